From an optimization exercise on the open Yosys and OpenROAD flow, aimed at small area, a short achievable clock period and few clock cycles per item; shortcuts taken in it are not production practice.
The RTL was checked by simulation tests, not by an equivalence proof against the original design.
The runs stand in the order in which they began. Some may have run side by side, so a run need not build on the results above it, and the first need not be the original design.
The series may have gaps, and a smaller design here may also do less where the tests do not look.
No activity file was given, so power comes from the tool's default toggle rates.

===== design/flow/run.sh =====
#!/bin/bash
# synth_recipe.tcl (not shown) runs the flow's synth.tcl, then flattens the netlist and writes it again
# the make line also repeats each setting of config.mk as NAME=value (left out here)
make -C /OpenROAD-flow-scripts/flow DESIGN_CONFIG=/design/flow/config.mk WORK_HOME=/design/flow/orfs CLKGATE_MAP_FILE= SYNTH_SCRIPT=/design/flow/synth_recipe.tcl finish

===== design/flow/config.mk =====
export PLATFORM = sky130hd
export DESIGN_NAME = lru_page_replacement
export DESIGN_NICKNAME = lru_page_replacement
export VERILOG_FILES = /design/flow/design.v
export SDC_FILE = /design/flow/constraint.sdc
export NUM_CORES = 4
export LEC_CHECK = 0
export CAP_MARGIN = 20
export CORE_MARGIN = 2
export CORE_UTILIZATION = 40
export SLEW_MARGIN = 20

===== design/flow/constraint.sdc =====
create_clock -name core_clock -period 10.0 [get_ports {clk}]
set_input_delay 2.0000 -clock core_clock [delete_from_list [all_inputs] [get_ports {clk}]]
set_output_delay 2.0000 -clock core_clock [all_outputs]
set_load 0.01 [all_outputs]

===== design/flow/design.v =====
`timescale 1ns / 1ps
package lpr_pkg;
  localparam int unsigned PAGE_W      = 16;
  localparam int unsigned IDX_OUT_W   = 4;
  localparam int unsigned STAMP_W     = 32;
  localparam int unsigned COUNT_W     = 32;
  localparam int unsigned CFG_W       = 5;
  localparam int unsigned FIELD_MAX   = 16;
  localparam int unsigned APB_DATA_W  = 32;
  localparam int unsigned APB_ADDR_W  = 3;
  localparam logic [STAMP_W-1:0] STAMP_MAX = '1;
  localparam logic [COUNT_W-1:0] COUNT_MAX = '1;
  localparam logic [CFG_W-1:0] FRAMES_IN_USE_RESET = 5'd4;
  typedef enum logic [0:0] {
    REG_FRAMES_IN_USE = 1'b0,
    REG_NONE          = 1'b1
  } reg_idx_t;
  typedef enum logic [2:0] {
    ST_IDLE  = 3'b001,
    ST_SCAN  = 3'b010,
    ST_WRITE = 3'b100
  } state_t;
endpackage
`timescale 1ns / 1ps
module lru_page_replacement #(
  parameter int unsigned FRAMES    = 16,
  parameter int unsigned PAGE_BITS = 16
) (
  input  logic                               clk,
  input  logic                               rst,
  input  logic                               req_valid,
  output logic                               req_ready,
  input  logic [lpr_pkg::PAGE_W-1:0]         req_page_number,
  output logic                               rsp_valid,
  input  logic                               rsp_ready,
  output logic                               rsp_hit,
  output logic [lpr_pkg::IDX_OUT_W-1:0]      rsp_frame_index,
  output logic                               rsp_evicted_valid,
  output logic [lpr_pkg::PAGE_W-1:0]         rsp_evicted_page,
  output logic [lpr_pkg::COUNT_W-1:0]        rsp_fault_count,
  output logic                               rsp_stamp_saturated,
  input  logic                               psel,
  input  logic                               penable,
  input  logic                               pwrite,
  input  logic [lpr_pkg::APB_ADDR_W-1:0]     paddr,
  input  logic [lpr_pkg::APB_DATA_W-1:0]     pwdata,
  output logic [lpr_pkg::APB_DATA_W-1:0]     prdata,
  output logic                               pready
);
  localparam int unsigned NF    = 16;
  localparam int unsigned NPAIR = NF * (NF - 1) / 2;
  function automatic integer pidx(input integer i, input integer j);
    pidx = i * NF - (i * (i + 1)) / 2 + (j - i - 1);
  endfunction
  logic [lpr_pkg::CFG_W-1:0] frames_in_use;
  logic                      cfg_write;
  assign pready    = 1'b1;
  assign cfg_write = psel && penable && pwrite && !paddr[2];
  always_ff @(posedge clk) begin
    if (rst)            frames_in_use <= lpr_pkg::FRAMES_IN_USE_RESET;
    else if (cfg_write) frames_in_use <= pwdata[lpr_pkg::CFG_W-1:0];
  end
  assign prdata = paddr[2] ? '0 : lpr_pkg::APB_DATA_W'(frames_in_use);
  logic [NF-1:0] active;
  always_comb begin
    for (int i = 0; i < NF; i++) begin
      active[i] = (i == 0) || (32'(frames_in_use) > i);
    end
  end
  logic                 hq_v, sq_v;
  logic [PAGE_BITS-1:0] hq_page, sq_page;
  logic                 acc, proc, head_load;
  assign req_ready = !sq_v;
  assign acc       = req_valid && !sq_v;
  assign proc      = hq_v && (!rsp_valid || rsp_ready);
  assign head_load = !hq_v || proc;
  always_ff @(posedge clk) begin
    if (rst) begin
      hq_v <= 1'b0;
      sq_v <= 1'b0;
    end else if (head_load) begin
      hq_v <= sq_v || acc;
      sq_v <= 1'b0;
    end else if (acc) begin
      sq_v <= 1'b1;
    end
  end
  always_ff @(posedge clk) begin
    if (head_load) begin
      hq_page <= sq_v ? sq_page : req_page_number;
    end
    if (!head_load && acc) begin
      sq_page <= req_page_number;
    end
  end
  logic [PAGE_BITS-1:0] page [NF];
  logic [NF-1:0]        valid;
  logic [NPAIR-1:0]     age;      
  logic [NF-1:0] match, first_hit, empty, first_empty, lru, slot;
  logic          hit, any_empty;
  logic [PAGE_BITS-1:0] lru_page;
  logic seen_h, seen_e;
  always_comb begin
    seen_h = 1'b0;
    seen_e = 1'b0;
    for (int i = 0; i < NF; i++) begin
      match[i]       = valid[i] && active[i] && (page[i] == hq_page);
      first_hit[i]   = match[i] && !seen_h;
      seen_h         = seen_h || match[i];
      empty[i]       = active[i] && !valid[i];
      first_empty[i] = empty[i] && !seen_e;
      seen_e         = seen_e || empty[i];
    end
    hit       = seen_h;
    any_empty = seen_e;
  end
  always_comb begin
    for (int i = 0; i < NF; i++) begin
      lru[i] = active[i];
      for (int j = 0; j < NF; j++) begin
        if (j != i) if (i < j) lru[i] = lru[i] && (!active[j] || age[pidx(i, j)]);
          else       lru[i] = lru[i] && (!active[j] || !age[pidx(j, i)]);
      end
    end
  end
  always_comb begin
    lru_page = '0;
    for (int i = 0; i < NF; i++) begin
      lru_page = lru_page | (lru[i] ? page[i] : '0);
    end
  end
  assign slot = hit ? first_hit : (any_empty ? first_empty : lru);
  always_ff @(posedge clk) begin
    if (rst) begin
      valid <= '0;
    end else if (proc) begin
      valid <= valid | slot;
    end
  end
  always_ff @(posedge clk) begin
    for (int i = 0; i < NF; i++) begin
      if (proc && slot[i]) page[i] <= hq_page;
    end
  end
  always_ff @(posedge clk) begin
    if (proc) begin
      for (int i = 0; i < NF; i++) begin
        for (int j = i + 1; j < NF; j++) begin
          if (slot[i])      age[pidx(i, j)] <= 1'b0;
          else if (slot[j]) age[pidx(i, j)] <= 1'b1;
        end
      end
    end
  end
  logic [lpr_pkg::STAMP_W-1:0] time_now;
  logic [lpr_pkg::COUNT_W-1:0] faults;
  logic [lpr_pkg::IDX_OUT_W-1:0] slot_idx;
  logic                        ev_valid;
  always_comb begin
    slot_idx = '0;
    for (int i = 0; i < NF; i++) begin
      if (slot[i]) slot_idx = slot_idx | lpr_pkg::IDX_OUT_W'(i);
    end
  end
  assign ev_valid = !hit && !any_empty;
  always_ff @(posedge clk) begin
    if (rst) begin
      time_now  <= '0;
      faults    <= '0;
      rsp_valid <= 1'b0;
    end else if (proc) begin
      if (time_now != lpr_pkg::STAMP_MAX) time_now <= time_now + 1'b1;
      if (!hit && faults != lpr_pkg::COUNT_MAX) faults <= faults + 1'b1;
      rsp_valid <= 1'b1;
    end else if (rsp_ready) begin
      rsp_valid <= 1'b0;
    end
  end
  assign rsp_fault_count = faults;
  always_ff @(posedge clk) begin
    if (proc) begin
      rsp_hit             <= hit;
      rsp_frame_index     <= slot_idx;
      rsp_evicted_valid   <= ev_valid;
      rsp_evicted_page    <= ev_valid ? lru_page : '0;
      rsp_stamp_saturated <= &time_now[lpr_pkg::STAMP_W-1:1];
    end
  end
endmodule

==> impl_metrics.env, run 1 <==
export IMPL_holdCritPathClass="register to register"
export IMPL_seq_area_frac_synth=0.563
export IMPL_grt_overflow_total=0
export IMPL_relSlewSlack=0.214
export IMPL_rows=93
export IMPL_drc=0
export IMPL_clk_latency_ns=0.63
export IMPL_nets=2409
export IMPL_fin_area_um2=29500
export IMPL_fin_crit_sh=0.596
export IMPL_n_fill_cell=5930
export IMPL_die_h_um=260
export IMPL_gp_congestion=0.949
export IMPL_status="timing/DRC/antenna clean"
export IMPL_setup_tns_ns=0
export IMPL_ir_worst_vdd_mv=0.130
export IMPL_synth_area_leaders="edfxtp_1 50%, dfxtp_1 6.7%, xor2_1 5.4%"
export IMPL_fin_total_pwr_uw=4730
export IMPL_r2r_slack_ns=4.04
export IMPL_die_w_um=260
export IMPL_viasPerCell=6.18
export IMPL_worst_slew_pin_slew_ns=1.18
export IMPL_core_area_um2=64500
export IMPL_setup_ws_ns=4.04
export IMPL_p_per_area_nw_per_um2=160
export IMPL_n_antenna_cell=0
export IMPL_worstPathArrival_ns=6.17
export IMPL_clk_path_buf_depth=3
export IMPL_rsz0062_at_grt="no"
export IMPL_cts_hold_buffers_added=0
export IMPL_ios=148
export IMPL_ys_seq_elements=519
export IMPL_ys_warn_count=2
export IMPL_netlist_area_um2=26100
export IMPL_clk_pin_slew_worst_paths_ns=0.06
export IMPL_yosysTopAreaCell="edfxtp_1"
export IMPL_ctsResizeCount=0
export IMPL_cp_data_required_time_ns=10.21
export IMPL_critPathMaxFanout=45
export IMPL_track_usage=0.259
export IMPL_crit_path_start_kind="register"
export IMPL_dp_hpwl_mm=63.0
export IMPL_ys_flop_type="edfxtp_1"
export IMPL_antenna_found_initial=3
export IMPL_max_freq_mhz=168
export IMPL_clock_sinks=519
export IMPL_synth_area_per_cell_um2=11.4
export IMPL_cts_root_buf="clkbuf_16"
export IMPL_tritoncts="done"
export IMPL_wl_per_cell_um=27.4
export IMPL_final_cell_count_no_fill=3250
export IMPL_synth_cell_type_count=92
export IMPL_dp_cells=3147
export IMPL_power_leakage_uw=0.00995
export IMPL_synth_edf_count=431
export IMPL_vias=20100
export IMPL_port_buffers=90
export IMPL_cts_setup_buffers=0
export IMPL_routed_wl_mm=89.1
export IMPL_grt_pass1_vias=19100
export IMPL_area_growth_pct=12.8
export IMPL_synth_async_reset_ratio=0
export IMPL_dr_pass1_iters=6
export IMPL_min_period_ns=5.96
export IMPL_place_ws_ns=4.22
export IMPL_drt_iter0_drc=2551
export IMPL_cts_buffers=54
export IMPL_drive_gt1_frac=0.0881
export IMPL_drv_cap=0
export IMPL_start_util=0.405
export IMPL_h_tree_depth=2
export IMPL_finalHoldViolations=0
export IMPL_synth_top_cell_area_share=0.495
export IMPL_dieArea_um2=67400
export IMPL_clock_skew_final_ns=0.0240
export IMPL_ant_nets=0
export IMPL_synthMostInstantiatedCell="edfxtp_1"
export IMPL_dpl_cell_area_um2=27700
export IMPL_synthTopCellsByCount="431 x edfxtp_1, 229 x nand2_1, 160 x xor2_1"
export IMPL_final_setup_viol_count=0
export IMPL_synth_cells=2286
export IMPL_finalMaxSlewViolations=0
export IMPL_endpoint_kind="register"
export IMPL_path_class="register to register"
export IMPL_grt_pass1_wl_mm=129
export IMPL_grt_max_degree=89
==> metrics by stage <==
| step | util | hold WS, ns |
|---|---|---|
| floorplan | - | 0.448 |
| global placement | 0.430 | 0.465 |
| detailed placement | 0.430 | 0.483 |
| CTS | 0.457 | 0.494 |
| global route | 0.457 | 0.522 |
| finish | 0.457 | 0.495 |
==> cell type report <==
type                    instances  area [um2]  area share
flip-flops and latches        519       14700       0.499
multi-input cells            1571       10400       0.353
clock inverters                41         370      0.0126
clock buffers                  61        1400      0.0474
well taps                     855        1070      0.0363
repair buffers                144        1300      0.0441
inverters                      59         221     0.00751
==> power breakdown <==
group	switching, uW	internal, uW
Combinational	214	97.5
Clock	903	1140
Sequential	12.3	2360
Total	1130	3600
==> cell usage in the layout, fill, tap and decap left out, drive strengths merged, types with 10 or more instances in the layout <==
cell type | netlist | routed
nor4b | 15 | 15
clkinv | 1 | 30
nor2b | 13 | 13
and2 | 15 | 15
and3 | 28 | 28
o22ai | 18 | 18
conb | 2 | 28
nand2 | 229 | 229
xnor2 | 131 | 131
nor4 | 64 | 64
a22oi | 11 | 11
xor2 | 160 | 160
clkdlybuf4s50 | 0 | 89
buf | 121 | 55
or2 | 10 | 10
a22o | 60 | 60
a221oi | 58 | 58
nor3b | 10 | 10
clkbuf | 42 | 61
nand4 | 79 | 79
edfxtp | 431 | 431
nand2b | 15 | 15
or4 | 23 | 23
inv | 58 | 62
nor3 | 54 | 54
and4 | 21 | 21
o21ai | 65 | 65
dfxtp | 88 | 88
mux2 | 18 | 18
nand3 | 63 | 63
a211oi | 11 | 11
a21oi | 88 | 88
nor2 | 136 | 136
or3 | 23 | 23
==> layer usage <==
metal,share of wire,wire length [um],GRT usage
met1,0.41,36800,0.363
met2,0.45,40000,0.398
met3,0.094,8360,0.0445
met4,0.044,3950,0.109
met5,0.00026,23,0
==> critical path: stages (launching register included) <==
cell and delay, ns:
dfxtp_2 0.31, buf_4 0.50, or2_1 0.65, nand2_1 0.61
nor4_1 0.45, a31oi_1 0.22, and3_1 0.42, a31oi_2 0.78
nand2b_1 0.90, inv_1 0.66
==> path summary, 6_finish.rpt <==
kind,startpoint,endpoint,cells after the start
max,frames_in_use[3],page[0][6],9
min,valid[11],valid[11],2
min reg2reg,valid[11],valid[11],2
max reg2reg,frames_in_use[3],page[0][6],9
==> logic make-up (layout without fill, tap and decap cells) <==
logic type / Yosys count / count (layout) / synth area share
buffers and inverters: 222 / 305 / 0.0448
XOR/XNOR: 291 / 291 / 0.0975
other: 2 / 28 / 0.000287
adder cells (fa/ha/maj): 5 / 5 / 0.00211
AND/OR/NAND/NOR: 818 / 818 / 0.168
flip-flops: 519 / 519 / 0.563
AO/OA/AOI/OAI: 405 / 405 / 0.115
multiplexers: 24 / 24 / 0.0101
==> registers in the layout, indices dropped and copies added (netlist names), 16 cells and up <==
register and count:
time_now 32, rsp_evicted_page 16, page 256, sq_page 16
age 120, faults 32, valid 16, hq_page 16
Testbench counts, summed over its fixed seeds: cycles 9,696, items 9,600.
==> inputs of run 2 (changes only) <==
--- a/design/flow/design.v
+++ b/design/flow/design.v
@@ -69,9 +69,8 @@
   end
-  logic                 hq_v, sq_v;
-  logic [PAGE_BITS-1:0] hq_page, sq_page;
-  logic                 acc, proc, head_load;
-  assign req_ready = !sq_v;
-  assign acc       = req_valid && !sq_v;
+  logic                 hq_v;
+  logic [PAGE_BITS-1:0] hq_page;
+  logic                 proc, acc;
   assign proc      = hq_v && (!rsp_valid || rsp_ready);
-  assign head_load = !hq_v || proc;
+  assign req_ready = !hq_v || !rsp_valid || rsp_ready;
+  assign acc       = req_valid && req_ready;
   always_ff @(posedge clk) begin
@@ -79,8 +78,4 @@
       hq_v <= 1'b0;
-      sq_v <= 1'b0;
-    end else if (head_load) begin
-      hq_v <= sq_v || acc;
-      sq_v <= 1'b0;
-    end else if (acc) begin
-      sq_v <= 1'b1;
+    end else if (req_ready) begin
+      hq_v <= req_valid;
     end
@@ -88,7 +83,4 @@
   always_ff @(posedge clk) begin
-    if (head_load) begin
-      hq_page <= sq_v ? sq_page : req_page_number;
-    end
-    if (!head_load && acc) begin
-      sq_page <= req_page_number;
+    if (acc) begin
+      hq_page <= req_page_number;
     end
@@ -98,19 +90,18 @@
   logic [NPAIR-1:0]     age;      
-  logic [NF-1:0] match, first_hit, empty, first_empty, lru, slot;
-  logic          hit, any_empty;
+  logic [NF-1:0] match, first_hit, empty, first_empty, lru, victim, slot, use_slot;
+  logic          hit, any_empty, fault;
   logic [PAGE_BITS-1:0] lru_page;
-  logic seen_h, seen_e;
   always_comb begin
-    seen_h = 1'b0;
-    seen_e = 1'b0;
+    logic seen;
+    seen = 1'b0;
     for (int i = 0; i < NF; i++) begin
-      match[i]       = valid[i] && active[i] && (page[i] == hq_page);
-      first_hit[i]   = match[i] && !seen_h;
-      seen_h         = seen_h || match[i];
-      empty[i]       = active[i] && !valid[i];
-      first_empty[i] = empty[i] && !seen_e;
-      seen_e         = seen_e || empty[i];
+      match[i]     = valid[i] && active[i] && (page[i] == hq_page);
+      first_hit[i] = match[i] && !seen;
+      seen         = seen || match[i];
+      empty[i]     = active[i] && !valid[i];
+      if (i == 0) first_empty[i] = empty[i];
+      else        first_empty[i] = empty[i] && valid[i-1];
     end
-    hit       = seen_h;
-    any_empty = seen_e;
+    hit       = |match;
+    any_empty = |empty;
   end
@@ -120,4 +111,6 @@
       for (int j = 0; j < NF; j++) begin
-        if (j != i) if (i < j) lru[i] = lru[i] && (!active[j] || age[pidx(i, j)]);
+        if (j != i) begin
+          if (i < j) lru[i] = lru[i] && (!active[j] || age[pidx(i, j)]);
           else       lru[i] = lru[i] && (!active[j] || !age[pidx(j, i)]);
+        end
       end
@@ -131,3 +124,6 @@
   end
-  assign slot = hit ? first_hit : (any_empty ? first_empty : lru);
+  assign victim   = any_empty ? first_empty : lru;
+  assign slot     = hit ? first_hit : victim;
+  assign fault    = proc && !hit;
+  assign use_slot = proc ? slot : '0;
   always_ff @(posedge clk) begin
@@ -135,4 +131,4 @@
       valid <= '0;
-    end else if (proc) begin
-      valid <= valid | slot;
+    end else if (fault) begin
+      valid <= valid | victim;
     end
@@ -141,3 +137,3 @@
     for (int i = 0; i < NF; i++) begin
-      if (proc && slot[i]) page[i] <= hq_page;
+      if (fault && victim[i]) page[i] <= hq_page;
     end
@@ -145,8 +141,5 @@
   always_ff @(posedge clk) begin
-    if (proc) begin
-      for (int i = 0; i < NF; i++) begin
-        for (int j = i + 1; j < NF; j++) begin
-          if (slot[i])      age[pidx(i, j)] <= 1'b0;
-          else if (slot[j]) age[pidx(i, j)] <= 1'b1;
-        end
+    for (int i = 0; i < NF; i++) begin
+      for (int j = i + 1; j < NF; j++) begin
+        age[pidx(i, j)] <= use_slot[j] || (age[pidx(i, j)] && !use_slot[i]);
       end
@@ -165,2 +158,15 @@
   assign ev_valid = !hit && !any_empty;
+  logic [lpr_pkg::STAMP_W-1:0] time_carry;
+  logic [lpr_pkg::COUNT_W-1:0] fault_carry;
+  logic                        time_inc, fault_inc;
+  always_comb begin
+    time_carry[0]  = 1'b1;
+    fault_carry[0] = 1'b1;
+    for (int k = 1; k < 32; k++) begin
+      time_carry[k]  = time_carry[k-1] && time_now[k-1];
+      fault_carry[k] = fault_carry[k-1] && faults[k-1];
+    end
+  end
+  assign time_inc  = proc && !(time_carry[31] && time_now[31]);
+  assign fault_inc = proc && !hit && !(fault_carry[31] && faults[31]);
   always_ff @(posedge clk) begin
@@ -170,8 +176,6 @@
       rsp_valid <= 1'b0;
-    end else if (proc) begin
-      if (time_now != lpr_pkg::STAMP_MAX) time_now <= time_now + 1'b1;
-      if (!hit && faults != lpr_pkg::COUNT_MAX) faults <= faults + 1'b1;
-      rsp_valid <= 1'b1;
-    end else if (rsp_ready) begin
-      rsp_valid <= 1'b0;
+    end else begin
+      time_now  <= time_now ^ (time_carry & {lpr_pkg::STAMP_W{time_inc}});
+      faults    <= faults ^ (fault_carry & {lpr_pkg::COUNT_W{fault_inc}});
+      rsp_valid <= proc || (rsp_valid && !rsp_ready);
     end
--- a/design/flow/config.mk
+++ b/design/flow/config.mk
@@ -9,3 +9,4 @@
 export CORE_MARGIN = 2
-export CORE_UTILIZATION = 40
+export CORE_UTILIZATION = 60
+export SETUP_SLACK_MARGIN = 5
 export SLEW_MARGIN = 20
==> run 2 against run 1 <==
  * Setup slack better by 0.95 ns
  * Clock skew rose by 0.011 ns
  * Sequential share of layout area decreased by 2.9 points
  * Final area decreased by 6.0%
  * Count of clock-buffer cells in the layout rose by 11
  * Global-route usage grew 11 points
  * Maximum frequency rose by 19%
  * Wire length is 9.7% lower
  * Power decreased by 2.6%
  * Largest power group unchanged
==> impl_metrics.env, run 2 <==
export IMPL_status="timing/DRC/antenna clean"
export IMPL_yosysTopAreaCell="edfxtp_1"
export IMPL_dp_cells=2783
export IMPL_path_cells="buf_4 > nor2_2 > nand2_1 > a221oi_1 > o2111a_1 > a21oi_1 > a211oi_2 > and2_1 > o21bai_1"
export IMPL_clk_path_buf_depth=3
export IMPL_top_regs="page x256, age x120"
export IMPL_path_class="register to register"
export IMPL_synth_top_cell_area_share=0.360
export IMPL_cts_hold_buffers_added=0
export IMPL_n_antenna_cell=0
export IMPL_n_fill_cell=3184
export IMPL_clockPowerShare=0.437
export IMPL_area_growth_pct=12.7
export IMPL_largest_reg_flops=256
export IMPL_max_freq_mhz=200
export IMPL_min_to="age[31]"
export IMPL_viasPerCell=6.83
export IMPL_r2r_start="frames_in_use[3]"
export IMPL_dp_hpwl_mm=55.7
export IMPL_seq_area_frac_synth=0.529
export IMPL_p_per_area_nw_per_um2=166
export IMPL_regMostFlops="page"
export IMPL_drt_iter0_drc=2619
export IMPL_clock_skew_final_ns=0.0348
export IMPL_critPathMaxFanout=48
export IMPL_ios=148
export IMPL_crit_path_start_kind="register"
export IMPL_rows=74
export IMPL_fin_crit_sh=0.501
export IMPL_gp_congestion=0.981
export IMPL_synth_async_reset_ratio=0
export IMPL_timing_rr_end="age[119]"
export IMPL_antenna_found_initial=0
export IMPL_grt_pass1_vias=18300
export IMPL_final_setup_viol_count=0
export IMPL_grt_pass1_wl_mm=117
export IMPL_synthMostInstantiatedCell="edfxtp_1"
export IMPL_rsz0062_at_grt="no"
export IMPL_synth_cell_type_count=94
export IMPL_multi_input_area_um2=10700
export IMPL_drc=0
export IMPL_min_period_ns=5.01
export IMPL_cts_buffers=52
export IMPL_vias=19700
export IMPL_synth_area_per_cell_um2=11.0
export IMPL_dieArea_um2=42600
export IMPL_synth_area_leaders="edfxtp_1 36%, dfxtp_1 17%, xnor2_1 5.8%"
export IMPL_holdCritPathClass="register to register"
export IMPL_synth_edf_count=295
export IMPL_final_common_cell="edfxtp_1"
export IMPL_ys_seq_elements=502
export IMPL_grt_max_degree=92
export IMPL_crit_slowest_cell="o2111a_1"
export IMPL_routed_wl_mm=80.5
export IMPL_swShare=0.242
export IMPL_cts_root_buf="clkbuf_16"
export IMPL_finalMaxSlewViolations=0
export IMPL_clock_sinks=502
export IMPL_max_stage_delay_ns=1.05
export IMPL_fin_area_um2=27700
export IMPL_track_usage=0.374
export IMPL_port_buffers=90
export IMPL_cp_data_required_time_ns=10.51
export IMPL_internal_power_uw=3490
export IMPL_ys_flop_type="edfxtp_1"
export IMPL_netlist_area_um2=24600
export IMPL_worstPathArrival_ns=5.52
export IMPL_place_ws_ns=4.63
export IMPL_grt_overflow_total=0
export IMPL_hold_depth=1
export IMPL_synthTopCellsByCount="295 x edfxtp_1, 207 x dfxtp_1, 163 x xnor2_1"
export IMPL_core_area_um2=40600
export IMPL_die_w_um=206
export IMPL_fin_util=0.682
export IMPL_drv_cap=0
export IMPL_tritoncts="done"
export IMPL_synth_cells=2226
export IMPL_p_seq_frac=0.481
export IMPL_nets=2366
export IMPL_holdCritStartpoint="age[31]"
export IMPL_endpoint_kind="register"
export IMPL_clk_latency_ns=0.62
export IMPL_die_h_um=206
export IMPL_drive_gt1_frac=0.0945
export IMPL_worst_slew_pin_slew_ns=1.18
export IMPL_h_tree_depth=2
export IMPL_seqCellArea_um2=13000
export IMPL_power_switching_uw=1110
export IMPL_clk_pin_slew_worst_paths_ns=0.06
export IMPL_ys_warn_count=2
export IMPL_dr_pass1_iters=6
export IMPL_start_util=0.605
export IMPL_reg2reg_depth=9
export IMPL_setup_tns_ns=0
export IMPL_setup_ws_ns=4.99
export IMPL_ant_nets=0
export IMPL_power_frac_comb=0.082
export IMPL_ir_worst_vdd_mv=0.168
export IMPL_cts_setup_buffers=0
export IMPL_power_leakage_uw=0.0100
export IMPL_final_cell_count_no_fill=2881
export IMPL_r2r_slack_ns=4.99
export IMPL_relSlewSlack=0.211
export IMPL_finalHoldViolations=0
export IMPL_dpl_cell_area_um2=25900
export IMPL_final_cell_mix="295 x edfxtp_1, 206 x dfxtp_1, 163 x xnor2_1, 154 x nor2_1, 139 x xor2_1"
export IMPL_wl_per_cell_um=27.9
## run 2: cell types whose count changed in the layout (fill, tap and decap cells not counted), sizes merged, moves of 20 or more
cell and change:
edfxtp -136, dfxtp +119, xor2 -21, a21oi -20, nand2 -130, a22oi +22, a21o +68, xnor2 +32
nor2 +22
## run 2: area by class of cell
class | count | share of cell area
Inverter | 49 | 0.00664
Tap cell | 532 | 0.0240
Timing Repair Buffer | 152 | 0.0491
Clock inverter | 25 | 0.00921
Multi-Input combinational cell | 1549 | 0.388
Clock buffer | 72 | 0.0537
Sequential cell | 502 | 0.469
## run 2: kinds of logic after synthesis
| logic type | count (synthesis) | share of synthesized area |
|---|---|---|
| and+or+nand+nor | 672 | 0.153 |
| muxes | 7 | 0.00316 |
| xor gates and xnor gates | 302 | 0.108 |
| buffers and inverters | 202 | 0.0411 |
| other | 2 | 0.000306 |
| AOI/OAI and AO/OA | 530 | 0.162 |
| adders and majority gates | 9 | 0.00387 |
| DFF | 502 | 0.529 |
## run 2: critical path, delay by kind of cell (launching register included)
kind                   cells  cell delay, ns
flip-flops                 1            0.30
AND/OR/NAND/NOR            3            1.56
buffers and inverters      1            0.30
AO/OA/AOI/OAI              5            2.72
## run 2: repair_timing
| action | CTS | global route |
|---|---|---|
| cloned | 0 | 1 |
| hold endpoints to repair | 0 | 0 |
| resized for setup | 6 | 5 |
| endpoints found under the setup margin | 6 | 296 |
| pin swaps | 0 | 1 |
## run 2: worst max path at each step
stage	to	depth (start not counted)	slack (ns)	start
2_1_floorplan	req_ready	2	5.70	rsp_ready
3_3_place_gp	req_ready	4	4.65	rsp_ready
3_5_place_dp	req_ready	4	4.63	rsp_ready
4_1_cts	req_ready	4	5.00	rsp_ready
5_1_grt	age[104]	9	5.01	frames_in_use[3]
6_report	age[119]	9	4.99	frames_in_use[3]
## run 2: power groups by stage
stage,clock network [uW],registers [uW],logic (uW)
floorplan,0,2270,221
global placement,0,2260,359
detailed placement,0,2260,362
CTS,2020,2220,365
global route,2090,2220,390
finish,2010,2220,378
## run 2: per-stage QoR
stage	total power, uW	hold WS [ns]
2_1_floorplan	2490	0.427
3_3_place_gp	2620	0.434
3_5_place_dp	2620	0.442
4_1_cts	4600	0.457
5_1_grt	4700	0.474
6_report	4610	0.461
## run 2: routing by layer
layer	up-vias	wire length, um	track usage
met3	259	8020	0.0659
met4	0	5190	0.217
met2	1289	35700	0.565
met1	9619	31500	0.508
li1	8506	-	-
met5	-	0	0
Testbench counts for the RTL of run 2, summed over its fixed seeds: cycles 9,696, items 9,600.
==> inputs of run 3 (changes only) <==
==> design/flow/flow/run.sh (new file) <==
#!/bin/bash
set -euo pipefail
bash standard.sh synth > synth.log 2>&1
bash standard.sh SETUP_SLACK_MARGIN=5.6 \
  "BUFFER_PORTS_ARGS=-buffer_cell sky130_fd_sc_hd__buf_2" finish > layout.log 2>&1
==> design/flow/standard.sh (new file) <==
#!/bin/bash
# synth_recipe.tcl (not shown) runs the flow's synth.tcl, then flattens the netlist and writes it again
# the make line also repeats each setting of config.mk as NAME=value (left out here)
make -C /OpenROAD-flow-scripts/flow DESIGN_CONFIG=/design/flow/config.mk WORK_HOME=/design/flow/orfs CLKGATE_MAP_FILE= SYNTH_SCRIPT=/design/flow/synth_recipe.tcl "${@:-finish}"
removed: design/flow/run.sh
==> run 3 against run 2 <==
  * Maximum frequency grew 12%
  * Synthesized cell count is the same
  * Wire length shrank 0.37%
  * Sequential share of layout area grew 0.23 points
  * Synthesized area is the same
  * Core utilization shrank 0.31 points
  * Power grew 3.6%
  * Combinational power shrank 2%
  * Via count shrank 0.43%
  * Critical path depth shrank 5
  * Count of clock-buffer cells in the layout is the same
==> impl_metrics.env, run 3 <==
export IMPL_fin_util=0.678
export IMPL_setup_tns_ns=0
export IMPL_synthMuxAreaShare=0.00316
export IMPL_synth_area_leaders="edfxtp_1 36%, dfxtp_1 17%, xnor2_1 5.8%"
export IMPL_synth_area_per_cell_um2=11.0
export IMPL_internal_power_uw=3650
export IMPL_vias=19600
export IMPL_synth_edf_count=295
export IMPL_clockPowerShare=0.458
export IMPL_crit_slowest_cell="nor2b_4"
export IMPL_ant_nets=0
export IMPL_drv_cap=0
export IMPL_grt_pass1_vias=18400
export IMPL_power_switching_uw=1120
export IMPL_ios=148
export IMPL_ys_flop_type="edfxtp_1"
export IMPL_synth_adder_area_share=0.00387
export IMPL_synth_cells=2226
export IMPL_crit_path_start_kind="input pin"
export IMPL_largest_reg_flops=256
export IMPL_path_cells="buf_6 > nor2b_4 > nand2_2 > buf_6"
export IMPL_relSlewSlack=0.285
export IMPL_grt_pass1_wl_mm=116
export IMPL_h_tree_depth=2
export IMPL_clock_sinks=502
export IMPL_grt_max_degree=92
export IMPL_finalMaxSlewViolations=0
export IMPL_ys_seq_elements=502
export IMPL_synth_comb_area_leader="compound AO/OA/AOI/OAI gates"
export IMPL_whs_ns=0.455
export IMPL_synth_xor_area_frac=0.108
export IMPL_path_class="input pin to output port"
export IMPL_die_w_um=206
export IMPL_holdCritPathClass="register to register"
export IMPL_synth_top_cell_area_share=0.360
export IMPL_regMostFlops="page"
export IMPL_synthTopCellsByCount="295 x edfxtp_1, 207 x dfxtp_1, 163 x xnor2_1"
export IMPL_critPathMaxFanout=4
export IMPL_dr_pass1_iters=6
export IMPL_viasPerCell=6.78
export IMPL_rows=74
export IMPL_swShare=0.235
export IMPL_netlist_area_um2=24600
export IMPL_final_setup_viol_count=0
export IMPL_clk_path_buf_depth=3
export IMPL_synth_cell_type_count=94
export IMPL_synth_compound_area_frac=0.162
export IMPL_port_buffers=90
export IMPL_gp_congestion=0.984
export IMPL_final_cell_mix="295 x edfxtp_1, 203 x dfxtp_1, 163 x xnor2_1, 153 x nor2_1, 139 x xor2_1"
export IMPL_worst_slew_pin_slew_ns=1.07
export IMPL_timing_rr_end="rsp_frame_index[2]"
export IMPL_fin_area_um2=27600
export IMPL_min_to="age[9]"
export IMPL_r2r_slack_ns=5.64
export IMPL_cts_buffers=53
export IMPL_antenna_found_initial=1
export IMPL_seq_area_frac_synth=0.529
export IMPL_reg2reg_depth=10
export IMPL_fin_total_pwr_uw=4770
export IMPL_final_common_cell="edfxtp_1"
export IMPL_p_per_area_nw_per_um2=173
export IMPL_dp_hpwl_mm=55.5
export IMPL_clock_skew_final_ns=0.0328
export IMPL_hold_depth=1
export IMPL_drt_iter0_drc=2603
export IMPL_cts_root_buf="clkbuf_16"
export IMPL_core_area_um2=40600
export IMPL_max_stage_delay_ns=0.15
export IMPL_ir_worst_vdd_mv=0.185
export IMPL_status="timing/DRC/antenna clean"
export IMPL_start_util=0.605
export IMPL_cp_data_required_time_ns=8.00
export IMPL_holdCritStartpoint="age[9]"
export IMPL_r2r_start="frames_in_use[3]"
export IMPL_fin_crit_sh=0.446
export IMPL_drive_gt1_frac=0.145
export IMPL_cts_hold_buffers_added=0
export IMPL_yosys_area_share_simple=0.153
export IMPL_power_frac_comb=0.077
export IMPL_tritoncts="done"
export IMPL_power_leakage_uw=0.0102
export IMPL_wl_per_cell_um=27.7
export IMPL_worstSetupStartpoint="rsp_ready"
export IMPL_track_usage=0.371
export IMPL_dieArea_um2=42600
export IMPL_nets=2371
export IMPL_drc=0
export IMPL_p_seq_frac=0.465
export IMPL_finalHoldViolations=0
export IMPL_ys_warn_count=2
export IMPL_endpoint_kind="output port"
export IMPL_clk_pin_slew_worst_paths_ns=0.06
export IMPL_synthMostInstantiatedCell="edfxtp_1"
export IMPL_crit_top_cell="buf_6"
export IMPL_synth_async_reset_ratio=0
export IMPL_clk_latency_ns=0.62
export IMPL_top_regs="page x256, age x120"
export IMPL_worstPathArrival_ns=2.46
export IMPL_area_growth_pct=12.2
export IMPL_max_freq_mhz=224
export IMPL_rsz0062_at_grt="yes"
export IMPL_dpl_cell_area_um2=25500
export IMPL_die_h_um=206
export IMPL_min_period_ns=4.46
export IMPL_grt_overflow_total=0
export IMPL_yosysTopAreaCell="edfxtp_1"
export IMPL_routed_wl_mm=80.2
==> run 3: cell counts after synthesis <==
Identical to the previous run, type by type.
==> run 3: worst max-delay path: cells and delay by family <==
family	cells	cell delay, ns
buffers and inverters	2	0.22
and+or+nand+nor	2	0.23
==> run 3: cells by family after synthesis <==
| group | after synthesis |
|---|---|
| xor gates and xnor gates | 302 |
| DFF | 502 |
| adders and majority gates | 9 |
| AOI/OAI and AO/OA | 530 |
| buffers and inverters | 202 |
| and+or+nand+nor | 672 |
| other | 2 |
| muxes | 7 |
==> run 3: repair_timing <==
item | CTS | global route
cloned | 1 | 0
endpoints found under the setup margin | 396 | 91
endpoints found under the hold margin | 0 | 0
gates resized for setup | 16 | 10
setup buffers | 4 | 0
pin swaps | 3 | 0
==> run 3: how the worst max path moves through the flow <==
stage                        end  cells after the start
floorplan              req_ready                      2
global placement    time_now[26]                     13
detailed placement  time_now[22]                     13
CTS                      age[29]                     11
global route           req_ready                      4
finish                 req_ready                      4
==> run 3: layout make-up <==
cell class	count	area [um2]
Fill cell	3150	13100
Sequential cell	502	13000
Multi-Input combinational cell	1549	10800
Clock buffer	72	1600
Timing Repair Buffer	156	968
Tap cell	532	666
Clock inverter	28	355
Inverter	49	184
Antenna cell	1	2.50
==> run 3: stage by stage <==
stage                     setup WS, ns  std cells
after CTS                         5.51       2888
after global routing              5.51       2889
after detailed placement          4.87       2783
after global placement            4.98       2783
after floorplan                   5.70       2252
final                             5.54       2889
==> run 3: per-layer routing <==
layer,global-route usage,part of all wire,wire (um)
met2,0.570,0.45,35900
met1,0.503,0.39,31500
met4,0.213,0.062,4980
met5,0,0,0
met3,0.0574,0.097,7810
==> run 3: power groups by stage <==
stage	Clock, uW	Sequential (uW)	Combinational, uW
global route	2270	2220	382
CTS	2200	2220	357
floorplan	0	2270	221
detailed placement	0	2260	352
global placement	0	2260	349
finish	2180	2220	369
==> inputs of run 4 (changes only) <==
--- a/design/flow/config.mk
+++ b/design/flow/config.mk
@@ -10,2 +10,4 @@
 export CORE_UTILIZATION = 60
+export CTS_CLUSTER_DIAMETER = 100
+export CTS_CLUSTER_SIZE = 25
 export SETUP_SLACK_MARGIN = 5
==> run 4 against run 3 <==
  * Final area decreased by 4.6%
  * Register-to-register slack about the same
  * Setup slack improved by 0.014 ns
  * Wire length decreased by 1.7%
  * Clock power decreased by 48%
  * Sequential share of layout area increased by 2.3 points
  * Maximum frequency increased by 0.30%
  * First-iteration DRC count decreased by 0.15%
  * Count of clock-buffer cells in the layout decreased by 34
  * Critical path type unchanged
  * Critical endpoint unchanged
==> impl_metrics.env, run 4 <==
export IMPL_final_cell_mix="295 x edfxtp_1, 203 x dfxtp_1, 163 x xnor2_1, 153 x nor2_1, 139 x xor2_1"
export IMPL_antenna_found_initial=1
export IMPL_tritoncts="done"
export IMPL_core_area_um2=40600
export IMPL_seq_area_frac_synth=0.529
export IMPL_drt_iter0_drc=2599
export IMPL_h_tree_depth=1
export IMPL_dr_pass1_iters=6
export IMPL_final_setup_viol_count=0
export IMPL_fin_crit_sh=0.444
export IMPL_die_w_um=206
export IMPL_rsz0062_at_grt="yes"
export IMPL_power_leakage_uw=0.00955
export IMPL_port_buffers=90
export IMPL_holdCritStartpoint="age[11]"
export IMPL_regMostFlops="page"
export IMPL_clk_latency_ns=0.62
export IMPL_area_growth_pct=7.09
export IMPL_status="timing/DRC/antenna clean"
export IMPL_fin_total_pwr_uw=3720
export IMPL_clock_skew_final_ns=0.0437
export IMPL_grt_overflow_total=0
export IMPL_worstPathArrival_ns=2.44
export IMPL_synth_top_cell_area_share=0.360
export IMPL_top_regs="page x256, age x120"
export IMPL_grt_max_degree=92
export IMPL_clock_sinks=502
export IMPL_cts_buffers=24
export IMPL_synth_edf_count=295
export IMPL_finalMaxSlewViolations=0
export IMPL_synth_cells=2226
export IMPL_netlist_area_um2=24600
export IMPL_viasPerCell=6.85
export IMPL_path_class="input pin to output port"
export IMPL_synthTopCellsByCount="295 x edfxtp_1, 207 x dfxtp_1, 163 x xnor2_1"
export IMPL_die_h_um=206
export IMPL_max_freq_mhz=225
export IMPL_clk_path_buf_depth=3
export IMPL_crit_top_cell="buf_6"
export IMPL_ys_warn_count=2
export IMPL_drv_cap=0
export IMPL_met2WireLength_mm=35.2
export IMPL_yosysTopAreaCell="edfxtp_1"
export IMPL_ant_nets=0
export IMPL_path_cells="buf_6 > nor2b_4 > nand2_2 > buf_6"
export IMPL_synthMostInstantiatedCell="edfxtp_1"
export IMPL_synth_cell_type_count=94
export IMPL_start_util=0.605
export IMPL_wl_per_cell_um=27.9
export IMPL_finalHoldViolations=0
export IMPL_track_usage=0.364
export IMPL_worstSetupStartpoint="rsp_ready"
export IMPL_routed_wl_mm=78.8
export IMPL_highest_layer="met4"
export IMPL_largest_reg_flops=256
export IMPL_cp_data_required_time_ns=8.00
export IMPL_synth_async_reset_ratio=0
export IMPL_clk_pin_slew_worst_paths_ns=0.11
export IMPL_synth_area_per_cell_um2=11.0
export IMPL_grt_pass1_vias=17800
export IMPL_nets=2342
export IMPL_critPathMaxFanout=2
export IMPL_max_stage_delay_ns=0.14
export IMPL_r2r_start="frames_in_use[2]"
export IMPL_dieArea_um2=42600
export IMPL_route_met3_wl_mm=7.95
export IMPL_n_fill_cell=3294
export IMPL_cts_root_buf="clkbuf_16"
export IMPL_ys_flop_type="edfxtp_1"
export IMPL_min_period_ns=4.44
export IMPL_gp_congestion=0.984
export IMPL_ys_seq_elements=502
export IMPL_p_per_area_nw_per_um2=141
export IMPL_holdCritPathClass="register to register"
export IMPL_wirelength_met1_mm=31.0
export IMPL_vias=19400
export IMPL_final_common_cell="edfxtp_1"
export IMPL_grt_pass1_wl_mm=114
export IMPL_drc=0
export IMPL_ir_worst_vdd_mv=0.161
export IMPL_dp_hpwl_mm=55.5
export IMPL_rows=74
export IMPL_relSlewSlack=0.265
export IMPL_worst_slew_pin_slew_ns=1.10
export IMPL_synth_area_leaders="edfxtp_1 36%, dfxtp_1 17%, xnor2_1 5.8%"
export IMPL_drive_gt1_frac=0.121
export IMPL_endpoint_kind="output port"
export IMPL_ios=148
export IMPL_crit_path_start_kind="input pin"
export IMPL_setup_tns_ns=0
export IMPL_crit_slowest_cell="nor2b_4"
-- run 4: changes by cell type in the layout (fill, tap and decap cells not counted), moves of 2 or more --
cell        change
clkinv_2        -8
clkbuf_16      -33
clkinvlp_4      -2
clkinv_4        -2
clkbuf_1       +11
clkbuf_8       -12
bufinv_16       -8
clkinv_1        -6
-- run 4: layout make-up --
cell class | instances | area [um2] | share of cell area
repair buffers | 156 | 968 | 0.0368
multi-input cells | 1549 | 10800 | 0.410
diodes | 1 | 2.50 | 0.0000951
inverters | 49 | 184 | 0.00699
well taps | 532 | 666 | 0.0253
flip-flops and latches | 502 | 13000 | 0.494
clock inverters | 2 | 46.3 | 0.00176
clock buffers | 38 | 653 | 0.0248
-- run 4: cell families after synthesis --
logic type | count (synthesis) | synth area share
mux | 7 | 0.00316
compound gates | 530 | 0.162
fa+ha+maj | 9 | 0.00387
simple gates | 672 | 0.153
flops | 502 | 0.529
buf+inv | 202 | 0.0411
other cells | 2 | 0.000306
xor+xnor | 302 | 0.108
-- run 4: where the power goes --
| group | leakage, uW | switching [uW] | internal (uW) |
|---|---|---|---|
| sequential | 0.00436 | 12.2 | 2200 |
| combinational | 0.00486 | 253 | 114 |
| clock | 0.000331 | 675 | 462 |
-- run 4: final timing paths --
| check | slack, ns | to | depth (start not counted) |
|---|---|---|---|
| hold reg to reg | 0.47 | age[11] | 1 |
| setup reg to reg | 5.65 | age[29] | 12 |
| setup / recovery | 5.56 | req_ready | 4 |
| hold / removal | 0.47 | age[11] | 1 |
-- run 4: through the flow --
| step | area [um2] | instances | util | hold WS [ns] | worst slack (ns) |
|---|---|---|---|---|---|
| after detailed placement | 25500 | 2783 | 0.627 | 0.446 | 4.87 |
| after global routing | 26300 | 2829 | 0.648 | 0.481 | 5.53 |
| final | 26300 | 2829 | 0.648 | 0.474 | 5.56 |
| after CTS | 26300 | 2828 | 0.647 | 0.470 | 5.55 |
| after floorplan | 24700 | 2252 | - | 0.427 | 5.70 |
| after global placement | 25500 | 2783 | 0.627 | 0.435 | 4.98 |
-- run 4: worst max-delay path, delay by kind of cell --
| family | cells | cell delay [ns] |
|---|---|---|
| simple gates | 2 | 0.22 |
| buf+inv | 2 | 0.22 |
-- run 4: routing by layer --
metal,vias to the layer above,global-route usage
met4,0,0.181
met3,260,0.0522
met5,-,0
met2,1200,0.558
li1,8426,-
met1,9486,0.506
-- run 4: what timing repair did --
action | in CTS | in global routing
gates resized for setup | 18 | 8
gates cloned | 1 | 0
endpoints found under the hold margin | 0 | 0
pin swaps | 2 | 0
hold buffers | 0 | 0
endpoints found under the setup margin | 394 | 88
setup buffers | 4 | 0
==> inputs of run 5 (changes only) <==
--- a/design/flow/design.v
+++ b/design/flow/design.v
@@ -71,5 +71,5 @@
   logic [PAGE_BITS-1:0] hq_page;
-  logic                 proc, acc;
+  logic                 proc, acc, busy;
   assign proc      = hq_v && (!rsp_valid || rsp_ready);
-  assign req_ready = !hq_v || !rsp_valid || rsp_ready;
+  assign req_ready = !busy || rsp_ready;
   assign acc       = req_valid && req_ready;
@@ -78,4 +78,6 @@
       hq_v <= 1'b0;
-    end else if (req_ready) begin
-      hq_v <= req_valid;
+      busy <= 1'b0;
+    end else begin
+      if (req_ready) hq_v <= req_valid;
+      busy <= (req_ready ? req_valid : hq_v) && (proc || (rsp_valid && !rsp_ready));
     end
==> design/flow/flow/run.sh (replaced) <==
#!/bin/bash
set -euo pipefail
bash standard.sh synth > synth.log 2>&1
bash standard.sh SETUP_SLACK_MARGIN=5.75 \
  "BUFFER_PORTS_ARGS=-buffer_cell sky130_fd_sc_hd__buf_1" finish > layout.log 2>&1
==> run 5 against run 4 <==
  * Still clean on timing, DRC and antenna
  * Worst hold slack better by 0.0034 ns
  * Final area is 0.29% lower
  * Count of clock-buffer cells in the layout is 2 higher
  * Maximum frequency is 2.3% higher
  * Global-route usage is 2.7 points higher
  * Synthesized cell count is 0.31% higher
  * Non-clock buffer count is 1 higher
  * Sequential power hardly changed
  * Clock skew is 0.011 ns lower
  * First-iteration DRC count is 14% higher
==> impl_metrics.env, run 5 <==
export IMPL_dp_hpwl_mm=58.2
export IMPL_final_setup_viol_count=0
export IMPL_seq_area_frac_synth=0.534
export IMPL_clock_sinks=503
export IMPL_endpoint_kind="output port"
export IMPL_final_common_cell="edfxtp_1"
export IMPL_track_usage=0.391
export IMPL_final_cell_mix="295 x edfxtp_1, 207 x dfxtp_1, 151 x xor2_1, 147 x xnor2_1, 130 x nor2_1"
export IMPL_regMostFlops="page"
export IMPL_area_growth_pct=7.61
export IMPL_vias=19800
export IMPL_rsz0062_at_grt="yes"
export IMPL_holdCritPathClass="register to register"
export IMPL_grt_pass1_vias=18600
export IMPL_synthTopCellsByCount="295 x edfxtp_1, 208 x dfxtp_1, 151 x xor2_1"
export IMPL_die_w_um=206
export IMPL_finalHoldViolations=0
export IMPL_largest_reg_flops=256
export IMPL_drv_cap=0
export IMPL_place_ws_ns=4.30
export IMPL_rows=73
export IMPL_wl_per_cell_um=29.5
export IMPL_cp_data_required_time_ns=8.00
export IMPL_critPathMaxFanout=2
export IMPL_dpl_cell_area_um2=25200
export IMPL_netlist_area_um2=24400
export IMPL_ant_nets=0
export IMPL_synth_edf_count=295
export IMPL_max_freq_mhz=230
export IMPL_clk_pin_slew_worst_paths_ns=0.10
export IMPL_drc=0
export IMPL_ir_worst_vdd_mv=0.164
export IMPL_ios=148
export IMPL_dieArea_um2=42300
export IMPL_antenna_found_initial=1
export IMPL_synth_cell_type_count=94
export IMPL_hold_depth=1
export IMPL_port_buffers=90
export IMPL_clock_skew_final_ns=0.0327
export IMPL_fin_area_um2=26200
export IMPL_drt_iter0_drc=2964
export IMPL_relSlewSlack=0.239
export IMPL_finalMaxSlewViolations=0
export IMPL_yosysTopAreaCell="edfxtp_1"
export IMPL_routed_wl_mm=83.4
export IMPL_grt_pass1_wl_mm=121
export IMPL_drive_gt1_frac=0.0821
export IMPL_clk_latency_ns=0.61
export IMPL_setup_tns_ns=0
export IMPL_dr_pass1_iters=6
export IMPL_synth_async_reset_ratio=0
export IMPL_viasPerCell=7.00
export IMPL_nets=2346
export IMPL_h_tree_depth=1
export IMPL_setup_ws_ns=5.66
export IMPL_min_period_ns=4.34
export IMPL_crit_path_start_kind="input pin"
export IMPL_worst_slew_pin_slew_ns=1.14
export IMPL_cts_buffers=24
export IMPL_ys_seq_elements=503
export IMPL_fin_crit_sh=0.434
export IMPL_gp_congestion=1.02
export IMPL_synthMostInstantiatedCell="edfxtp_1"
export IMPL_synth_area_per_cell_um2=10.9
export IMPL_path_class="input pin to output port"
export IMPL_p_per_area_nw_per_um2=142
export IMPL_grt_max_degree=72
export IMPL_start_util=0.611
export IMPL_synth_cells=2233
export IMPL_die_h_um=206
export IMPL_cts_root_buf="clkbuf_16"
export IMPL_whs_ns=0.477
export IMPL_core_area_um2=39900
export IMPL_status="timing/DRC/antenna clean"
export IMPL_clk_path_buf_depth=3
export IMPL_ys_warn_count=2
export IMPL_grt_overflow_total=0
export IMPL_fin_total_pwr_uw=3720
export IMPL_worstPathArrival_ns=2.34
export IMPL_n_antenna_cell=0
export IMPL_synth_top_cell_area_share=0.363
export IMPL_reg2reg_depth=10
export IMPL_tritoncts="done"
export IMPL_ys_flop_type="edfxtp_1"
export IMPL_top_regs="page x256, age x120"
export IMPL_power_leakage_uw=0.00947
export IMPL_synth_area_leaders="edfxtp_1 36%, dfxtp_1 17%, xor2_1 5.4%"
run 5: cell count changes after synthesis, moves of 14 or more:
cell / change
a22o_1: -21
inv_1: -18
nand3_1: +16
a22oi_1: +46
clkbuf_1: +24
nor2_1: -19
o21a_1: +19
nand2_1: +26
nand4_1: -14
xnor2_1: -16
a21oi_1: +17
a221oi_1: -41
a2111oi_0: +14
run 5: cell families after synthesis:
kind of cell	synth area share
adder cells (fa/ha/maj)	0.00144
multiplexers	0.00251
other	0.000308
AO/OA/AOI/OAI	0.162
flip-flops	0.534
buffers and inverters	0.0369
XOR/XNOR	0.107
AND/OR/NAND/NOR	0.156
run 5: path summary, 6_finish.rpt:
check	slack (ns)	to	start
hold reg to reg	0.48	age[11]	age[11]
setup reg to reg	5.77	rsp_frame_index[0]	frames_in_use[2]
hold / removal	0.48	age[11]	age[11]
setup / recovery	5.66	req_ready	rsp_ready
run 5: worst max-delay path, cell delays in order:
cell and delay, ns:
buf_6 0.09, nand2b_4 0.13, buf_6 0.12
run 5: layout make-up:
cell class / instances / area [um2]
Clock buffer: 40 / 661
Clock inverter: 2 / 46.3
Fill cell: 3194 / 13700
Inverter: 29 / 133
Multi-Input combinational cell: 1570 / 10800
Sequential cell: 503 / 13000
Tap cell: 525 / 657
Timing Repair Buffer: 157 / 927
Timing Repair inverter: 1 / 5.00
run 5: report_power, final:
| part | total [uW] | switching [uW] | internal [uW] |
|---|---|---|---|
| clock | 1140 | 673 | 464 |
| sequential | 2220 | 12.6 | 2210 |
| combinational | 367 | 259 | 107 |
run 5: timing repair:
item,4_1_cts,5_1_grt
endpoints found under the setup margin,433,383
cloned,1,0
hold buffers,0,0
resized for setup,54,25
pin swaps,2,1
setup buffers,10,4
run 5: through the flow:
stage | util | cells
5_1_grt | 0.658 | 2827
3_5_place_dp | 0.630 | 2770
3_3_place_gp | 0.630 | 2770
4_1_cts | 0.655 | 2823
2_1_floorplan | - | 2259
6_report | 0.658 | 2827
run 5: per-layer routing:
metal  track usage  wire (um)  vias up
met5             0         13        -
met4         0.196       5050        2
met3        0.0800       9710      288
met2         0.606      37400     1388
met1         0.524      31300     9656
li1              -          -     8466
Testbench counts for the RTL of run 5, summed over its fixed seeds: cycles 9,696, items 9,600.
==> inputs of run 6 (changes only) <==
--- a/design/flow/design.v
+++ b/design/flow/design.v
@@ -184,3 +184,4 @@
   end
-  assign rsp_fault_count = faults;
+  assign rsp_fault_count     = faults;
+  assign rsp_stamp_saturated = time_carry[lpr_pkg::STAMP_W-1] && time_now[lpr_pkg::STAMP_W-1];
   always_ff @(posedge clk) begin
@@ -191,3 +192,2 @@
       rsp_evicted_page    <= ev_valid ? lru_page : '0;
-      rsp_stamp_saturated <= &time_now[lpr_pkg::STAMP_W-1:1];
     end
==> run 6 against run 5 <==
  * Still clean
  * Clock skew grew 0.010 ns
  * Worst hold slack lost 0.012 ns
  * Sequential cell count shrank 1
  * Via count shrank 4.7%
  * Maximum frequency is essentially flat
  * Combinational power shrank 4%
  * Global-route usage shrank 0.54 points
  * Power shrank 0.20%
  * Register-to-register slack gained 0.05 ns
  * Synthesized area shrank 2.7%
==> impl_metrics.env, run 6 <==
export IMPL_crit_slowest_cell="nand2b_4"
export IMPL_rows=72
export IMPL_routed_wl_mm=80.2
export IMPL_setup_tns_ns=0
export IMPL_finalHoldViolations=0
export IMPL_crit_family="buffers and inverters"
export IMPL_min_period_ns=4.34
export IMPL_clock_skew_final_ns=0.0432
export IMPL_final_cell_mix="294 x edfxtp_1, 205 x dfxtp_1, 197 x xnor2_1, 151 x nor2_1, 121 x nand2_1"
export IMPL_ant_nets=0
export IMPL_synth_edf_count=294
export IMPL_fin_util=0.665
export IMPL_fin_area_um2=25800
export IMPL_gp_congestion=0.990
export IMPL_regMostFlops="page"
export IMPL_synth_area_leaders="edfxtp_1 37%, dfxtp_1 18%, xnor2_1 7.3%"
export IMPL_crit_path_start_kind="input pin"
export IMPL_h_tree_depth=1
export IMPL_final_common_cell="edfxtp_1"
export IMPL_die_h_um=203
export IMPL_critPathMaxFanout=2
export IMPL_cts_buffers=24
export IMPL_cp_data_required_time_ns=8.00
export IMPL_path_cells="buf_1 > nand2b_4 > buf_6"
export IMPL_grt_pass1_wl_mm=117
export IMPL_worst_path_buf_inv=2
export IMPL_core_area_um2=38800
export IMPL_cts_hold_buffers_added=0
export IMPL_clk_pin_slew_worst_paths_ns=0.10
export IMPL_ys_flop_type="edfxtp_1"
export IMPL_grt_pass1_vias=17700
export IMPL_dieArea_um2=41100
export IMPL_clk_path_buf_depth=3
export IMPL_ys_warn_count=2
export IMPL_fin_crit_sh=0.434
export IMPL_port_buffers=90
export IMPL_yosysTopAreaCell="edfxtp_1"
export IMPL_viasPerCell=6.87
export IMPL_final_setup_viol_count=0
export IMPL_max_stage_delay_ns=0.14
export IMPL_clk_latency_ns=0.60
export IMPL_antenna_found_initial=3
export IMPL_drive_gt1_frac=0.0987
export IMPL_netlist_area_um2=23700
export IMPL_grt_overflow_total=0
export IMPL_synth_area_per_cell_um2=11.1
export IMPL_synth_cells=2144
export IMPL_worstSetupStartpoint="rsp_ready"
export IMPL_synth_cell_type_count=89
export IMPL_top_regs="page x256, age x120"
export IMPL_relSlewSlack=0.312
export IMPL_cts_root_buf="clkbuf_16"
export IMPL_tritoncts="done"
export IMPL_vias=18900
export IMPL_holdCritPathClass="register to register"
export IMPL_grt_max_degree=96
export IMPL_dr_pass1_iters=10
export IMPL_max_freq_mhz=230
export IMPL_synth_top_cell_area_share=0.372
export IMPL_status="timing/DRC/antenna clean"
export IMPL_clock_sinks=502
export IMPL_ir_worst_vdd_mv=0.212
export IMPL_wl_per_cell_um=29.2
export IMPL_synthTopCellsByCount="294 x edfxtp_1, 208 x dfxtp_1, 197 x xnor2_1"
export IMPL_dp_hpwl_mm=55.9
export IMPL_ys_seq_elements=502
export IMPL_dpl_cell_area_um2=24600
export IMPL_synth_async_reset_ratio=0
export IMPL_synthMostInstantiatedCell="edfxtp_1"
export IMPL_fin_total_pwr_uw=3720
export IMPL_rsz0062_at_grt="yes"
export IMPL_power_leakage_uw=0.00928
export IMPL_endpoint_kind="output port"
export IMPL_largest_reg_flops=256
export IMPL_holdCritStartpoint="age[7]"
export IMPL_drt_iter0_drc=2915
export IMPL_area_growth_pct=8.89
export IMPL_worst_slew_pin_slew_ns=1.03
export IMPL_nets=2273
export IMPL_ios=148
export IMPL_start_util=0.611
export IMPL_drv_cap=0
export IMPL_die_w_um=203
export IMPL_path_class="input pin to output port"
export IMPL_r2r_start="frames_in_use[3]"
export IMPL_seq_area_frac_synth=0.548
export IMPL_drc=0
export IMPL_finalMaxSlewViolations=0
export IMPL_track_usage=0.386
export IMPL_worstPathArrival_ns=2.34
export IMPL_p_per_area_nw_per_um2=144
-- run 6: cell types whose count changed in the layout (fill, tap and decap cells not counted), moves of 13 or more --
cell	before	now
xnor2_1	147	197
xor2_1	151	102
a22oi_1	78	44
a222oi_1	2	29
a21oi_1	82	60
nor2_1	130	151
o2bb2ai_1	18	2
nor3_1	38	51
or4_1	23	10
-- run 6: logic make-up after synthesis --
kind of cell             synth area share
XOR/XNOR                            0.111
adder cells (fa/ha/maj)           0.00190
buffers and inverters              0.0378
flip-flops                          0.548
AND/OR/NAND/NOR                     0.152
AO/OA/AOI/OAI                       0.144
multiplexers                      0.00543
other                            0.000317
-- run 6: timing repair --
| item | in CTS | in global routing |
|---|---|---|
| endpoints found under the setup margin | 437 | 215 |
| gates resized for setup | 46 | 38 |
| cloned | 0 | 1 |
| endpoints found under the hold margin | 0 | 0 |
| pin swaps | 2 | 6 |
| setup buffers | 6 | 11 |
-- run 6: layout make-up --
cell class                      instances  area [um2]
Clock buffer                           41         686
Sequential cell                       502       13000
Tap cell                              518         648
Inverter                               36         153
Antenna cell                            2        5.00
Clock inverter                          1        30.0
Fill cell                            3006       13000
Multi-Input combinational cell       1485       10200
Timing Repair Buffer                  164        1060
-- run 6: path summary, 6_finish.rpt --
| kind | end | slack, ns | cells past startpoint |
|---|---|---|---|
| hold reg to reg | age[7] | 0.47 | 1 |
| setup / recovery | req_ready | 5.66 | 3 |
| hold / removal | age[7] | 0.47 | 1 |
| setup reg to reg | rsp_frame_index[0] | 5.82 | 13 |
-- run 6: stage by stage --
step / hold WS [ns] / setup WS [ns] / instances
final: 0.465 / 5.66 / 2749
after global routing: 0.481 / 5.64 / 2747
after floorplan: 0.427 / 5.80 / 2170
after detailed placement: 0.444 / 4.63 / 2687
after global placement: 0.436 / 4.63 / 2687
after CTS: 0.466 / 5.66 / 2735
-- run 6: worst reg2reg max path: stages (launching register included) --
cell,delay [ns]
dfxtp_1,0.41
buf_6,0.32
nor2_1,0.07
buf_4,0.23
and2_1,0.17
buf_4,0.20
or4b_2,0.74
nor4b_4,0.39
or4_4,0.24
nor3_4,0.09
inv_6,0.27
o21ai_1,0.24
nor3_1,0.31
nand4_1,0.20
-- run 6: power by group --
group	internal, uW	total (uW)	switching (uW)	leakage [uW]
sequential	2200	2220	14.8	0.00435
clock	478	1150	669	0.000338
combinational	107	351	244	0.00459
total	2790	3720	928	0.00928
-- run 6: metal layers --
| layer | up-vias | track usage | wire length [um] |
|---|---|---|---|
| met2 | 1391 | 0.563 | 34500 |
| met1 | 9226 | 0.553 | 31000 |
| li1 | 8066 | - | - |
| met4 | 2 | 0.136 | 3020 |
| met5 | - | 0 | 11 |
| met3 | 187 | 0.109 | 11700 |
Testbench counts for the RTL of run 6, summed over its fixed seeds: cycles 9,696, items 9,600.
==> inputs of run 7 (changes only) <==
--- a/design/flow/design.v
+++ b/design/flow/design.v
@@ -113,6 +113,4 @@
       for (int j = 0; j < NF; j++) begin
-        if (j != i) begin
-          if (i < j) lru[i] = lru[i] && (!active[j] || age[pidx(i, j)]);
-          else       lru[i] = lru[i] && (!active[j] || !age[pidx(j, i)]);
-        end
+        if (j < i)      lru[i] = lru[i] && !age[pidx(j, i)];
+        else if (j > i) lru[i] = lru[i] && (!active[j] || age[pidx(i, j)]);
       end
==> run 7 against run 6 <==
  * Critical endpoint is now prdata[0]
  * Largest power group unchanged
  * Wire length decreased by 9.4%
  * Cell count shrank 0.22%
  * Combinational power down 5%
==> impl_metrics.env, run 7 <==
export IMPL_synth_edf_count=294
export IMPL_power_frac_comb=0.090
export IMPL_drive_gt1_frac=0.0917
export IMPL_synth_cell_type_count=87
export IMPL_grt_max_degree=95
export IMPL_status="timing/DRC/antenna clean"
export IMPL_power_switching_uw=907
export IMPL_dieArea_um2=41200
export IMPL_clk_path_buf_depth=3
export IMPL_synth_top_cell_area_share=0.371
export IMPL_p_seq_frac=0.599
export IMPL_grt_pass1_wl_mm=108
export IMPL_tritoncts="done"
export IMPL_timing_rr_end="rsp_frame_index[2]"
export IMPL_place_ws_ns=5.24
export IMPL_dr_pass1_iters=6
export IMPL_area_growth_pct=7.96
export IMPL_setup_tns_ns=0
export IMPL_rows=72
export IMPL_hold_depth=1
export IMPL_clockPowerShare=0.311
export IMPL_max_freq_mhz=229
export IMPL_viasPerCell=6.69
export IMPL_cts_root_buf="clkbuf_16"
export IMPL_seq_area_frac_synth=0.546
export IMPL_rsz0062_at_grt="yes"
export IMPL_synth_async_reset_ratio=0
export IMPL_path_class="input pin to output port"
export IMPL_drc=0
export IMPL_clk_pin_slew_worst_paths_ns=0.11
export IMPL_routed_wl_mm=72.6
export IMPL_final_setup_viol_count=0
export IMPL_min_to="age[116]"
export IMPL_grt_overflow_total=0
export IMPL_top_regs="page x256, age x120"
export IMPL_final_cell_count_no_fill=2743
export IMPL_grt_pass1_vias=17200
export IMPL_finalMaxSlewViolations=0
export IMPL_ir_worst_vdd_mv=0.147
export IMPL_clock_sinks=502
export IMPL_use_met2=0.552
export IMPL_worstPathArrival_ns=2.36
export IMPL_swShare=0.245
export IMPL_drt_iter0_drc=2418
export IMPL_cts_buffers=24
export IMPL_top_usage_layer="met2"
export IMPL_ant_nets=0
export IMPL_regMostFlops="page"
export IMPL_drv_cap=0
export IMPL_cp_data_required_time_ns=8.00
export IMPL_worst_slew_pin_slew_ns=1.05
export IMPL_yosysTopAreaCell="edfxtp_1"
export IMPL_dp_cells=2675
export IMPL_worst_path_buf_inv=2
export IMPL_max_stage_delay_ns=0.15
export IMPL_synthMostInstantiatedCell="edfxtp_1"
export IMPL_largest_reg_flops=256
export IMPL_r2r_start="frames_in_use[2]"
export IMPL_path_cells="buf_8 > nor2b_1 > buf_2"
export IMPL_synth_area_leaders="edfxtp_1 37%, dfxtp_1 18%, xnor2_1 5.9%"
export IMPL_fin_crit_sh=0.436
export IMPL_synthTopCellsByCount="294 x edfxtp_1, 208 x dfxtp_1, 161 x nor2_1, 161 x xnor2_1, 139 x xor2_1"
export IMPL_crit_slowest_cell="buf_2"
export IMPL_clk_latency_ns=0.59
export IMPL_synth_cells=2129
export IMPL_finalHoldViolations=0
export IMPL_gp_congestion=0.995
export IMPL_internal_power_uw=2790
export IMPL_ys_warn_count=2
export IMPL_core_area_um2=38900
export IMPL_grtUsageMet1=0.489
export IMPL_port_buffers=90
export IMPL_holdCritPathClass="register to register"
export IMPL_relSlewSlack=0.297
export IMPL_h_tree_depth=1
export IMPL_ys_seq_elements=502
export IMPL_dp_hpwl_mm=52.5
export IMPL_power_leakage_uw=0.00944
export IMPL_use_met3=0.0655
export IMPL_fin_total_pwr_uw=3700
export IMPL_wl_per_cell_um=26.5
export IMPL_synth_area_per_cell_um2=11.2
export IMPL_reg2reg_depth=11
export IMPL_netlist_area_um2=23800
export IMPL_antenna_found_initial=3
export IMPL_holdCritStartpoint="age[116]"
export IMPL_die_h_um=203
export IMPL_nets=2266
export IMPL_endpoint_kind="output port"
export IMPL_start_util=0.611
export IMPL_min_period_ns=4.36
export IMPL_track_usage=0.349
export IMPL_die_w_um=203
export IMPL_p_per_area_nw_per_um2=144
export IMPL_ios=148
export IMPL_final_common_cell="edfxtp_1"
export IMPL_clock_skew_final_ns=0.0459
export IMPL_crit_family="buffers and inverters"
export IMPL_critPathMaxFanout=6
export IMPL_r2r_slack_ns=5.82
export IMPL_ys_flop_type="edfxtp_1"
export IMPL_setup_ws_ns=5.64
export IMPL_crit_path_start_kind="input pin"
export IMPL_vias=18400
export IMPL_final_cell_mix="294 x edfxtp_1, 194 x dfxtp_1, 161 x xnor2_1, 154 x nor2_1, 139 x xor2_1"
## run 7: cell types whose count changed after synthesis, moves of 15 or more
| cell | previous run | this run |
|---|---|---|
| a21oi_1 | 64 | 36 |
| xor2_1 | 103 | 139 |
| xnor2_1 | 197 | 161 |
| a21o_1 | 78 | 100 |
| nand4_1 | 76 | 105 |
| o21ai_0 | 58 | 38 |
| a31oi_1 | 6 | 21 |
## run 7: worst max-delay path by stage
stage / startpoint / endpoint / slack, ns / cells after the start
floorplan: paddr[2] / prdata[0] / 5.82 / 1
global placement: frames_in_use[1] / age[65] / 5.32 / 9
detailed placement: frames_in_use[1] / age[65] / 5.24 / 9
CTS: paddr[2] / prdata[0] / 5.66 / 3
global route: paddr[2] / prdata[0] / 5.61 / 3
finish: paddr[2] / prdata[0] / 5.64 / 3
## run 7: stage by stage
stage,util,cell area (um2),hold slack (ns)
after floorplan,-,23900,0.418
after global placement,0.631,24600,0.427
after detailed placement,0.631,24600,0.441
after CTS,0.655,25500,0.466
after global routing,0.660,25700,0.493
final,0.660,25700,0.464
## run 7: area by class of cell
class                      instances  area, um2
clock inverter                     1       30.0
sequential                       502      13000
inverter                          27        103
timing repair buffer             164        943
multi-input combinational       1487      10200
clock buffer                      43        693
fill                            3085      13300
tap                              518        648
antenna                            1       2.50
## run 7: timing repair
item / 4_1_cts / 5_1_grt
hold endpoints to repair: 0 / 0
setup endpoints to repair: 407 / 247
hold buffers: 0 / 0
gates resized for setup: 34 / 25
setup buffers: 10 / 13
pin swaps: 4 / 5
## run 7: logic make-up (layout without fill, tap and decap cells)
kind of cell | count (synthesis) | in the layout | share of synthesized area
AND/OR/NAND/NOR | 743 | 743 | 0.173
flip-flops | 502 | 502 | 0.546
AO/OA/AOI/OAI | 405 | 405 | 0.130
XOR/XNOR | 300 | 300 | 0.111
buffers and inverters | 166 | 235 | 0.0350
multiplexers | 9 | 9 | 0.00405
adder cells (fa/ha/maj) | 2 | 2 | 0.00105
other | 2 | 29 | 0.000316
## run 7: metal layers
layer | part of all wire | vias up | wire, um
li1 | - | 8094 | -
met4 | 0.035 | 2 | 2570
met3 | 0.10 | 155 | 7240
met2 | 0.46 | 1011 | 33200
met5 | 0.00017 | - | 12
met1 | 0.41 | 9094 | 29600
## run 7: power groups by stage
stage                     clock network (uW)  registers (uW)  logic [uW]
after floorplan                            0            2270         209
after global placement                     0            2260         315
after detailed placement                   0            2260         317
after CTS                               1150            2210         322
after global routing                    1230            2220         350
final                                   1150            2210         332
Testbench counts for the RTL of run 7, summed over its fixed seeds: cycles 9,696, items 9,600.
==> inputs of run 8 (changes only) <==
--- a/design/flow/design.v
+++ b/design/flow/design.v
@@ -132,3 +132,3 @@
     end else if (fault) begin
-      valid <= valid | victim;
+      valid <= valid | first_empty;    
     end
==> run 8 against run 7 <==
  * Synthesized area rose by 1.6%
  * Maximum frequency about the same
  * Synthesized cell count grew 2.2%
  * Core utilization is 1.4 points lower
  * Sequential cell count stayed put
  * Still clean on timing, DRC and antenna
  * Clock power about the same
  * Clock skew down 0.0067 ns
  * Critical endpoint is now prdata[2]
  * Count of clock-buffer cells in the layout shrank 13
  * Non-clock buffer count decreased by 10
  * Wire length up 2.0%
  * Combinational power grew 3%
  * Final area is essentially flat
==> impl_metrics.env, run 8 <==
export IMPL_status="timing/DRC/antenna clean"
export IMPL_ys_flop_type="edfxtp_1"
export IMPL_synth_area_per_cell_um2=11.1
export IMPL_swShare=0.249
export IMPL_nets=2297
export IMPL_cts_buffers=24
export IMPL_final_cell_mix="294 x edfxtp_1, 205 x dfxtp_1, 177 x xor2_1, 142 x nor2_1, 117 x nand2_1"
export IMPL_yosysTopAreaCell="edfxtp_1"
export IMPL_max_freq_mhz=229
export IMPL_synth_async_reset_ratio=0
export IMPL_grt_pass1_wl_mm=111
export IMPL_netlist_area_um2=24100
export IMPL_power_switching_uw=917
export IMPL_cp_data_required_time_ns=8.00
export IMPL_routed_wl_mm=74.0
export IMPL_synth_cell_type_count=97
export IMPL_worst_slew_pin_slew_ns=0.981
export IMPL_critPathMaxFanout=6
export IMPL_top_regs="page x256, age x120"
export IMPL_seq_area_frac_synth=0.538
export IMPL_port_buffers=90
export IMPL_n_antenna_cell=0
export IMPL_track_usage=0.351
export IMPL_internal_power_uw=2770
export IMPL_clk_latency_ns=0.60
export IMPL_vias=18900
export IMPL_n_fill_cell=3230
export IMPL_final_setup_viol_count=0
export IMPL_synth_xor_area_frac=0.104
export IMPL_p_seq_frac=0.601
export IMPL_synth_compound_area_frac=0.139
export IMPL_viasPerCell=6.81
export IMPL_clockPowerShare=0.306
export IMPL_power_leakage_uw=0.00946
export IMPL_grt_max_degree=91
export IMPL_holdCritPathClass="register to register"
export IMPL_power_frac_comb=0.093
export IMPL_clock_skew_final_ns=0.0392
export IMPL_tritoncts="done"
export IMPL_synth_comb_area_leader="simple AND/OR/NAND/NOR gates"
export IMPL_clk_pin_slew_worst_paths_ns=0.10
export IMPL_ir_worst_vdd_mv=0.157
export IMPL_path_class="input pin to output port"
export IMPL_dp_hpwl_mm=52.5
export IMPL_core_area_um2=39700
export IMPL_dieArea_um2=41900
export IMPL_synthMostInstantiatedCell="edfxtp_1"
export IMPL_ys_seq_elements=502
export IMPL_gp_congestion=0.970
export IMPL_clock_sinks=502
export IMPL_cts_hold_buffers_added=0
export IMPL_min_period_ns=4.36
export IMPL_p_per_area_nw_per_um2=144
export IMPL_antenna_found_initial=1
export IMPL_drive_gt1_frac=0.0789
export IMPL_endpoint_kind="output port"
export IMPL_cts_root_buf="clkbuf_16"
export IMPL_drc=0
export IMPL_synthTopCellsByCount="294 x edfxtp_1, 208 x dfxtp_1, 177 x xor2_1"
export IMPL_clk_path_buf_depth=3
export IMPL_start_util=0.608
export IMPL_whs_ns=0.470
export IMPL_die_w_um=205
export IMPL_setup_tns_ns=0
export IMPL_dr_pass1_iters=8
export IMPL_grt_overflow_total=0
export IMPL_drt_iter0_drc=2685
export IMPL_regMostFlops="page"
export IMPL_synth_edf_count=294
export IMPL_fin_total_pwr_uw=3690
export IMPL_rsz0062_at_grt="yes"
export IMPL_synthMuxAreaShare=0.00207
export IMPL_grt_pass1_vias=17700
export IMPL_drv_cap=0
export IMPL_ys_warn_count=2
export IMPL_synth_area_leaders="edfxtp_1 37%, dfxtp_1 17%, xor2_1 6.4%"
export IMPL_dp_cells=2727
export IMPL_ant_nets=0
export IMPL_synth_cells=2175
export IMPL_rows=73
export IMPL_finalMaxSlewViolations=0
export IMPL_worstPathArrival_ns=2.36
export IMPL_final_common_cell="edfxtp_1"
export IMPL_h_tree_depth=1
export IMPL_area_growth_pct=6.25
export IMPL_fin_crit_sh=0.436
export IMPL_final_cell_count_no_fill=2768
export IMPL_ios=148
export IMPL_yosys_area_share_simple=0.172
export IMPL_largest_reg_flops=256
export IMPL_crit_path_start_kind="input pin"
export IMPL_relSlewSlack=0.346
export IMPL_synth_adder_area_share=0.00145
export IMPL_synth_top_cell_area_share=0.366
export IMPL_r2r_slack_ns=5.76
export IMPL_die_h_um=205
export IMPL_finalHoldViolations=0
export IMPL_wl_per_cell_um=26.7
==> run 8: cell types whose count changed after synthesis, sizes merged, moves of 10 or more <==
cell and delta:
xnor2 -50, a21oi +39, xor2 +38, nand4 -25, and3 -16, a22oi -14
nand3 +14, nor3 +14, inv +12, or4 +11, a221oi +10, buf +10
==> run 8: metrics by stage <==
stage           util  instance area (um2)  setup WS (ns)
2_1_floorplan      -                24200           5.82
3_3_place_gp   0.624                24800           4.85
3_5_place_dp   0.624                24800           4.80
4_1_cts        0.644                25600           5.65
5_1_grt        0.646                25700           5.63
6_report       0.646                25700           5.64
==> run 8: final timing paths <==
path,start,to,depth (start not counted)
worst max-delay path,paddr[2],prdata[2],3
worst min-delay path,age[45],age[45],1
worst max register to register,frames_in_use[4],rsp_evicted_page[0],12
worst min register to register,age[45],age[45],1
==> run 8: per-layer routing <==
metal / routed length [um] / track usage
met4: 3610 / 0.149
met1: 29800 / 0.488
met2: 33500 / 0.549
met3: 7110 / 0.0541
met5: 13 / 0
==> run 8: kinds of logic (layout without fill, tap and decap cells) <==
group	Yosys count	in the layout
AOI/OAI and AO/OA	460	460
other	2	28
and+or+nand+nor	732	732
DFF	502	502
muxes	5	5
xor gates and xnor gates	288	288
adders and majority gates	3	3
buffers and inverters	183	225
==> run 8: what timing repair did <==
action	in CTS	in global routing
pin swaps	4	4
gates resized for setup	25	11
setup buffers	5	4
setup endpoints to repair	117	98
==> run 8: layout make-up <==
class	instances	area, um2	area share
clock inverters	2	25.0	0.000975
well taps	525	657	0.0256
repair buffers	154	857	0.0334
inverters	39	151	0.00590
flip-flops and latches	502	13000	0.507
multi-input cells	1516	10300	0.402
clock buffers	30	644	0.0251
==> run 8: critical path, cell delays in order <==
cell	delay, ns
buf_12	0.11
nor2b_1	0.11
buf_2	0.14
==> run 8: power groups by stage <==
stage                     registers [uW]  clock network, uW  logic [uW]
after CTS                           2220               1130         333
after global routing                2220               1200         362
after global placement              2260                  0         326
after floorplan                     2270                  0         220
final                               2220               1130         342
after detailed placement            2260                  0         328
Testbench counts for the RTL of run 8, summed over its fixed seeds: cycles 9,696, items 9,600.
==> inputs of run 9 (changes only) <==
--- a/design/flow/design.v
+++ b/design/flow/design.v
@@ -90,2 +90,3 @@
   logic [PAGE_BITS-1:0] page [NF];
+  logic [4:0]           nvalid;   
   logic [NF-1:0]        valid;
@@ -99,8 +100,8 @@
     for (int i = 0; i < NF; i++) begin
-      match[i]     = valid[i] && active[i] && (page[i] == hq_page);
-      first_hit[i] = match[i] && !seen;
-      seen         = seen || match[i];
-      empty[i]     = active[i] && !valid[i];
-      if (i == 0) first_empty[i] = empty[i];
-      else        first_empty[i] = empty[i] && valid[i-1];
+      valid[i]       = (nvalid > 5'(i));
+      match[i]       = valid[i] && active[i] && (page[i] == hq_page);
+      first_hit[i]   = match[i] && !seen;
+      seen           = seen || match[i];
+      empty[i]       = active[i] && !valid[i];
+      first_empty[i] = active[i] && (nvalid == 5'(i));
     end
@@ -130,5 +131,5 @@
     if (rst) begin
-      valid <= '0;
-    end else if (fault) begin
-      valid <= valid | first_empty;    
+      nvalid <= '0;
+    end else if (fault && any_empty) begin
+      nvalid <= nvalid + 1'b1;
     end
==> run 9 against run 8 <==
  * Wire length down 1.2%
  * Sequential share of layout area down 0.96 points
  * Sequential cell count down 11
  * Register-to-register slack worse by 0.03 ns
  * Cell count down 0.14%
  * Setup slack better by 0.0070 ns
  * Core utilization up 0.28 points
  * Critical endpoint is now prdata[0]
  * Largest cell class unchanged
  * Largest power group unchanged
==> impl_metrics.env, run 9 <==
export IMPL_holdCritPathClass="register to register"
export IMPL_worst_path_buf_inv=2
export IMPL_synth_compound_area_frac=0.148
export IMPL_synth_adder_area_share=0.00365
export IMPL_synth_cells=2157
export IMPL_final_common_cell="edfxtp_1"
export IMPL_min_period_ns=4.36
export IMPL_netlist_area_um2=24000
export IMPL_drc=0
export IMPL_critPathMaxFanout=6
export IMPL_grt_pass1_wl_mm=108
export IMPL_viasPerCell=6.66
export IMPL_whs_ns=0.453
export IMPL_synth_async_reset_ratio=0
export IMPL_yosys_area_share_simple=0.164
export IMPL_finalMaxSlewViolations=0
export IMPL_wl_per_cell_um=26.5
export IMPL_dieArea_um2=41600
export IMPL_vias=18400
export IMPL_core_area_um2=39600
export IMPL_crit_family="buffers and inverters"
export IMPL_p_seq_frac=0.600
export IMPL_area_growth_pct=7.15
export IMPL_drive_gt1_frac=0.0947
export IMPL_grt_max_degree=80
export IMPL_nets=2291
export IMPL_max_freq_mhz=230
export IMPL_die_h_um=204
export IMPL_fin_total_pwr_uw=3650
export IMPL_synth_edf_count=294
export IMPL_drt_iter0_drc=2317
export IMPL_max_stage_delay_ns=0.14
export IMPL_grt_overflow_total=0
export IMPL_clock_sinks=491
export IMPL_drv_cap=0
export IMPL_crit_slowest_cell="buf_2"
export IMPL_synth_area_per_cell_um2=11.1
export IMPL_dp_hpwl_mm=51.3
export IMPL_p_per_area_nw_per_um2=142
export IMPL_worstPathArrival_ns=2.36
export IMPL_power_switching_uw=917
export IMPL_swShare=0.252
export IMPL_tritoncts="done"
export IMPL_relSlewSlack=0.212
export IMPL_clock_skew_final_ns=0.0339
export IMPL_cts_root_buf="clkbuf_16"
export IMPL_ys_seq_elements=491
export IMPL_dpl_cell_area_um2=24600
export IMPL_dr_pass1_iters=8
export IMPL_track_usage=0.346
export IMPL_yosysTopAreaCell="edfxtp_1"
export IMPL_rsz0062_at_grt="yes"
export IMPL_die_w_um=204
export IMPL_synthMuxAreaShare=0.00344
export IMPL_seq_area_frac_synth=0.532
export IMPL_internal_power_uw=2730
export IMPL_antenna_found_initial=0
export IMPL_routed_wl_mm=73.1
export IMPL_regMostFlops="page"
export IMPL_ant_nets=0
export IMPL_synthMostInstantiatedCell="edfxtp_1"
export IMPL_synth_top_cell_area_share=0.368
export IMPL_synth_area_leaders="edfxtp_1 37%, dfxtp_1 16%, xor2_1 6.2%"
export IMPL_synth_comb_area_leader="simple AND/OR/NAND/NOR gates"
export IMPL_ir_worst_vdd_mv=0.169
export IMPL_worst_slew_pin_slew_ns=1.18
export IMPL_path_class="input pin to output port"
export IMPL_grt_pass1_vias=16900
export IMPL_status="timing/DRC/antenna clean"
export IMPL_timing_rr_end="rsp_evicted_page[6]"
export IMPL_clk_path_buf_depth=3
export IMPL_n_antenna_cell=0
export IMPL_gp_congestion=0.955
export IMPL_top_regs="page x256, age x120"
export IMPL_holdCritStartpoint="age[98]"
export IMPL_cts_buffers=23
export IMPL_synth_cell_type_count=100
export IMPL_final_setup_viol_count=0
export IMPL_fin_crit_sh=0.436
export IMPL_synth_xor_area_frac=0.104
export IMPL_crit_path_start_kind="input pin"
export IMPL_clk_latency_ns=0.58
export IMPL_hold_depth=1
export IMPL_clk_pin_slew_worst_paths_ns=0.10
export IMPL_ys_flop_type="edfxtp_1"
export IMPL_n_fill_cell=3253
export IMPL_h_tree_depth=1
export IMPL_cts_hold_buffers_added=0
export IMPL_reg2reg_depth=10
export IMPL_r2r_start="frames_in_use[2]"
export IMPL_finalHoldViolations=0
export IMPL_cp_data_required_time_ns=8.00
export IMPL_fin_area_um2=25700
export IMPL_endpoint_kind="output port"
export IMPL_min_to="age[98]"
export IMPL_setup_tns_ns=0
export IMPL_ys_warn_count=2
export IMPL_largest_reg_flops=256
export IMPL_power_frac_comb=0.106
export IMPL_final_cell_mix="294 x edfxtp_1, 194 x dfxtp_1, 170 x xor2_1, 128 x nand2_1, 121 x nor2_1"
export IMPL_synthTopCellsByCount="294 x edfxtp_1, 197 x dfxtp_1, 170 x xor2_1"
export IMPL_ios=148
export IMPL_path_cells="buf_8 > nor2b_1 > buf_2"
export IMPL_port_buffers=90
export IMPL_power_leakage_uw=0.00938
export IMPL_clockPowerShare=0.294
export IMPL_r2r_slack_ns=5.73
export IMPL_rows=73
export IMPL_start_util=0.605
[run 9: changes by cell type after synthesis, sizes merged, moves of 11 or more]
cell / previous run / this run
a21o: 109 / 74
nor3: 73 / 47
a22oi: 18 / 41
o21ai: 51 / 74
nor2: 153 / 132
nand4: 81 / 63
nor4: 76 / 92
or3: 16 / 32
nand2: 119 / 134
o2bb2ai: 0 / 13
dfxtp: 208 / 197
[run 9: metal layers]
metal  track usage  vias to the layer above  routed length (um)
met5             0                        -                   0
met4        0.0888                        0                2210
met3        0.0478                      124                7050
met2         0.544                      963               33500
met1         0.507                     9110               30400
li1              -                     8211                   -
[run 9: metrics by stage]
step           setup WS, ns   util  cells
2_1_floorplan          5.81      -   2183
3_3_place_gp           4.55  0.621   2707
3_5_place_dp           4.49  0.621   2707
4_1_cts                5.66  0.643   2755
5_1_grt                5.62  0.649   2764
6_report               5.64  0.649   2764
[run 9: how the worst max path moves through the flow]
stage	start	to	slack [ns]	cells past startpoint
4_1_cts	rsp_ready	req_ready	5.66	3
3_5_place_dp	rsp_ready	page[12][4]	4.49	8
3_3_place_gp	rsp_ready	page[12][4]	4.55	8
6_report	paddr[2]	prdata[0]	5.64	3
2_1_floorplan	rsp_ready	req_ready	5.81	1
5_1_grt	paddr[2]	prdata[0]	5.62	3
[run 9: what timing repair did]
action	CTS	global route
setup buffers	9	8
pin swaps	6	3
gates cloned	1	0
endpoints found under the setup margin	417	258
resized for setup	34	20
[run 9: power groups by stage]
stage	Sequential, uW	Clock (uW)	Combinational (uW)
floorplan	2230	0	242
global placement	2230	0	355
detailed placement	2230	0	359
CTS	2190	1080	371
global route	2190	1150	406
finish	2190	1070	386
[run 9: area by class of cell]
type	count	area (um2)	share of cell area
Sequential cell	491	12800	0.497
Multi-Input combinational cell	1509	10500	0.408
Timing Repair Buffer	164	1020	0.0396
Tap cell	525	657	0.0256
Clock buffer	37	628	0.0244
Inverter	37	143	0.00555
Clock inverter	1	11.3	0.000438
[run 9: logic make-up (layout without fill, tap and decap cells)]
kind of cell / count (synthesis) / after routing
compound gates: 488 / 488
xor+xnor: 286 / 286
fa+ha+maj: 7 / 7
buf+inv: 184 / 239
flops: 491 / 491
mux: 8 / 8
other cells: 2 / 28
simple gates: 691 / 692
Testbench counts for the RTL of run 9, summed over its fixed seeds: cycles 9,696, items 9,600.

-- what the ideal ports hide --
In the flow no input, the clock included, has a driving cell. The finished layouts below were timed again as built, in two steps.
Step 1, drivers: a clkbuf_16 drives clk and a buf_2 each remaining input, both assumed.
Step 2 adds t to the input delays and takes it off the output delays; t is the mean of the earliest and latest rising clock arrival at the registers after step 1. Input paths then give back, and output paths get back, about the clock's delay inside the block.
Three values: ideal, step 1, step 2; two values: the first two.
| run | shift t [ns] | slack for setup (ns) | worst register clock-pin slew, ns | worst data-port slew with drivers (ns) | pins driven straight from the clock port |
|---|---|---|---|---|---|
| run 1 | 0.686 | 4.040 / 4.040 / 4.040 | 0.07 / 0.07 | 0.04 | 1 |
| run 2 | 0.666 | 4.993 / 4.993 / 4.761 | 0.07 / 0.07 | 0.08 | 1 |
| run 3 | 0.663 | 5.543 / 5.511 / 5.252 | 0.07 / 0.07 | 0.07 | 1 |
| run 4 | 0.651 | 5.556 / 5.524 / 5.161 | 0.12 / 0.12 | 0.07 | 1 |
| run 5 | 0.655 | 5.658 / 5.621 / 5.414 | 0.11 / 0.11 | 0.05 | 1 |
| run 6 | 0.633 | 5.655 / 5.611 / 5.436 | 0.11 / 0.11 | 0.06 | 1 |
| run 7 | 0.624 | 5.639 / 5.600 / 5.279 | 0.11 / 0.11 | 0.05 | 1 |
| run 8 | 0.637 | 5.637 / 5.588 / 5.283 | 0.12 / 0.12 | 0.06 | 1 |
| run 9 | 0.623 | 5.644 / 5.603 / 5.511 | 0.11 / 0.11 | 0.05 | 1 |
After both steps setup and hold are still met in every run listed. For run 4, which loses most, drivers alone change the setup slack by -0.032 ns; drivers and shift together by -0.395 ns.
